This design comes from an exercise in tuning for a short achievable clock period and few clock cycles on the open sky130 flow, not from production work.
The RTL was checked by simulation tests, not by an equivalence proof against the original design.
Runs are listed by start time; runs that overlapped did not see each other's results, and the first one shown may already differ from the original design.
Some runs may be left out. An edit can pass the tests and still lose a function that they never use.
No activity file was given, so power comes from the tool's default toggle rates.

==> design.v <==
package riscv_pkg;
    localparam int xlen = 32;
    localparam int reg_addr_w = 5;
    typedef logic [xlen-1:0] word_t;
    typedef logic [reg_addr_w-1:0] reg_addr_t;
    localparam logic [6:0] op_alu_r = 7'b0110011;
    localparam logic [6:0] op_alu_i = 7'b0010011;
    localparam logic [6:0] op_lui = 7'b0110111;
    localparam logic [6:0] op_load = 7'b0000011;
    localparam logic [6:0] op_store = 7'b0100011;
    localparam logic [6:0] op_branch = 7'b1100011;
    localparam logic [6:0] op_jal = 7'b1101111;
    localparam logic [1:0] br_eq = 2'd0;
    localparam logic [1:0] br_ne = 2'd1;
    localparam logic [1:0] br_lt = 2'd2;
    localparam word_t reset_pc = 32'h0000_0000;
    typedef enum logic [3:0] {
        alu_add,
        alu_sub,
        alu_and,
        alu_or,
        alu_xor,
        alu_slt,
        alu_sll,
        alu_srl,
        alu_pass_b
    } alu_op_t;
    typedef struct packed {
        logic valid;
        word_t pc;
        word_t inst;
    } if_id_t;
    typedef struct packed {
        logic valid;
        word_t pc;
        word_t rs1_val;
        word_t rs2_val;
        word_t imm;
        reg_addr_t rd;
        alu_op_t alu_op;
        logic use_imm;
        logic is_load;
        logic is_store;
        logic is_branch;
        logic is_jal;
        logic writes_rd;
        logic [1:0] branch_cond;
    } id_ex_t;
    typedef enum logic {
        mem_idle,
        mem_wait
    } mem_state_t;
endpackage
`timescale 1ns/1ps
module fetch_pc (
    input logic clk,
    input logic rst,
    input logic stall,
    input logic redirect,
    input riscv_pkg::word_t target,
    output riscv_pkg::word_t pc
);
    always_ff @(posedge clk or negedge rst) begin
        if (!rst) begin
            pc <= riscv_pkg::reset_pc;
        end else if (redirect) begin
            pc <= target;
        end else if (!stall) begin
            pc <= pc + 32'd4;
        end
    end
endmodule
`timescale 1ns/1ps
module inst_decoder (
    input riscv_pkg::word_t inst,
    output riscv_pkg::reg_addr_t rs1,
    output riscv_pkg::reg_addr_t rs2,
    output riscv_pkg::reg_addr_t rd,
    output riscv_pkg::word_t imm,
    output riscv_pkg::alu_op_t alu_op,
    output logic use_imm,
    output logic is_load,
    output logic is_store,
    output logic is_branch,
    output logic is_jal,
    output logic writes_rd,
    output logic [1:0] branch_cond
);
    logic [6:0] opcode;
    logic [2:0] funct3;
    function automatic logic [3:0] alu_from_f3(logic [2:0] f3, logic sub);
        case (f3)
            3'b000: alu_from_f3 = sub ? riscv_pkg::alu_sub : riscv_pkg::alu_add;
            3'b111: alu_from_f3 = riscv_pkg::alu_and;
            3'b110: alu_from_f3 = riscv_pkg::alu_or;
            3'b100: alu_from_f3 = riscv_pkg::alu_xor;
            3'b010: alu_from_f3 = riscv_pkg::alu_slt;
            3'b001: alu_from_f3 = riscv_pkg::alu_sll;
            3'b101: alu_from_f3 = riscv_pkg::alu_srl;
            default: alu_from_f3 = riscv_pkg::alu_add;
        endcase
    endfunction
    assign opcode = inst[6:0];
    assign funct3 = inst[14:12];
    assign rs1 = inst[19:15];
    assign rs2 = inst[24:20];
    assign rd = inst[11:7];
    always_comb begin
        imm = {{20{inst[31]}}, inst[31:20]};
        alu_op = riscv_pkg::alu_add;
        use_imm = 1'b0;
        is_load = 1'b0;
        is_store = 1'b0;
        is_branch = 1'b0;
        is_jal = 1'b0;
        writes_rd = 1'b0;
        branch_cond = riscv_pkg::br_eq;
        case (opcode)
            riscv_pkg::op_alu_r: begin
                alu_op = riscv_pkg::alu_op_t'(alu_from_f3(funct3, inst[30]));
                writes_rd = 1'b1;
            end
            riscv_pkg::op_alu_i: begin
                alu_op = riscv_pkg::alu_op_t'(alu_from_f3(funct3, 1'b0));
                use_imm = 1'b1;
                writes_rd = 1'b1;
            end
            riscv_pkg::op_lui: begin
                imm = {inst[31:12], 12'd0};
                alu_op = riscv_pkg::alu_pass_b;
                use_imm = 1'b1;
                writes_rd = 1'b1;
            end
            riscv_pkg::op_load: begin
                use_imm = 1'b1;
                is_load = 1'b1;
                writes_rd = 1'b1;
            end
            riscv_pkg::op_store: begin
                imm = {{20{inst[31]}}, inst[31:25], inst[11:7]};
                use_imm = 1'b1;
                is_store = 1'b1;
            end
            riscv_pkg::op_branch: begin
                imm = {{19{inst[31]}}, inst[31], inst[7], inst[30:25], inst[11:8], 1'b0};
                is_branch = (funct3 == 3'b000) || (funct3 == 3'b001) || (funct3 == 3'b100);
                branch_cond = (funct3 == 3'b100) ? riscv_pkg::br_lt :
                              (funct3 == 3'b001) ? riscv_pkg::br_ne : riscv_pkg::br_eq;
            end
            riscv_pkg::op_jal: begin
                imm = {{11{inst[31]}}, inst[31], inst[19:12], inst[20], inst[30:21], 1'b0};
                is_jal = 1'b1;
                writes_rd = 1'b1;
            end
            default: ;
        endcase
    end
endmodule
`timescale 1ns/1ps
module reg_file (
    input logic clk,
    input logic rst,
    input riscv_pkg::reg_addr_t rs1,
    input riscv_pkg::reg_addr_t rs2,
    input riscv_pkg::reg_addr_t wr_addr,
    input logic wr_en,
    input riscv_pkg::word_t wr_data,
    output riscv_pkg::word_t rs1_data,
    output riscv_pkg::word_t rs2_data
);
    riscv_pkg::word_t regs [1:31];
    always_ff @(posedge clk or negedge rst) begin
        if (!rst) begin
            for (int i = 1; i < 32; i++) begin
                regs[i] <= '0;
            end
        end else if (wr_en && (wr_addr != '0)) begin
            regs[wr_addr] <= wr_data;
        end
    end
    assign rs1_data = (rs1 == '0) ? '0 : regs[rs1];
    assign rs2_data = (rs2 == '0) ? '0 : regs[rs2];
endmodule
`timescale 1ns/1ps
module stage_reg #(
    parameter int width = 1
) (
    input logic clk,
    input logic rst,
    input logic hold,
    input logic flush,
    input logic [width-1:0] d,
    output logic [width-1:0] q
);
    always_ff @(posedge clk or negedge rst) begin
        if (!rst) begin
            q <= '0;
        end else if (flush) begin
            q <= '0;
        end else if (!hold) begin
            q <= d;
        end
    end
endmodule
`timescale 1ns/1ps
module exec_alu (
    input riscv_pkg::word_t pc,
    input riscv_pkg::word_t a,
    input riscv_pkg::word_t b,
    input riscv_pkg::word_t imm,
    input riscv_pkg::alu_op_t alu_op,
    input logic use_imm,
    input logic is_branch,
    input logic is_jal,
    input logic valid,
    input logic [1:0] branch_cond,
    output riscv_pkg::word_t result,
    output riscv_pkg::word_t target,
    output logic taken
);
    riscv_pkg::word_t op_b;
    riscv_pkg::word_t alu_out;
    logic cond_met;
    assign op_b = use_imm ? imm : b;
    always_comb begin
        case (alu_op)
            riscv_pkg::alu_add: alu_out = a + op_b;
            riscv_pkg::alu_sub: alu_out = a - op_b;
            riscv_pkg::alu_and: alu_out = a & op_b;
            riscv_pkg::alu_or: alu_out = a | op_b;
            riscv_pkg::alu_xor: alu_out = a ^ op_b;
            riscv_pkg::alu_slt: alu_out = {31'd0, $signed(a) < $signed(op_b)};
            riscv_pkg::alu_sll: alu_out = a << op_b[4:0];
            riscv_pkg::alu_srl: alu_out = a >> op_b[4:0];
            riscv_pkg::alu_pass_b: alu_out = op_b;
            default: alu_out = '0;
        endcase
    end
    always_comb begin
        case (branch_cond)
            riscv_pkg::br_eq: cond_met = (a == b);
            riscv_pkg::br_ne: cond_met = (a != b);
            riscv_pkg::br_lt: cond_met = ($signed(a) < $signed(b));
            default: cond_met = 1'b0;
        endcase
    end
    assign result = is_jal ? pc + 32'd4 : alu_out;
    assign target = pc + imm;
    assign taken = valid && (is_jal || (is_branch && cond_met));
endmodule
`timescale 1ns/1ps
module mem_access_fsm (
    input logic clk,
    input logic rst,
    input logic start_load,
    input logic start_store,
    input riscv_pkg::word_t addr,
    input riscv_pkg::word_t store_data,
    input riscv_pkg::word_t rdata,
    input logic mem_ready,
    output logic read_en,
    output logic write_en,
    output logic busy,
    output riscv_pkg::word_t mem_addr,
    output riscv_pkg::word_t wdata,
    output riscv_pkg::word_t load_data
);
    riscv_pkg::mem_state_t state;
    logic rd_q;
    logic wr_q;
    riscv_pkg::word_t addr_q;
    riscv_pkg::word_t data_q;
    always_ff @(posedge clk or negedge rst) begin
        if (!rst) begin
            state <= riscv_pkg::mem_idle;
            rd_q <= 1'b0;
            wr_q <= 1'b0;
        end else begin
            case (state)
                riscv_pkg::mem_idle: begin
                    if ((start_load || start_store) && !mem_ready) begin
                        state <= riscv_pkg::mem_wait;
                        rd_q <= start_load;
                        wr_q <= start_store;
                    end
                end
                riscv_pkg::mem_wait: begin
                    if (mem_ready) begin
                        state <= riscv_pkg::mem_idle;
                    end
                end
                default: state <= riscv_pkg::mem_idle;
            endcase
        end
    end
    always_ff @(posedge clk) begin
        if (state == riscv_pkg::mem_idle) begin
            addr_q <= addr;
            data_q <= store_data;
        end
    end
    always_comb begin
        if (state == riscv_pkg::mem_wait) begin
            read_en = rd_q;
            write_en = wr_q;
            mem_addr = addr_q;
            wdata = data_q;
        end else begin
            read_en = start_load;
            write_en = start_store;
            mem_addr = addr;
            wdata = store_data;
        end
    end
    assign busy = (read_en || write_en) && !mem_ready;
    assign load_data = rdata;
endmodule
`timescale 1ns/1ps
module hazard_ctrl (
    input logic clk,
    input logic rst,
    input riscv_pkg::reg_addr_t rs1,
    input riscv_pkg::reg_addr_t rs2,
    input riscv_pkg::word_t rf_rs1,
    input riscv_pkg::word_t rf_rs2,
    input riscv_pkg::reg_addr_t ex_rd,
    input logic ex_writes,
    input riscv_pkg::word_t ex_value,
    input logic mem_busy,
    input logic taken,
    output riscv_pkg::word_t op_a,
    output riscv_pkg::word_t op_b,
    output riscv_pkg::reg_addr_t wb_addr,
    output logic wb_en,
    output riscv_pkg::word_t wb_data,
    output logic stall,
    output logic flush
);
    logic ex_hit_a;
    logic ex_hit_b;
    logic wb_hit_a;
    logic wb_hit_b;
    logic wb_load;
    assign ex_hit_a = ex_writes && (ex_rd != '0) && (ex_rd == rs1);
    assign ex_hit_b = ex_writes && (ex_rd != '0) && (ex_rd == rs2);
    assign wb_hit_a = wb_en && (wb_addr != '0) && (wb_addr == rs1);
    assign wb_hit_b = wb_en && (wb_addr != '0) && (wb_addr == rs2);
    assign op_a = ex_hit_a ? ex_value : (wb_hit_a ? wb_data : rf_rs1);
    assign op_b = ex_hit_b ? ex_value : (wb_hit_b ? wb_data : rf_rs2);
    assign wb_load = ex_writes && !mem_busy;
    always_ff @(posedge clk or negedge rst) begin
        if (!rst) begin
            wb_en <= 1'b0;
        end else begin
            wb_en <= wb_load;
        end
    end
    always_ff @(posedge clk) begin
        if (wb_load) begin
            wb_addr <= ex_rd;
            wb_data <= ex_value;
        end
    end
    assign stall = mem_busy;
    assign flush = taken;
endmodule
`timescale 1ns/1ps
module riscv_core (
    input logic clk,
    input logic rst,
    output riscv_pkg::word_t inst_addr,
    input riscv_pkg::word_t inst_data,
    output riscv_pkg::word_t mem_addr,
    output riscv_pkg::word_t wdata,
    output logic read_en,
    output logic write_en,
    input riscv_pkg::word_t rdata,
    input logic mem_ready
);
    riscv_pkg::if_id_t if_id_d;
    riscv_pkg::if_id_t if_id_q;
    riscv_pkg::id_ex_t id_ex_d;
    riscv_pkg::id_ex_t id_ex_q;
    riscv_pkg::reg_addr_t rs1;
    riscv_pkg::reg_addr_t rs2;
    riscv_pkg::word_t rf_rs1;
    riscv_pkg::word_t rf_rs2;
    riscv_pkg::reg_addr_t wb_addr;
    riscv_pkg::word_t wb_data;
    logic wb_en;
    riscv_pkg::word_t ex_result;
    riscv_pkg::word_t ex_target;
    riscv_pkg::word_t ex_value;
    riscv_pkg::word_t load_data;
    logic taken;
    logic mem_busy;
    logic stall;
    logic flush;
    fetch_pc u_fetch_pc (
        .clk(clk), .rst(rst), .stall(stall), .redirect(taken),
        .target(ex_target), .pc(inst_addr)
    );
    assign if_id_d.valid = 1'b1;
    assign if_id_d.pc = inst_addr;
    assign if_id_d.inst = inst_data;
    stage_reg #(.width($bits(if_id_d))) u_if_id (
        .clk(clk), .rst(rst), .hold(stall), .flush(flush), .d(if_id_d), .q(if_id_q)
    );
    inst_decoder u_inst_decoder (
        .inst(if_id_q.inst), .rs1(rs1), .rs2(rs2), .rd(id_ex_d.rd), .imm(id_ex_d.imm),
        .alu_op(id_ex_d.alu_op), .use_imm(id_ex_d.use_imm), .is_load(id_ex_d.is_load),
        .is_store(id_ex_d.is_store), .is_branch(id_ex_d.is_branch), .is_jal(id_ex_d.is_jal),
        .writes_rd(id_ex_d.writes_rd), .branch_cond(id_ex_d.branch_cond)
    );
    reg_file u_reg_file (
        .clk(clk), .rst(rst), .rs1(rs1), .rs2(rs2), .wr_addr(wb_addr), .wr_en(wb_en),
        .wr_data(wb_data), .rs1_data(rf_rs1), .rs2_data(rf_rs2)
    );
    hazard_ctrl u_hazard_ctrl (
        .clk(clk), .rst(rst), .rs1(rs1), .rs2(rs2), .rf_rs1(rf_rs1), .rf_rs2(rf_rs2),
        .ex_rd(id_ex_q.rd), .ex_writes(id_ex_q.valid && id_ex_q.writes_rd),
        .ex_value(ex_value), .mem_busy(mem_busy), .taken(taken),
        .op_a(id_ex_d.rs1_val), .op_b(id_ex_d.rs2_val), .wb_addr(wb_addr), .wb_en(wb_en),
        .wb_data(wb_data), .stall(stall), .flush(flush)
    );
    assign id_ex_d.valid = if_id_q.valid;
    assign id_ex_d.pc = if_id_q.pc;
    stage_reg #(.width($bits(id_ex_d))) u_id_ex (
        .clk(clk), .rst(rst), .hold(stall), .flush(flush), .d(id_ex_d), .q(id_ex_q)
    );
    exec_alu u_exec_alu (
        .pc(id_ex_q.pc), .a(id_ex_q.rs1_val), .b(id_ex_q.rs2_val), .imm(id_ex_q.imm),
        .alu_op(id_ex_q.alu_op), .use_imm(id_ex_q.use_imm), .is_branch(id_ex_q.is_branch),
        .is_jal(id_ex_q.is_jal), .valid(id_ex_q.valid), .branch_cond(id_ex_q.branch_cond),
        .result(ex_result), .target(ex_target), .taken(taken)
    );
    mem_access_fsm u_mem_access_fsm (
        .clk(clk), .rst(rst), .start_load(id_ex_q.valid && id_ex_q.is_load),
        .start_store(id_ex_q.valid && id_ex_q.is_store), .addr(ex_result),
        .store_data(id_ex_q.rs2_val), .rdata(rdata), .mem_ready(mem_ready),
        .read_en(read_en), .write_en(write_en), .busy(mem_busy), .mem_addr(mem_addr),
        .wdata(wdata), .load_data(load_data)
    );
    assign ex_value = id_ex_q.is_load ? load_data : ex_result;
endmodule
==> run.sh <==
#!/bin/bash
# synth_recipe.tcl (not shown) runs the flow's synth.tcl, then flattens the netlist and writes it again
# the make line also repeats each setting of config.mk as NAME=value (left out here)
make -C /OpenROAD-flow-scripts/flow DESIGN_CONFIG=/design/flow/config.mk WORK_HOME=/design/flow/orfs CLKGATE_MAP_FILE= SYNTH_SCRIPT=/design/flow/synth_recipe.tcl finish
==> config.mk <==
export PLATFORM = sky130hd
export DESIGN_NAME = riscv_core
export DESIGN_NICKNAME = riscv_core
export VERILOG_FILES = /design/flow/design.v
export SDC_FILE = /design/flow/constraint.sdc
export NUM_CORES = 4
export LEC_CHECK = 0
export CAP_MARGIN = 20
export CORE_MARGIN = 2
export CORE_UTILIZATION = 40
export SLEW_MARGIN = 20
==> constraint.sdc <==
create_clock -name core_clock -period 10.0 [get_ports {clk}]
set_input_delay 2.0000 -clock core_clock [delete_from_list [all_inputs] [get_ports {clk}]]
set_output_delay 2.0000 -clock core_clock [all_outputs]
set_load 0.01 [all_outputs]
==> impl_results.md, run 1 <==
- Flip-flop and latch count after synthesis: 1,340
- Clk_skew: 67.9 ps
- Endpoints failing setup: 0
- Die span in y: 440 um
- Post-layout nets: 7,580
- Unique cell type count in the Yosys netlist: 95
- Normalized max-slew margin: 0.129
- Buffer depth of the longest clock path: 3
- Area share of and/or/nand/nor cells after synthesis: 0.102
- Clock tree from TritonCTS: built
- Cts-stage hold buffer count: 0
- Clock period minus final worst setup slack: 8520 ps
- Result of the run: timing/DRC/antenna clean
- Detail Placement HPWL: 238,000 um
- Clock insertion delay at the later pin of the skew report: 830 ps
- Number of hold violations in the final report: 0
- Detailed-routing iteration count for the pre-antenna-repair pass: 13
- Synthesis-to-layout area growth: 13.6%
- CTS clock-pin slew for the worst setup and hold paths: 50 ps
- Switching share of total power: 0.329
- Crit Path Category: reg -> out
- Top-area cell type share of the netlist area: 0.408
- Antenna violations before repair: 23
- Internal cell power: 10,300 uW
- WL per Instance: 38.3 um
- Unrepaired setup endpoints after global routing: false
- Initial core utilization: 0.401
- Transition time at the pin with the least slew margin: 1300 ps
- R2R Path Start: u_id_ex.q[7]
- Power per cell area: 178 mW/mm2
- Class of the tightest hold or removal check: reg -> reg
- Data arrival, critical path: 6520 ps
- Final sum of negative setup slack: 0 ps
- Synth top area cells: sky130_fd_sc_hd__dfrtp_1 41%, sky130_fd_sc_hd__mux2_2 15%, sky130_fd_sc_hd__a22oi_1 8.2%, sky130_fd_sc_hd__nand2_1 3.3%, sky130_fd_sc_hd__a21oi_1 2.9%
- FMAX: 117 MHz
- Max-cap viol count: 0
- Number of H-tree branching levels: 4
- Combinational cell fraction of total power: 0.210
- Sinks on the clock net: 1,340
- Die ar.: 0.194 mm2
- GR Overflow Total: 0
- Pins Over Slew Limit: 0
- Via total after detailed routing: 71.4k
- X dimension of the die: 440 um
- Hold Slack: 453 ps
- Share of final-layout standard cells stronger than drive strength 1: 0.231
- Vias per cell: 7.13
- Xor and xnor fraction of the mapped netlist area: 0.0139
- Share of async-settable or async-resettable flops after synthesis: 0.925
- Top post-synthesis cells by count: 1,239 x sky130_fd_sc_hd__dfrtp_1, 1,004 x sky130_fd_sc_hd__mux2_2, 833 x sky130_fd_sc_hd__a22oi_1
- Number of global-route vias before repair: 66.9k
- Number of gates resized after cts: 0
- Num rows: 160
- Post-CTS Repair Setup Buffers: 0
- Cell type contributing the most total cell area after synthesis: sky130_fd_sc_hd__dfrtp_1
- Peak ir drop on the vdd network: 0.195 mV
- Most used flip-flop cell after synthesis: sky130_fd_sc_hd__dfrtp_1
- Worst hold path startpoint: u_mem_access_fsm.addr_q[19]
- Area of the mapped netlist: 0.0760 mm2
- Clock buffers created by TritonCTS: 147
- Number of port buffers: 164
- Cell leakage power: 0.0378 uW
- Req. time, crit path: 8000 ps
- Wire length of the first global-routing pass: 530,000 um
- Worst Path Max Fanout: 36
- Adder-cell area share of the yosys netlist: 0.0274
- Count of boundary I/O pins: 165
- Start point of the critical path: u_id_ex.q[7]
- Yosys warning total: 9
- Power share of the clock group: 0.366
- Largest net degree at the start of global routing: 161
- Number of standard cells after synthesis: 7,429
- Worst setup EP type: output pin
- Post-synth EDFFs: 37
- Main combinational cell family by area after synthesis: compound AO/OA/AOI/OAI gates
- Count of filler cells inserted in the layout: 17.8k
- Cell with the most instances after synthesis: sky130_fd_sc_hd__dfrtp_1
- DRT Wirelength: 384,000 um
- Share of the synthesized area in compound gates (AO/OA/AOI/OAI): 0.195
- DRC violations left: 0
- Violation count after the first detailed-routing iteration: 13.8k
- Core area: 0.190 mm2
- Sequential area share after synthesis: 0.439
- Fraction of power consumed by sequential logic: 0.424
- GRT Util Overall: 0.385
- Switch Pwr: 5070 uW
- Startpoint kind of the worst setup timing path: flip-flop
- Final weighted congestion of routability-driven global placement: 1.04
- Root buffer cell: sky130_fd_sc_hd__clkbuf_16
- Share of cell area taken by muxes after synthesis: 0.180
- Fin crit share: 0.852
- DRT antenna net count: 0
- Post-synthesis area per instance: 10.2 um2
sequential cells by signal, indices dropped and copies added, names as in the netlist:
register and cells:
u_hazard_ctrl.wb_data 32, u_fetch_pc.pc 32, u_hazard_ctrl.wb_en 1, u_if_id.q 65, u_mem_access_fsm.rd_q 1, u_mem_access_fsm.data_q 32
u_mem_access_fsm.addr_q 32, u_id_ex.q 146, u_mem_access_fsm.state 1, u_reg_file.regs 992, u_hazard_ctrl.wb_addr 5, u_mem_access_fsm.wr_q 1
cell type report:
| class | instances | area [um2] | area share |
|---|---|---|---|
| tap | 2511 | 3140 | 0.0364 |
| multi-input combinational | 5261 | 40200 | 0.466 |
| clock inverter | 55 | 618 | 0.00716 |
| timing repair buffer | 423 | 3900 | 0.0452 |
| sequential | 1340 | 33400 | 0.387 |
| inverter | 175 | 657 | 0.00761 |
| antenna | 25 | 62.6 | 0.000725 |
| clock buffer | 215 | 4320 | 0.0500 |
cell usage in the layout (no fill, tap or decap), drive strengths merged, types with 43 or more instances in the layout:
cell type	Yosys	routed
a211oi	71	71
nor4	45	45
mux2	1004	1004
nand4	166	166
clkbuf	516	217
xor2	48	48
a221oi	47	47
nor2	339	339
nor3	121	121
clkinv	1	43
dfrtp	1239	1239
mux4	59	59
inv	174	179
a222oi	67	67
clkdlybuf4s50	0	163
ha	162	162
mux2i	98	98
o211ai	52	52
buf	137	258
nand2	668	668
dfxtp	64	64
a22oi	833	833
o21ai	270	270
nand3	117	117
xnor2	73	73
a21o	43	43
a21oi	434	434
critical path, stage by stage, from the launching register on:
cell and delay [ps]:
sky130_fd_sc_hd__dfrtp_2 620, sky130_fd_sc_hd__buf_4 530, sky130_fd_sc_hd__mux2i_1 250, sky130_fd_sc_hd__ha_1 630, sky130_fd_sc_hd__nor2b_1 130, sky130_fd_sc_hd__o21ai_0 320, sky130_fd_sc_hd__nand2_1 160, sky130_fd_sc_hd__o31ai_1 710
sky130_fd_sc_hd__a41oi_1 300, sky130_fd_sc_hd__a221o_1 380, sky130_fd_sc_hd__or3_1 340, sky130_fd_sc_hd__nand3_1 100, sky130_fd_sc_hd__a21oi_1 70, sky130_fd_sc_hd__o31ai_1 390, sky130_fd_sc_hd__clkdlybuf4s50_1 730
layer usage:
| layer | vias to the layer above | global-route usage | part of all wire |
|---|---|---|---|
| li1 | 27800 | - | - |
| met1 | 35500 | 0.474 | 0.36 |
| met2 | 6050 | 0.550 | 0.41 |
| met3 | 1919 | 0.157 | 0.14 |
| met4 | 16 | 0.260 | 0.086 |
| met5 | - | 0.00199 | 0.00052 |
per-stage QoR:
stage	std cells	utilization	instance area, um2	power [uW]	setup slack (ps)
2_1_floorplan	7429	-	76000	8170	3770
3_3_place_gp	9685	0.427	80900	9660	2370
3_5_place_dp	9689	0.427	81000	9710	2410
4_1_cts	9959	0.453	85900	15300	1530
5_1_grt	9983	0.455	86300	15900	1260
6_report	10000	0.455	86300	15400	1480
cell families after synthesis:
group,Yosys count
buf+inv,828
fa+ha+maj,165
mux,1161
flops,1340
xor+xnor,121
simple gates,1671
compound gates,2143
power groups by stage:
| stage | clock network, uW | logic (uW) | registers [uW] |
|---|---|---|---|
| 6_report | 5630 | 3240 | 6520 |
| 5_1_grt | 5890 | 3420 | 6570 |
| 4_1_cts | 5660 | 3120 | 6520 |
| 3_5_place_dp | 0 | 3100 | 6610 |
| 3_3_place_gp | 0 | 3070 | 6600 |
| 2_1_floorplan | 0 | 1820 | 6340 |
path summary, 6_finish.rpt:
check,endpoint,slack [ps],cells past startpoint
setup / recovery,mem_addr[29],1480,14
hold / removal,u_mem_access_fsm.addr_q[19],450,1
setup reg to reg,u_id_ex.q[49],4250,15
hold reg to reg,u_mem_access_fsm.addr_q[19],450,1
max in group asynchronous,u_reg_file.regs[13][21],6450,3
min in group asynchronous,u_id_ex.q[141],1170,1
Testbench counts, summed over its fixed seeds: cycles 80,174.
==> run 2: changes to the inputs <==
==> design.v (replaced) <==
package riscv_pkg;
    localparam int xlen = 32;
    localparam int reg_addr_w = 5;
    typedef logic [xlen-1:0] word_t;
    typedef logic [reg_addr_w-1:0] reg_addr_t;
    localparam logic [6:0] op_alu_r = 7'b0110011;
    localparam logic [6:0] op_alu_i = 7'b0010011;
    localparam logic [6:0] op_lui = 7'b0110111;
    localparam logic [6:0] op_load = 7'b0000011;
    localparam logic [6:0] op_store = 7'b0100011;
    localparam logic [6:0] op_branch = 7'b1100011;
    localparam logic [6:0] op_jal = 7'b1101111;
    localparam logic [1:0] br_eq = 2'd0;
    localparam logic [1:0] br_ne = 2'd1;
    localparam logic [1:0] br_lt = 2'd2;
    localparam word_t reset_pc = 32'h0000_0000;
    typedef enum logic [3:0] {
        alu_add,
        alu_sub,
        alu_and,
        alu_or,
        alu_xor,
        alu_slt,
        alu_sll,
        alu_srl,
        alu_pass_b
    } alu_op_t;
    typedef struct packed {
        logic valid;
        word_t pc;
        word_t inst;
    } if_id_t;
    typedef struct packed {
        logic valid;
        word_t pc;
        word_t rs1_val;
        word_t rs2_val;
        word_t imm;
        reg_addr_t rd;
        alu_op_t alu_op;
        logic use_imm;
        logic is_load;
        logic is_store;
        logic is_branch;
        logic is_jal;
        logic writes_rd;
        logic [1:0] branch_cond;
    } id_ex_t;
    typedef enum logic {
        mem_idle,
        mem_wait
    } mem_state_t;
endpackage
`timescale 1ns/1ps
module riscv_core (
    input logic clk,
    input logic rst,
    output logic [31:0] inst_addr,
    input logic [31:0] inst_data,
    output logic [31:0] mem_addr,
    output logic [31:0] wdata,
    output logic read_en,
    output logic write_en,
    input logic [31:0] rdata,
    input logic mem_ready
);
    logic [31:0] pc_f;
    logic        d_valid;
    logic [31:0] d_inst;
    logic [31:0] d_pc;
    logic [31:0] d_pc4;
    logic [31:0] d_pnpc;
    logic        d_hit;
    logic        e_valid;
    logic [31:0] e_a;
    logic [31:0] e_b;
    logic [31:0] e_sd;
    logic [31:0] e_pc4;
    logic [31:0] e_tgt;
    logic [4:0]  e_rd;
    logic        e_we;
    logic        e_isld;
    logic        e_isst;
    logic        e_isbr;
    logic        e_isjal;
    logic        e_bne;
    logic        e_blt;
    logic        e_pt;
    logic        e_pn;
    logic        e_a_m;
    logic        e_b_m;
    logic        e_s_m;
    logic        e_s_r;
    logic        e_sub;
    logic        e_sll;
    logic        e_slt;
    logic        e_xor;
    logic        e_srl;
    logic        e_or;
    logic        e_and;
    logic [31:0] m_res;
    logic [31:0] m_sd;
    logic [4:0]  m_rd;
    logic        m_we;
    logic        m_rd_en;
    logic        m_wr_en;
    logic        w_we;
    logic [4:0]  w_rd;
    logic [31:0] w_val;
    logic [31:0] rf [1:31];
    logic        btb_v [0:15];
    logic [5:0]  btb_tag [0:15];
    logic [31:0] btb_tgt [0:15];
    assign inst_addr = pc_f;
    assign mem_addr = m_res;
    assign wdata = m_sd;
    assign read_en = m_rd_en;
    assign write_en = m_wr_en;
    logic mem_stall;
    logic ex_mp;
    logic [31:0] ex_tgt;
    logic ld_stall;
    logic id_redir;
    logic [31:0] id_tgt;
    assign mem_stall = (m_rd_en || m_wr_en) && !mem_ready;
    logic [31:0] pc_f4;
    logic [3:0]  f_idx;
    logic        f_hit;
    logic [31:0] f_pnpc;
    assign pc_f4 = pc_f + 32'd4;
    assign f_idx = pc_f[5:2];
    assign f_hit = btb_v[f_idx] && (btb_tag[f_idx] == pc_f[11:6]);
    assign f_pnpc = f_hit ? btb_tgt[f_idx] : pc_f4;
    always_ff @(posedge clk or negedge rst) begin
        if (!rst) begin
            pc_f <= 32'd0;
        end else if (!mem_stall) begin
            if (ex_mp) pc_f <= ex_tgt;
            else if (ld_stall) pc_f <= pc_f;
            else if (id_redir) pc_f <= id_tgt;
            else pc_f <= f_pnpc;
        end
    end
    always_ff @(posedge clk or negedge rst) begin
        if (!rst) begin
            d_valid <= 1'b0;
        end else if (!mem_stall) begin
            if (ex_mp || id_redir) d_valid <= 1'b0;
            else if (!ld_stall) d_valid <= 1'b1;
        end
    end
    always_ff @(posedge clk) begin
        if (!mem_stall && !ld_stall) begin
            d_inst <= inst_data;
            d_pc <= pc_f;
            d_pc4 <= pc_f4;
            d_pnpc <= f_pnpc;
            d_hit <= f_hit;
        end
    end
    logic [6:0] opcode;
    logic [2:0] f3;
    logic [4:0] rs1;
    logic [4:0] rs2;
    logic [4:0] rd;
    logic is_alur, is_alui, is_lui, is_ld, is_st, is_brop, is_jal, br_ok;
    logic use_rs1, use_rs2b, writes;
    logic [31:0] imm_i, imm_s, imm_b, imm_j, imm_u, imm_bj, imm_x;
    logic st_taken;
    logic [31:0] rf1, rf2, r1, r2;
    logic [31:0] m_wval;
    logic [31:0] a_d, b_d;
    assign opcode = d_inst[6:0];
    assign f3 = d_inst[14:12];
    assign rs1 = d_inst[19:15];
    assign rs2 = d_inst[24:20];
    assign rd = d_inst[11:7];
    assign is_alur = opcode == 7'b0110011;
    assign is_alui = opcode == 7'b0010011;
    assign is_lui = opcode == 7'b0110111;
    assign is_ld = opcode == 7'b0000011;
    assign is_st = opcode == 7'b0100011;
    assign is_brop = opcode == 7'b1100011;
    assign is_jal = opcode == 7'b1101111;
    assign br_ok = is_brop && (f3 == 3'b000 || f3 == 3'b001 || f3 == 3'b100);
    assign use_rs1 = is_alur || is_alui || is_ld || is_st || br_ok;
    assign use_rs2b = is_alur || br_ok;
    assign writes = (is_alur || is_alui || is_lui || is_ld || is_jal) && (rd != 5'd0);
    assign imm_i = {{20{d_inst[31]}}, d_inst[31:20]};
    assign imm_s = {{20{d_inst[31]}}, d_inst[31:25], d_inst[11:7]};
    assign imm_b = {{19{d_inst[31]}}, d_inst[31], d_inst[7], d_inst[30:25], d_inst[11:8], 1'b0};
    assign imm_j = {{11{d_inst[31]}}, d_inst[31], d_inst[19:12], d_inst[20], d_inst[30:21], 1'b0};
    assign imm_u = {d_inst[31:12], 12'd0};
    assign imm_bj = is_jal ? imm_j : imm_b;
    assign imm_x = is_lui ? imm_u : (is_st ? imm_s : imm_i);
    assign id_tgt = d_pc + imm_bj;
    assign st_taken = is_jal || (br_ok && d_inst[31]);
    assign id_redir = d_valid && !d_hit && st_taken;
    assign rf1 = (rs1 == 5'd0) ? 32'd0 : rf[rs1];
    assign rf2 = (rs2 == 5'd0) ? 32'd0 : rf[rs2];
    assign m_wval = m_rd_en ? rdata : m_res;
    assign r1 = (m_we && m_rd == rs1) ? m_wval : ((w_we && w_rd == rs1) ? w_val : rf1);
    assign r2 = (m_we && m_rd == rs2) ? m_wval : ((w_we && w_rd == rs2) ? w_val : rf2);
    assign a_d = use_rs1 ? r1 : (is_jal ? d_pc4 : 32'd0);
    assign b_d = use_rs2b ? r2 : (is_jal ? 32'd0 : imm_x);
    assign ld_stall = d_valid && e_we && e_isld &&
                      ((use_rs1 && e_rd == rs1) || (use_rs2b && e_rd == rs2));
    always_ff @(posedge clk or negedge rst) begin
        if (!rst) begin
            e_valid <= 1'b0;
            e_we <= 1'b0;
            e_isld <= 1'b0;
            e_isst <= 1'b0;
            e_isbr <= 1'b0;
            e_isjal <= 1'b0;
        end else if (!mem_stall) begin
            if (ex_mp || ld_stall || !d_valid) begin
                e_valid <= 1'b0;
                e_we <= 1'b0;
                e_isld <= 1'b0;
                e_isst <= 1'b0;
                e_isbr <= 1'b0;
                e_isjal <= 1'b0;
            end else begin
                e_valid <= 1'b1;
                e_we <= writes;
                e_isld <= is_ld;
                e_isst <= is_st;
                e_isbr <= br_ok;
                e_isjal <= is_jal;
            end
        end
    end
    always_ff @(posedge clk) begin
        if (!mem_stall) begin
            e_a <= a_d;
            e_b <= b_d;
            e_sd <= r2;
            e_pc4 <= d_pc4;
            e_tgt <= id_tgt;
            e_rd <= rd;
            e_bne <= f3 == 3'b001;
            e_blt <= f3 == 3'b100;
            e_pt <= (!d_hit && st_taken) || (d_pnpc == id_tgt);
            e_pn <= (!d_hit && st_taken) ? (imm_bj == 32'd4) : (d_pnpc == d_pc4);
            e_a_m <= use_rs1 && e_we && !e_isld && e_rd == rs1;
            e_b_m <= use_rs2b && e_we && !e_isld && e_rd == rs2;
            e_s_m <= is_st && e_we && !e_isld && e_rd == rs2;
            e_s_r <= is_st && e_we && e_isld && e_rd == rs2;
            e_sub <= is_alur && f3 == 3'b000 && d_inst[30];
            e_sll <= (is_alur || is_alui) && f3 == 3'b001;
            e_slt <= (is_alur || is_alui) && f3 == 3'b010;
            e_xor <= (is_alur || is_alui) && f3 == 3'b100;
            e_srl <= (is_alur || is_alui) && f3 == 3'b101;
            e_or <= (is_alur || is_alui) && f3 == 3'b110;
            e_and <= (is_alur || is_alui) && f3 == 3'b111;
        end
    end
    always_ff @(posedge clk or negedge rst) begin
        if (!rst) begin
            for (int i = 0; i < 16; i++) btb_v[i] <= 1'b0;
        end else if (id_redir) begin
            btb_v[d_pc[5:2]] <= 1'b1;
        end
    end
    always_ff @(posedge clk) begin
        if (id_redir) begin
            btb_tag[d_pc[5:2]] <= d_pc[11:6];
            btb_tgt[d_pc[5:2]] <= id_tgt;
        end
    end
    logic [31:0] ea, eb, esd, sum, diff, res;
    logic lt, eq, cond, taken, plain_add;
    assign ea = e_a_m ? m_res : e_a;
    assign eb = e_b_m ? m_res : e_b;
    assign esd = e_s_m ? m_res : (e_s_r ? rdata : e_sd);
    assign sum = ea + eb;
    assign diff = ea - eb;
    assign lt = $signed(ea) < $signed(eb);
    assign eq = ea == eb;
    assign plain_add = !(e_sub || e_sll || e_slt || e_xor || e_srl || e_or || e_and);
    always_comb begin
        res = 32'd0;
        if (plain_add) res = res | sum;
        if (e_sub) res = res | diff;
        if (e_sll) res = res | (ea << eb[4:0]);
        if (e_slt) res = res | {31'd0, lt};
        if (e_xor) res = res | (ea ^ eb);
        if (e_srl) res = res | (ea >> eb[4:0]);
        if (e_or) res = res | (ea | eb);
        if (e_and) res = res | (ea & eb);
    end
    assign cond = e_bne ? !eq : (e_blt ? lt : eq);
    assign taken = e_isjal || (e_isbr && cond);
    assign ex_mp = e_valid && (taken ? !e_pt : !e_pn);
    assign ex_tgt = taken ? e_tgt : e_pc4;
    always_ff @(posedge clk or negedge rst) begin
        if (!rst) begin
            m_we <= 1'b0;
            m_rd_en <= 1'b0;
            m_wr_en <= 1'b0;
        end else if (!mem_stall) begin
            m_we <= e_we;
            m_rd_en <= e_isld;
            m_wr_en <= e_isst;
        end
    end
    always_ff @(posedge clk) begin
        if (!mem_stall) begin
            m_res <= res;
            m_sd <= esd;
            m_rd <= e_rd;
        end
    end
    always_ff @(posedge clk or negedge rst) begin
        if (!rst) begin
            w_we <= 1'b0;
        end else begin
            w_we <= m_we && !mem_stall;
        end
    end
    always_ff @(posedge clk) begin
        w_rd <= m_rd;
        w_val <= m_wval;
    end
    always_ff @(posedge clk or negedge rst) begin
        if (!rst) begin
            for (int i = 1; i < 32; i++) rf[i] <= 32'd0;
        end else if (w_we) begin
            rf[w_rd] <= w_val;
        end
    end
endmodule
--- a/config.mk
+++ b/config.mk
@@ -5,7 +5,9 @@
 export SDC_FILE = /design/flow/constraint.sdc
 export NUM_CORES = 4
 export LEC_CHECK = 0
+export ABC_CLOCK_PERIOD_IN_PS = 3000
 export CAP_MARGIN = 20
 export CORE_MARGIN = 2
 export CORE_UTILIZATION = 40
+export SETUP_SLACK_MARGIN = 5
 export SLEW_MARGIN = 20
==> impl_results.md, run 2 <==
- Transition time at the pin with the least slew margin: 1260 ps
- Final sum of negative setup slack: 0 ps
- Largest reg by FF count: rf
- Most used flip-flop cell after synthesis: sky130_fd_sc_hd__dfrtp_1
- Fraction of met1 tracks used by global routing: 0.430
- Clk_skew: 94.1 ps
- Pins Over Slew Limit: 0
- Violation count after the first detailed-routing iteration: 14.6k
- Cell count of the worst hold path: 0
- Synth top area cells: sky130_fd_sc_hd__edfxtp_1 29%, sky130_fd_sc_hd__dfrtp_1 26%, sky130_fd_sc_hd__mux2_2 12%, sky130_fd_sc_hd__mux4_2 4.1%, sky130_fd_sc_hd__a22oi_1 3.1%
- Clock tree from TritonCTS: built
- GR Overflow Total: 0
- Top-area cell type share of the netlist area: 0.291
- Count of filler cells inserted in the layout: 22.3k
- Worst hold path startpoint: m_rd[3]
- Root buffer cell: sky130_fd_sc_hd__clkbuf_16
- Top post-synthesis cells by count: 1,059 x sky130_fd_sc_hd__mux2_2, 1,051 x sky130_fd_sc_hd__dfrtp_1, 983 x sky130_fd_sc_hd__edfxtp_1
- DRC violations left: 0
- CTS clock-pin slew for the worst setup and hold paths: 60 ps
- Number of port buffers: 164
- Number of global-route vias before repair: 76.3k
- Cell with the most instances after synthesis: sky130_fd_sc_hd__mux2_2
- Clock period minus final worst setup slack: 5200 ps
- Post-layout nets: 8,237
- Post-synth EDFFs: 983
- Share of async-settable or async-resettable flops after synthesis: 0.507
- Worst path bufs/invs: 2
- Die ar.: 0.258 mm2
- Unrepaired setup endpoints after global routing: true
- Num rows: 184
- Flip-flop and latch count after synthesis: 2,071
- WL per Instance: 37.7 um
- Peak ir drop on the vdd network: 0.202 mV
- Worst setup slack after placement: 3130 ps
- Family with the most delay on the worst path: simple AND/OR/NAND/NOR gates
- Number of standard cells after synthesis: 7,993
- Final worst setup slack: 4800 ps
- Cell leakage power: 0.0469 uW
- Endpoints failing setup: 0
- Cts-stage hold buffer count: 0
- Worst Path Max Fanout: 33
- Share of cell area taken by muxes after synthesis: 0.176
- Class of the tightest hold or removal check: reg -> reg
- Most used routing layer in global routing: met2
- Share of final-layout standard cells stronger than drive strength 1: 0.268
- Post-synthesis area per instance: 12.7 um2
- Critical-path cell list: or3_1, nand2b_2, buf_4, nor2_1, nor2_4, buf_4, o21ai_0, nor2_1, a21oi_1, o21ai_0, a22o_1
- Core area: 0.252 mm2
- DRT antenna net count: 0
- Flip-flop count of the largest register after layout: 992
- Largest net degree at the start of global routing: 172
- Max-cap viol count: 0
- Die span in y: 508 um
- Flop-to-flop setup slack: 4800 ps
- Normalized max-slew margin: 0.149
- Xor and xnor fraction of the mapped netlist area: 0.0137
- Result of the run: timing/DRC/antenna clean
- Number of hold violations in the final report: 0
- Synthesis-to-layout area growth: 14.6%
- Commonest cells after routing, fill and taps aside: 1,059 x sky130_fd_sc_hd__mux2_2, 1,046 x sky130_fd_sc_hd__dfrtp_1, 983 x sky130_fd_sc_hd__edfxtp_1, 424 x sky130_fd_sc_hd__a22oi_1, 400 x sky130_fd_sc_hd__o21ai_0
- Cell type contributing the most total cell area after synthesis: sky130_fd_sc_hd__edfxtp_1
- Power per cell area: 217 mW/mm2
- Adder-cell area share of the yosys netlist: 0.0181
- Buffer depth of the longest clock path: 3
- Area of all sequential standard cells: 0.0566 mm2
- R2R Path Start: d_inst[22]
- Number of H-tree branching levels: 4
- Via total after detailed routing: 79.7k
- Detail Placement HPWL: 258,000 um
- GRT Util Overall: 0.328
- Main combinational cell family by area after synthesis: multiplexers
- Startpoint kind of the worst setup timing path: flip-flop
- Sequential area share after synthesis: 0.557
- Clock insertion delay at the later pin of the skew report: 910 ps
- Worst setup EP type: flip-flop
- Crit Path Category: reg -> reg
- DRT Wirelength: 436,000 um
- Count of boundary I/O pins: 165
- Combined area of the multi-input logic cells: 0.0435 mm2
- Share of the synthesized area in compound gates (AO/OA/AOI/OAI): 0.141
- Reg2reg path depth: 11
- Wire length of the first global-routing pass: 601,000 um
- Req. time, crit path: 10,780 ps
- Data arrival, critical path: 5970 ps
- Final weighted congestion of routability-driven global placement: 0.994
- Biggest cell delay along the critical path: 920 ps
- Highest-delay cell along the critical path: sky130_fd_sc_hd__edfxtp_1
- Area share of and/or/nand/nor cells after synthesis: 0.0647
- Yosys warning total: 3
- Met3 Use GR: 0.113
- Fin crit share: 0.520
- Antenna violations before repair: 24
- Sinks on the clock net: 2,071
- FMAX: 192 MHz
- Detailed-routing iteration count for the pre-antenna-repair pass: 9
- Unique cell type count in the Yosys netlist: 95
- R2R Path End: e_b[9]
- X dimension of the die: 508 um
- Vias per cell: 6.89
- Most common cell after layout, fill and taps aside: sky130_fd_sc_hd__mux2_2
- Initial core utilization: 0.403
- Worst-case hold path end point: w_rd[3]
- Clock buffers created by TritonCTS: 214
- Global-route track usage on met2: 0.466
- Area of the mapped netlist: 0.102 mm2
==> run 2: layout make-up <==
type / instances / area share
clock inverter: 107 / 0.0107
antenna: 13 / 0.000280
clock buffer: 291 / 0.0515
inverter: 126 / 0.00413
timing repair inverter: 1 / 0.0000430
tap: 3348 / 0.0360
sequential: 2071 / 0.486
timing repair buffer: 478 / 0.0373
multi-input combinational: 5133 / 0.374
==> run 2: worst max-delay path by stage <==
stage / startpoint / endpoint / slack, ps / cells past startpoint
floorplan: mem_ready / e_valid / 2080 / 5
global placement: e_b_m / pc_f[0] / 3150 / 18
detailed placement: e_b_m / pc_f[0] / 3130 / 18
CTS: e_b_m / pc_f[0] / 4980 / 20
global route: e_b_m / m_res[29] / 4780 / 15
finish: d_inst[22] / e_b[9] / 4800 / 11
==> run 2: cells by family (layout without fill, tap and decap cells) <==
logic type / after synthesis / after routing
other cells: 0 / 13
compound gates: 2023 / 2023
simple gates: 1381 / 1383
fa+ha+maj: 145 / 145
flops: 2071 / 2071
buf+inv: 791 / 1003
xor+xnor: 156 / 156
mux: 1426 / 1426
==> run 2: metal layers <==
layer | up-vias | part of all wire
met1 | 40300 | 0.37
met4 | 12 | 0.074
met3 | 1779 | 0.14
met5 | - | 0.00017
met2 | 6502 | 0.42
li1 | 31100 | -
==> run 2: report_power, final <==
group | internal (uW) | switching, uW
Sequential | 10300 | 1030
Combinational | 2240 | 3470
Clock | 4590 | 3630
Total | 17200 | 8140
==> run 2: worst register-to-register path, stage by stage (launching register included) <==
cell and delay [ps]:
sky130_fd_sc_hd__edfxtp_1 920, sky130_fd_sc_hd__or3_1 450, sky130_fd_sc_hd__nand2b_2 180, sky130_fd_sc_hd__buf_4 540, sky130_fd_sc_hd__nor2_1 160, sky130_fd_sc_hd__nor2_4 250, sky130_fd_sc_hd__buf_4 550, sky130_fd_sc_hd__o21ai_0 260
sky130_fd_sc_hd__nor2_1 640, sky130_fd_sc_hd__a21oi_1 150, sky130_fd_sc_hd__o21ai_0 730, sky130_fd_sc_hd__a22o_1 240
==> run 2: repair_timing <==
| action | CTS | global route |
|---|---|---|
| endpoints found under the setup margin | 179 | 93 |
| gates resized for setup | 70 | 68 |
| pin swaps | 15 | 13 |
| cloned | 5 | 4 |
| setup buffers | 22 | 24 |
==> run 2: per-stage QoR <==
stage / power [uW] / cell area, um2 / cells / hold WS, ps / util
2_1_floorplan: 14400 / 102000 / 7993 / 407 / -
3_3_place_gp: 16800 / 108000 / 11100 / 431 / 0.429
3_5_place_dp: 16900 / 108000 / 11100 / 428 / 0.429
4_1_cts: 25200 / 116000 / 11500 / 443 / 0.460
5_1_grt: 26100 / 116000 / 11600 / 457 / 0.462
6_report: 25300 / 116000 / 11600 / 445 / 0.462
Testbench counts for the RTL of run 2, summed over its fixed seeds: cycles 68,136.
==> run 3: changes to the inputs <==
--- a/design.v
+++ b/design.v
@@ -85,7 +85,8 @@
     logic        e_isjal;
     logic        e_bne;
     logic        e_blt;
-    logic        e_pt;
+    logic        e_ptf;
+    logic [31:0] e_pnpc;
     logic        e_pn;
     logic        e_a_m;
     logic        e_b_m;
@@ -110,7 +111,7 @@
     logic [31:0] rf [1:31];
     logic        btb_v [0:15];
     logic [5:0]  btb_tag [0:15];
-    logic [31:0] btb_tgt [0:15];
+    logic [9:0]  btb_tgt [0:15];
     assign inst_addr = pc_f;
     assign mem_addr = m_res;
     assign wdata = m_sd;
@@ -130,15 +131,12 @@
     assign pc_f4 = pc_f + 32'd4;
     assign f_idx = pc_f[5:2];
     assign f_hit = btb_v[f_idx] && (btb_tag[f_idx] == pc_f[11:6]);
-    assign f_pnpc = f_hit ? btb_tgt[f_idx] : pc_f4;
+    assign f_pnpc = f_hit ? {20'd0, btb_tgt[f_idx], 2'b00} : pc_f4;
     always_ff @(posedge clk or negedge rst) begin
         if (!rst) begin
             pc_f <= 32'd0;
         end else if (!mem_stall) begin
-            if (ex_mp) pc_f <= ex_tgt;
-            else if (ld_stall) pc_f <= pc_f;
-            else if (id_redir) pc_f <= id_tgt;
-            else pc_f <= f_pnpc;
+            pc_f <= taken ? pc_t : pc_n;
         end
     end
     always_ff @(posedge clk or negedge rst) begin
@@ -241,7 +239,8 @@
             e_rd <= rd;
             e_bne <= f3 == 3'b001;
             e_blt <= f3 == 3'b100;
-            e_pt <= (!d_hit && st_taken) || (d_pnpc == id_tgt);
+            e_ptf <= !d_hit && st_taken;
+            e_pnpc <= d_pnpc;
             e_pn <= (!d_hit && st_taken) ? (imm_bj == 32'd4) : (d_pnpc == d_pc4);
             e_a_m <= use_rs1 && e_we && !e_isld && e_rd == rs1;
             e_b_m <= use_rs2b && e_we && !e_isld && e_rd == rs2;
@@ -266,7 +265,7 @@
     always_ff @(posedge clk) begin
         if (id_redir) begin
             btb_tag[d_pc[5:2]] <= d_pc[11:6];
-            btb_tgt[d_pc[5:2]] <= id_tgt;
+            btb_tgt[d_pc[5:2]] <= id_tgt[11:2];
         end
     end
     logic [31:0] ea, eb, esd, sum, diff, res;
@@ -276,9 +275,22 @@
     assign esd = e_s_m ? m_res : (e_s_r ? rdata : e_sd);
     assign sum = ea + eb;
     assign diff = ea - eb;
-    assign lt = $signed(ea) < $signed(eb);
-    assign eq = ea == eb;
     assign plain_add = !(e_sub || e_sll || e_slt || e_xor || e_srl || e_or || e_and);
+    logic eq_nn, eq_mn, eq_nm, lt_nn, lt_mn, lt_nm;
+    assign eq_nn = e_a == e_b;
+    assign eq_mn = m_res == e_b;
+    assign eq_nm = e_a == m_res;
+    assign lt_nn = $signed(e_a) < $signed(e_b);
+    assign lt_mn = $signed(m_res) < $signed(e_b);
+    assign lt_nm = $signed(e_a) < $signed(m_res);
+    always_comb begin
+        case ({e_a_m, e_b_m})
+            2'b00: begin eq = eq_nn; lt = lt_nn; end
+            2'b10: begin eq = eq_mn; lt = lt_mn; end
+            2'b01: begin eq = eq_nm; lt = lt_nm; end
+            default: begin eq = 1'b1; lt = 1'b0; end
+        endcase
+    end
     always_comb begin
         res = 32'd0;
         if (plain_add) res = res | sum;
@@ -290,10 +302,19 @@
         if (e_or) res = res | (ea | eb);
         if (e_and) res = res | (ea & eb);
     end
+    logic pt, pn, mp_t, mp_n;
+    assign pt = e_ptf || (e_pnpc == e_tgt);
+    assign pn = e_pn;
     assign cond = e_bne ? !eq : (e_blt ? lt : eq);
     assign taken = e_isjal || (e_isbr && cond);
-    assign ex_mp = e_valid && (taken ? !e_pt : !e_pn);
+    assign mp_t = e_valid && !pt;
+    assign mp_n = e_valid && !pn;
+    assign ex_mp = taken ? mp_t : mp_n;
     assign ex_tgt = taken ? e_tgt : e_pc4;
+    logic [31:0] pc_norm, pc_t, pc_n;
+    assign pc_norm = ld_stall ? pc_f : (id_redir ? id_tgt : f_pnpc);
+    assign pc_t = mp_t ? e_tgt : pc_norm;
+    assign pc_n = mp_n ? e_pc4 : pc_norm;
     always_ff @(posedge clk or negedge rst) begin
         if (!rst) begin
             m_we <= 1'b0;
==> flow/run.sh (new file) <==
#!/bin/bash
set -euo pipefail
bash standard.sh SETUP_SLACK_MARGIN=6.5 finish > orfs_make.log 2>&1
==> standard.sh (new file) <==
#!/bin/bash
# synth_recipe.tcl (not shown) runs the flow's synth.tcl, then flattens the netlist and writes it again
# the make line also repeats each setting of config.mk as NAME=value (left out here)
make -C /OpenROAD-flow-scripts/flow DESIGN_CONFIG=/design/flow/config.mk WORK_HOME=/design/flow/orfs CLKGATE_MAP_FILE= SYNTH_SCRIPT=/design/flow/synth_recipe.tcl "${@:-finish}"
--- a/config.mk
+++ b/config.mk
@@ -5,9 +5,7 @@
 export SDC_FILE = /design/flow/constraint.sdc
 export NUM_CORES = 4
 export LEC_CHECK = 0
-export ABC_CLOCK_PERIOD_IN_PS = 3000
 export CAP_MARGIN = 20
 export CORE_MARGIN = 2
 export CORE_UTILIZATION = 40
-export SETUP_SLACK_MARGIN = 5
 export SLEW_MARGIN = 20
removed: run.sh
==> impl_results.md, run 3 <==
- Result of the run: timing/DRC/antenna clean
- Initial core utilization: 0.403
- Yosys warning total: 3
- Clock period minus final worst setup slack: 4140 ps
- Reg2reg path depth: 17
- Biggest cell delay along the critical path: 430 ps
- GR Overflow Total: 0
- Fraction of power consumed by sequential logic: 0.420
- Combinational cell fraction of total power: 0.243
- Synth top area cells: sky130_fd_sc_hd__dfrtp_1 29%, sky130_fd_sc_hd__edfxtp_1 22%, sky130_fd_sc_hd__mux2_2 13%, sky130_fd_sc_hd__a22oi_1 3.3%, sky130_fd_sc_hd__ha_1 3.1%
- Buffer depth of the longest clock path: 3
- Normalized max-slew margin: 0.168
- Area of the mapped netlist: 0.0908 mm2
- Data arrival, critical path: 4730 ps
- Pins Over Slew Limit: 0
- Sinks on the clock net: 1,751
- Switch Pwr: 7080 uW
- Fin crit share: 0.414
- Count of boundary I/O pins: 165
- Highest-delay cell along the critical path: sky130_fd_sc_hd__edfxtp_1
- Commonest cells after routing, fill and taps aside: 1,023 x sky130_fd_sc_hd__dfrtp_1, 1,018 x sky130_fd_sc_hd__mux2_2, 663 x sky130_fd_sc_hd__edfxtp_1, 485 x sky130_fd_sc_hd__buf_4, 445 x sky130_fd_sc_hd__nand2_1
- Sequential area share after synthesis: 0.517
- DRT Wirelength: 423,000 um
- Top-area cell type share of the netlist area: 0.290
- GRT Util Overall: 0.350
- Number of global-route vias before repair: 75.7k
- Die ar.: 0.231 mm2
- Share of final-layout standard cells stronger than drive strength 1: 0.350
- Req. time, crit path: 10,590 ps
- Share of async-settable or async-resettable flops after synthesis: 0.600
- Via total after detailed routing: 80.4k
- Synthesis-to-layout area growth: 24.8%
- Count of filler cells inserted in the layout: 19.3k
- Wire length of the first global-routing pass: 579,000 um
- Post-synth EDFFs: 663
- Startpoint kind of the worst setup timing path: flip-flop
- Root buffer cell: sky130_fd_sc_hd__clkbuf_16
- Flop-to-flop setup slack: 5860 ps
- FMAX: 242 MHz
- Flip-flop count of the largest register after layout: 992
- Number of standard cells after synthesis: 7,825
- DRT antenna net count: 0
- Class of the tightest hold or removal check: reg -> reg
- Final sum of negative setup slack: 0 ps
- Vias per cell: 6.99
- Cell count of the worst hold path: 0
- X dimension of the die: 480 um
- Power per cell area: 195 mW/mm2
- Unique cell type count in the Yosys netlist: 97
- Antenna violations before repair: 25
- Peak ir drop on the vdd network: 0.193 mV
- Area of all sequential standard cells: 0.0470 mm2
- Cell with the most instances after synthesis: sky130_fd_sc_hd__dfrtp_1
- Worst hold path startpoint: m_rd[0]
- Largest reg by FF count: rf
- Most common cell after layout, fill and taps aside: sky130_fd_sc_hd__dfrtp_1
- Largest net degree at the start of global routing: 178
- R2R Path End: m_res[30]
- Worst-case hold path end point: w_rd[0]
- Die span in y: 480 um
- Critical-path cell list: buf_6, clkbuf_16, clkinvlp_4, a21boi_4, buf_6, ha_4, fa_2, nor2_4, o311a_4, a2bb2oi_4, a221oi_4, o21a_2, a211oi_4, a211o_1, a21o_1, a31o_2, a221o_1
- Number of hold violations in the final report: 0
- Unrepaired setup endpoints after global routing: true
- DRC violations left: 0
- Clock insertion delay at the later pin of the skew report: 890 ps
- Detailed-routing iteration count for the pre-antenna-repair pass: 13
- Number of H-tree branching levels: 4
- Internal cell power: 15,000 uW
- Cell type contributing the most total cell area after synthesis: sky130_fd_sc_hd__dfrtp_1
- Violation count after the first detailed-routing iteration: 15.6k
- Detail Placement HPWL: 238,000 um
- Worst setup EP type: flip-flop
- Transition time at the pin with the least slew margin: 1250 ps
- CP dominant cell by count: sky130_fd_sc_hd__buf_6
- Num rows: 174
- R2R Path Start: e_a_m
- Most used flip-flop cell after synthesis: sky130_fd_sc_hd__dfrtp_1
- WL per Instance: 36.8 um
- Clk_skew: 88.1 ps
- Post-layout nets: 8,618
- Combined area of the multi-input logic cells: 0.0450 mm2
- Cell leakage power: 0.0483 uW
- Final weighted congestion of routability-driven global placement: 0.991
- Top post-synthesis cells by count: 1,051 x sky130_fd_sc_hd__dfrtp_1, 1,026 x sky130_fd_sc_hd__mux2_2, 663 x sky130_fd_sc_hd__edfxtp_1
- Flip-flop and latch count after synthesis: 1,751
- Worst Path Max Fanout: 5
- Worst path bufs/invs: 4
- Post-synthesis area per instance: 11.6 um2
- CTS clock-pin slew for the worst setup and hold paths: 60 ps
- Family with the most delay on the worst path: compound AO/OA/AOI/OAI gates
- Power share of the clock group: 0.337
- Number of port buffers: 164
- Endpoints failing setup: 0
- Max-cap viol count: 0
- Core area: 0.225 mm2
- Switching share of total power: 0.321
- Cts-stage hold buffer count: 0
- Hold Slack: 443 ps
- Clock tree from TritonCTS: built
- Clock buffers created by TritonCTS: 185
- Crit Path Category: reg -> reg
## run 3: final cells by class
type                       instances  area share
antenna                           14    0.000309
sequential                      1751       0.415
timing repair buffer             933      0.0891
inverter                         213     0.00748
clock buffer                     268      0.0483
tap                             2992      0.0330
timing repair inverter             1   0.0000773
multi-input combinational       5237       0.397
clock inverter                    81     0.00995
## run 3: kinds of logic after synthesis
family                   after synthesis  synth area share
AO/OA/AOI/OAI                       2129             0.165
flip-flops                          1751             0.517
AND/OR/NAND/NOR                     1515            0.0786
multiplexers                        1199             0.156
buffers and inverters                842            0.0355
adder cells (fa/ha/maj)              229            0.0318
XOR/XNOR                             160            0.0154
## run 3: worst max-delay path by stage
stage	from	to	slack (ps)	depth (start not counted)
final	e_a_m	m_res[30]	5860	17
after global routing	e_a_m	m_res[27]	5750	18
after CTS	d_inst[4]	pc_f[31]	5920	17
after detailed placement	mem_ready	d_inst[25]	4670	7
after global placement	mem_ready	d_inst[25]	4300	6
after floorplan	mem_ready	d_hit	5350	4
## run 3: per-layer routing
layer / vias up / track usage / part of all wire
li1: 31000 / - / -
met5: - / 0.00829 / 0.00089
met4: 26 / 0.228 / 0.087
met3: 2232 / 0.132 / 0.15
met2: 7220 / 0.490 / 0.41
met1: 39900 / 0.449 / 0.36
## run 3: per-stage QoR
step	util	std cells	area, um2	setup WS, ps	power (uW)
floorplan	-	7825	91100	5350	11400
global placement	0.428	10600	96500	4300	13200
detailed placement	0.429	10600	96600	4670	13300
CTS	0.485	11300	109000	5920	21600
global route	0.503	11500	113000	5750	22700
finish	0.503	11500	113000	5860	22100
## run 3: what timing repair did
action | CTS | global route
setup endpoints to repair | 993 | 588
endpoints found under the hold margin | 0 | 0
setup buffers | 286 | 197
gates resized for setup | 1043 | 456
gates cloned | 37 | 15
pin swaps | 184 | 204
## run 3: worst register-to-register path: cells and delay by family (launching register included)
family,cells,cell delay (ps)
adder cells (fa/ha/maj),2,370
buffers and inverters,4,530
AO/OA/AOI/OAI,10,2500
flip-flops,1,430
AND/OR/NAND/NOR,1,50
## run 3: power groups by stage
stage / sequential (uW) / combinational (uW) / clock (uW)
2_1_floorplan: 9000 / 2430 / 0
6_report: 9280 / 5370 / 7440
4_1_cts: 9230 / 4920 / 7460
3_3_place_gp: 9460 / 3730 / 0
3_5_place_dp: 9470 / 3780 / 0
5_1_grt: 9320 / 5590 / 7760
Testbench counts for the RTL of run 3, summed over its fixed seeds: cycles 68,136.
==> run 4: changes to the inputs <==
==> design.v (replaced) <==
package riscv_pkg;
    localparam int xlen = 32;
    localparam int reg_addr_w = 5;
    typedef logic [xlen-1:0] word_t;
    typedef logic [reg_addr_w-1:0] reg_addr_t;
    localparam logic [6:0] op_alu_r = 7'b0110011;
    localparam logic [6:0] op_alu_i = 7'b0010011;
    localparam logic [6:0] op_lui = 7'b0110111;
    localparam logic [6:0] op_load = 7'b0000011;
    localparam logic [6:0] op_store = 7'b0100011;
    localparam logic [6:0] op_branch = 7'b1100011;
    localparam logic [6:0] op_jal = 7'b1101111;
    localparam logic [1:0] br_eq = 2'd0;
    localparam logic [1:0] br_ne = 2'd1;
    localparam logic [1:0] br_lt = 2'd2;
    localparam word_t reset_pc = 32'h0000_0000;
    typedef enum logic [3:0] {
        alu_add,
        alu_sub,
        alu_and,
        alu_or,
        alu_xor,
        alu_slt,
        alu_sll,
        alu_srl,
        alu_pass_b
    } alu_op_t;
    typedef struct packed {
        logic valid;
        word_t pc;
        word_t inst;
    } if_id_t;
    typedef struct packed {
        logic valid;
        word_t pc;
        word_t rs1_val;
        word_t rs2_val;
        word_t imm;
        reg_addr_t rd;
        alu_op_t alu_op;
        logic use_imm;
        logic is_load;
        logic is_store;
        logic is_branch;
        logic is_jal;
        logic writes_rd;
        logic [1:0] branch_cond;
    } id_ex_t;
    typedef enum logic {
        mem_idle,
        mem_wait
    } mem_state_t;
endpackage
`timescale 1ns/1ps
module pg_leaf (
    input logic a,
    input logic b,
    output logic g,
    output logic t
);
    assign g = a & b;
    assign t = a | b;
endmodule
module pg_cell_n (
    input logic gh,
    input logic th,
    input logic gl,
    input logic tl,
    output logic gn,
    output logic tn
);
    assign gn = !(gh | (th & gl));
    assign tn = !(th & tl);
endmodule
module pg_cell_p (
    input logic ghn,
    input logic thn,
    input logic gln,
    input logic tln,
    output logic g,
    output logic t
);
    assign g = !(ghn & (thn | gln));
    assign t = !(thn | tln);
endmodule
module sum_bit (
    input logic a,
    input logic b,
    input logic c,
    output logic s
);
    assign s = a ^ b ^ c;
endmodule
module ks_add #(
    parameter int W = 32
) (
    input logic [W-1:0] a,
    input logic [W-1:0] b,
    input logic cin,
    output logic [W-1:0] s
);
    localparam int N = W + 1;
    localparam int L = (N > 32) ? 6 : (N > 8) ? 4 : 2;
    logic [(L+1)*N-1:0] g;
    logic [(L+1)*N-1:0] t;
    assign g[0] = cin;
    assign t[0] = 1'b0;
    for (genvar i = 0; i < W; i++) begin : leaf
        pg_leaf u_leaf (.a(a[i]), .b(b[i]), .g(g[i+1]), .t(t[i+1]));
    end
    for (genvar l = 0; l < L; l++) begin : lvl
        for (genvar i = 0; i < N; i++) begin : pos
            if (i >= (1 << l)) begin : c
                if (l % 2 == 0) begin : n
                    pg_cell_n u_cell (
                        .gh(g[l*N+i]), .th(t[l*N+i]),
                        .gl(g[l*N+i-(1<<l)]), .tl(t[l*N+i-(1<<l)]),
                        .gn(g[(l+1)*N+i]), .tn(t[(l+1)*N+i])
                    );
                end else begin : p
                    pg_cell_p u_cell (
                        .ghn(g[l*N+i]), .thn(t[l*N+i]),
                        .gln(g[l*N+i-(1<<l)]), .tln(t[l*N+i-(1<<l)]),
                        .g(g[(l+1)*N+i]), .t(t[(l+1)*N+i])
                    );
                end
            end else begin : p
                assign g[(l+1)*N+i] = !g[l*N+i];
                assign t[(l+1)*N+i] = !t[l*N+i];
            end
        end
    end
    for (genvar i = 0; i < W; i++) begin : sum
        sum_bit u_sum (.a(a[i]), .b(b[i]), .c(g[L*N+i]), .s(s[i]));
    end
endmodule
module cmp_leaf_l (
    input logic a,
    input logic b,
    output logic l
);
    assign l = !a & b;
endmodule
module cmp_leaf_e (
    input logic a,
    input logic b,
    output logic e
);
    assign e = !(a ^ b);
endmodule
module cmp_cell_n (
    input logic lh,
    input logic eh,
    input logic ll,
    input logic el,
    output logic ln,
    output logic en
);
    assign ln = !(lh | (eh & ll));
    assign en = !(eh & el);
endmodule
module cmp_cell_p (
    input logic lhn,
    input logic ehn,
    input logic lln,
    input logic eln,
    output logic l,
    output logic e
);
    assign l = !(lhn & (ehn | lln));
    assign e = !(ehn | eln);
endmodule
module ks_cmp (
    input logic [31:0] a,
    input logic [31:0] b,
    output logic lt,
    output logic eq
);
    logic [63:0] l;
    logic [63:0] e;
    for (genvar i = 0; i < 31; i++) begin : leaf
        cmp_leaf_l u_l (.a(a[i]), .b(b[i]), .l(l[32+i]));
        cmp_leaf_e u_e (.a(a[i]), .b(b[i]), .e(e[32+i]));
    end
    cmp_leaf_l u_sl (.a(b[31]), .b(a[31]), .l(l[63]));
    cmp_leaf_e u_se (.a(a[31]), .b(b[31]), .e(e[63]));
    for (genvar k = 1; k < 32; k++) begin : node
        if (k >= 16 || (k >= 4 && k < 8) || k == 1) begin : n
            cmp_cell_n u_cell (
                .lh(l[2*k+1]), .eh(e[2*k+1]), .ll(l[2*k]), .el(e[2*k]),
                .ln(l[k]), .en(e[k])
            );
        end else begin : p
            cmp_cell_p u_cell (
                .lhn(l[2*k+1]), .ehn(e[2*k+1]), .lln(l[2*k]), .eln(e[2*k]),
                .l(l[k]), .e(e[k])
            );
        end
    end
    assign lt = !l[1];
    assign eq = !e[1];
endmodule
module inc4_m (
    input logic [31:0] a,
    output logic [31:0] y
);
    assign y = {a[31:2] + 30'd1, a[1:0]};
endmodule
`timescale 1ns/1ps
module if_pred_m (
    input logic [11:0] pc,
    input logic [31:0] inst,
    input logic bht_t,
    output logic pt,
    output logic [11:0] tgt
);
    logic isjal, isbr;
    logic [11:0] tj, tb;
    assign isjal = inst[6:0] == 7'b1101111;
    assign isbr = inst[6:0] == 7'b1100011 &&
                  (inst[14:12] == 3'b000 || inst[14:12] == 3'b001 || inst[14:12] == 3'b100);
    assign pt = isjal || (isbr && (inst[31] || bht_t));
    ks_add #(.W(12)) u_tj (.a(pc), .b({inst[20], inst[30:21], 1'b0}), .cin(1'b0), .s(tj));
    ks_add #(.W(12)) u_tb (.a(pc), .b({inst[7], inst[30:25], inst[11:8], 1'b0}), .cin(1'b0), .s(tb));
    assign tgt = isjal ? tj : tb;
endmodule
module shift_m (
    input logic [31:0] a,
    input logic [4:0] n,
    output logic [31:0] shl,
    output logic [31:0] shr
);
    assign shl = a << n;
    assign shr = a >> n;
endmodule
module ex_m (
    input logic [31:0] e_a,
    input logic [31:0] e_b,
    input logic [31:0] e_sd,
    input logic [31:0] m_res,
    input logic [31:0] rdata,
    input logic e_a_m,
    input logic e_b_m,
    input logic e_s_m,
    input logic e_s_r,
    input logic e_sub,
    input logic e_sll,
    input logic e_slt,
    input logic e_xor,
    input logic e_srl,
    input logic e_or,
    input logic e_and,
    input logic e_pt,
    input logic [31:0] e_tgt,
    input logic [31:0] e_pc4,
    input logic e_bne,
    input logic e_blt,
    input logic e_isjal,
    input logic e_isbr,
    input logic e_valid,
    input logic e_pn,
    input logic [31:0] pc_norm,
    output logic [31:0] ea,
    output logic [31:0] eb,
    output logic [31:0] res,
    output logic [31:0] sum,
    output logic [31:0] esd,
    output logic cond,
    output logic taken,
    output logic ex_mp,
    output logic [31:0] pc_next
);
    logic [31:0] diff;
    logic lt, eq, plain_add;
    logic [31:0] sum_nn, sum_mn, sum_nm, diff_nn, diff_mn, diff_nm;
    logic eq_nn, eq_mn, eq_nm, lt_nn, lt_mn, lt_nm;
    assign ea = e_a_m ? m_res : e_a;
    assign eb = e_b_m ? m_res : e_b;
    assign esd = e_s_m ? m_res : (e_s_r ? rdata : e_sd);
    ks_add #(.W(32)) u_sum_nn (.a(e_a), .b(e_b), .cin(1'b0), .s(sum_nn));
    ks_add #(.W(32)) u_sum_mn (.a(m_res), .b(e_b), .cin(1'b0), .s(sum_mn));
    ks_add #(.W(32)) u_sum_nm (.a(e_a), .b(m_res), .cin(1'b0), .s(sum_nm));
    ks_add #(.W(32)) u_diff_nn (.a(e_a), .b(~e_b), .cin(1'b1), .s(diff_nn));
    ks_add #(.W(32)) u_diff_mn (.a(m_res), .b(~e_b), .cin(1'b1), .s(diff_mn));
    ks_add #(.W(32)) u_diff_nm (.a(e_a), .b(~m_res), .cin(1'b1), .s(diff_nm));
    ks_cmp u_cmp_nn (.a(e_a), .b(e_b), .lt(lt_nn), .eq(eq_nn));
    ks_cmp u_cmp_mn (.a(m_res), .b(e_b), .lt(lt_mn), .eq(eq_mn));
    ks_cmp u_cmp_nm (.a(e_a), .b(m_res), .lt(lt_nm), .eq(eq_nm));
    always_comb begin
        case ({e_a_m, e_b_m})
            2'b00: begin sum = sum_nn; diff = diff_nn; eq = eq_nn; lt = lt_nn; end
            2'b10: begin sum = sum_mn; diff = diff_mn; eq = eq_mn; lt = lt_mn; end
            2'b01: begin sum = sum_nm; diff = diff_nm; eq = eq_nm; lt = lt_nm; end
            default: begin sum = {m_res[30:0], 1'b0}; diff = 32'd0; eq = 1'b1; lt = 1'b0; end
        endcase
    end
    logic [31:0] shl, shr;
    shift_m u_shift (.a(ea), .n(eb[4:0]), .shl(shl), .shr(shr));
    assign plain_add = !(e_sub || e_sll || e_slt || e_xor || e_srl || e_or || e_and);
    always_comb begin
        res = 32'd0;
        if (plain_add) res = res | sum;
        if (e_sub) res = res | diff;
        if (e_sll) res = res | shl;
        if (e_slt) res = res | {31'd0, lt};
        if (e_xor) res = res | (ea ^ eb);
        if (e_srl) res = res | shr;
        if (e_or) res = res | (ea | eb);
        if (e_and) res = res | (ea & eb);
    end
    logic pt, mp_t, mp_n;
    logic [31:0] pc_t, pc_n;
    assign pt = e_pt;
    assign cond = e_bne ? !eq : (e_blt ? lt : eq);
    assign taken = e_isjal || (e_isbr && cond);
    assign mp_t = e_valid && !pt;
    assign mp_n = e_valid && !e_pn;
    assign ex_mp = taken ? mp_t : mp_n;
    assign pc_t = mp_t ? e_tgt : pc_norm;
    assign pc_n = mp_n ? e_pc4 : pc_norm;
    assign pc_next = taken ? pc_t : pc_n;
endmodule
`timescale 1ns/1ps
module riscv_core (
    input logic clk,
    input logic rst,
    output logic [31:0] inst_addr,
    input logic [31:0] inst_data,
    output logic [31:0] mem_addr,
    output logic [31:0] wdata,
    output logic read_en,
    output logic write_en,
    input logic [31:0] rdata,
    input logic mem_ready
);
    logic [31:0] pc_f;
    logic        d_valid;
    logic [31:0] d_inst;
    logic [31:0] d_pc;
    logic [31:0] d_pc4;
    logic [31:0] d_pnpc;
    logic        e_valid;
    logic [31:0] e_a;
    logic [31:0] e_b;
    logic [31:0] e_sd;
    logic [31:0] e_pc4;
    logic [31:0] e_tgt;
    logic        e_pt;
    logic [3:0]  e_idx;
    logic [4:0]  e_rd;
    logic        e_we;
    logic        e_isld;
    logic        e_isst;
    logic        e_isbr;
    logic        e_fwd;
    logic        e_isjal;
    logic        e_bne;
    logic        e_blt;
    logic        e_pn;
    logic        e_a_m;
    logic        e_b_m;
    logic        e_s_m;
    logic        e_s_r;
    logic        e_sub;
    logic        e_sll;
    logic        e_slt;
    logic        e_xor;
    logic        e_srl;
    logic        e_or;
    logic        e_and;
    logic [31:0] m_res;
    logic [31:0] p_addr;
    logic [31:0] p_data;
    logic [31:0] p_data_c;
    logic [4:0]  m_rd;
    logic        m_we;
    logic        p_rd;
    logic        p_wr;
    logic        w_we;
    logic [4:0]  w_rd;
    logic [31:0] w_val;
    logic [31:0] rf [1:31];
    logic [1:0]  bht [0:15];
    assign inst_addr = pc_f;
    assign mem_addr = p_addr;
    assign wdata = p_data;
    assign read_en = p_rd;
    assign write_en = p_wr;
    logic load_stall;
    logic port_stall;
    logic hold;
    logic ex_mp;
    logic ld_stall;
    logic taken;
    assign load_stall = p_rd && !mem_ready;
    assign port_stall = (e_isld || e_isst) && p_wr && !mem_ready;
    assign hold = load_stall || port_stall;
    logic [31:0] pc_f4;
    logic        f_pt;
    logic [31:0] f_pnpc;
    inc4_m u_pc4 (.a(pc_f), .y(pc_f4));
    logic [11:0] f_t12;
    if_pred_m u_if_pred (.pc(pc_f[11:0]), .inst(inst_data), .bht_t(bht[pc_f[5:2]][1]),
                         .pt(f_pt), .tgt(f_t12));
    assign f_pnpc = f_pt ? {pc_f[31:12], f_t12} : pc_f4;
    always_ff @(posedge clk or negedge rst) begin
        if (!rst) begin
            pc_f <= 32'd0;
        end else if (!hold) begin
            pc_f <= pc_next;
        end
    end
    always_ff @(posedge clk or negedge rst) begin
        if (!rst) begin
            d_valid <= 1'b0;
        end else if (!hold) begin
            if (ex_mp) d_valid <= 1'b0;
            else if (!ld_stall) d_valid <= 1'b1;
        end
    end
    always_ff @(posedge clk) begin
        if (!hold && !ld_stall) begin
            d_inst <= inst_data;
            d_pc <= pc_f;
            d_pc4 <= pc_f4;
            d_pnpc <= f_pnpc;
        end
    end
    logic [6:0] opcode;
    logic [2:0] f3;
    logic [4:0] rs1;
    logic [4:0] rs2;
    logic [4:0] rd;
    logic is_alur, is_alui, is_lui, is_ld, is_st, is_brop, is_jal, br_ok;
    logic use_rs1, use_rs2b, writes;
    logic [31:0] imm_i, imm_s, imm_b, imm_j, imm_u, imm_x;
    logic [31:0] tgt_b, tgt_j, id_tgt;
    logic [31:0] rf1, rf2, r1, r2;
    logic [31:0] m_wval;
    logic [31:0] a_d, b_d;
    assign opcode = d_inst[6:0];
    assign f3 = d_inst[14:12];
    assign rs1 = d_inst[19:15];
    assign rs2 = d_inst[24:20];
    assign rd = d_inst[11:7];
    assign is_alur = opcode == 7'b0110011;
    assign is_alui = opcode == 7'b0010011;
    assign is_lui = opcode == 7'b0110111;
    assign is_ld = opcode == 7'b0000011;
    assign is_st = opcode == 7'b0100011;
    assign is_brop = opcode == 7'b1100011;
    assign is_jal = opcode == 7'b1101111;
    assign br_ok = is_brop && (f3 == 3'b000 || f3 == 3'b001 || f3 == 3'b100);
    assign use_rs1 = is_alur || is_alui || is_ld || is_st || br_ok;
    assign use_rs2b = is_alur || br_ok;
    assign writes = (is_alur || is_alui || is_lui || is_ld || is_jal) && (rd != 5'd0);
    assign imm_i = {{20{d_inst[31]}}, d_inst[31:20]};
    assign imm_s = {{20{d_inst[31]}}, d_inst[31:25], d_inst[11:7]};
    assign imm_b = {{19{d_inst[31]}}, d_inst[31], d_inst[7], d_inst[30:25], d_inst[11:8], 1'b0};
    assign imm_j = {{11{d_inst[31]}}, d_inst[31], d_inst[19:12], d_inst[20], d_inst[30:21], 1'b0};
    assign imm_u = {d_inst[31:12], 12'd0};
    assign imm_x = is_lui ? imm_u : (is_st ? imm_s : imm_i);
    ks_add #(.W(32)) u_tgt_b (.a(d_pc), .b(imm_b), .cin(1'b0), .s(tgt_b));
    ks_add #(.W(32)) u_tgt_j (.a(d_pc), .b(imm_j), .cin(1'b0), .s(tgt_j));
    assign id_tgt = is_jal ? tgt_j : tgt_b;
    assign rf1 = (rs1 == 5'd0) ? 32'd0 : rf[rs1];
    assign rf2 = (rs2 == 5'd0) ? 32'd0 : rf[rs2];
    assign m_wval = p_rd ? rdata : m_res;
    assign r1 = (m_we && m_rd == rs1) ? m_wval : ((w_we && w_rd == rs1) ? w_val : rf1);
    assign r2 = (m_we && m_rd == rs2) ? m_wval : ((w_we && w_rd == rs2) ? w_val : rf2);
    assign a_d = use_rs1 ? r1 : (is_jal ? d_pc4 : 32'd0);
    assign b_d = use_rs2b ? r2 : (is_jal ? 32'd0 : imm_x);
    assign ld_stall = d_valid && e_we && e_isld &&
                      ((use_rs1 && e_rd == rs1) || (use_rs2b && e_rd == rs2));
    always_ff @(posedge clk or negedge rst) begin
        if (!rst) begin
            e_valid <= 1'b0;
            e_we <= 1'b0;
            e_isld <= 1'b0;
            e_isst <= 1'b0;
            e_isbr <= 1'b0;
            e_isjal <= 1'b0;
        end else if (!hold) begin
            if (ex_mp || ld_stall || !d_valid) begin
                e_valid <= 1'b0;
                e_we <= 1'b0;
                e_isld <= 1'b0;
                e_isst <= 1'b0;
                e_isbr <= 1'b0;
                e_isjal <= 1'b0;
            end else begin
                e_valid <= 1'b1;
                e_we <= writes;
                e_isld <= is_ld;
                e_isst <= is_st;
                e_isbr <= br_ok;
                e_isjal <= is_jal;
            end
        end
    end
    always_ff @(posedge clk) begin
        if (!hold) begin
            e_pc4 <= d_pc4;
            e_tgt <= id_tgt;
            e_pt <= d_pnpc == id_tgt;
            e_idx <= d_pc[5:2];
            e_rd <= rd;
            e_fwd <= !d_inst[31];
            e_bne <= f3 == 3'b001;
            e_blt <= f3 == 3'b100;
            e_pn <= d_pnpc == d_pc4;
            e_sub <= is_alur && f3 == 3'b000 && d_inst[30];
            e_sll <= (is_alur || is_alui) && f3 == 3'b001;
            e_slt <= (is_alur || is_alui) && f3 == 3'b010;
            e_xor <= (is_alur || is_alui) && f3 == 3'b100;
            e_srl <= (is_alur || is_alui) && f3 == 3'b101;
            e_or <= (is_alur || is_alui) && f3 == 3'b110;
            e_and <= (is_alur || is_alui) && f3 == 3'b111;
        end
    end
    always_ff @(posedge clk) begin
        if (hold) begin
            e_a <= ea;
            e_b <= eb;
            e_a_m <= 1'b0;
            e_b_m <= 1'b0;
        end else begin
            e_a <= a_d;
            e_b <= b_d;
            e_a_m <= use_rs1 && e_we && !e_isld && e_rd == rs1;
            e_b_m <= use_rs2b && e_we && !e_isld && e_rd == rs2;
        end
    end
    always_ff @(posedge clk) begin
        if (port_stall) begin
            e_sd <= esd;
            e_s_m <= 1'b0;
            e_s_r <= 1'b0;
        end else if (!load_stall) begin
            e_sd <= r2;
            e_s_m <= is_st && e_we && !e_isld && e_rd == rs2;
            e_s_r <= is_st && e_we && e_isld && e_rd == rs2;
        end
    end
    logic [31:0] ea, eb, esd, sum, res, pc_norm, pc_next;
    logic cond;
    assign pc_norm = ld_stall ? pc_f : f_pnpc;
    ex_m u_ex (
        .e_a(e_a), .e_b(e_b), .e_sd(e_sd), .m_res(m_res),
        .rdata(rdata), .e_a_m(e_a_m), .e_b_m(e_b_m), .e_s_m(e_s_m), .e_s_r(e_s_r),
        .e_sub(e_sub), .e_sll(e_sll), .e_slt(e_slt), .e_xor(e_xor), .e_srl(e_srl),
        .e_or(e_or), .e_and(e_and), .e_pt(e_pt), .e_tgt(e_tgt), .e_pc4(e_pc4),
        .e_bne(e_bne), .e_blt(e_blt), .e_isjal(e_isjal), .e_isbr(e_isbr),
        .e_valid(e_valid), .e_pn(e_pn), .pc_norm(pc_norm),
        .ea(ea), .eb(eb), .res(res), .sum(sum), .esd(esd), .cond(cond), .taken(taken), .ex_mp(ex_mp),
        .pc_next(pc_next)
    );
    always_ff @(posedge clk or negedge rst) begin
        if (!rst) begin
            for (int i = 0; i < 16; i++) bht[i] <= 2'b01;
        end else if (!hold && e_isbr && e_fwd) begin
            if (cond) bht[e_idx] <= (bht[e_idx] == 2'b11) ? 2'b11 : bht[e_idx] + 2'b01;
            else bht[e_idx] <= (bht[e_idx] == 2'b00) ? 2'b00 : bht[e_idx] - 2'b01;
        end
    end
    always_ff @(posedge clk or negedge rst) begin
        if (!rst) begin
            m_we <= 1'b0;
        end else if (port_stall) begin
            m_we <= 1'b0;
        end else if (!load_stall) begin
            m_we <= e_we;
        end
    end
    always_ff @(posedge clk) begin
        if (!load_stall) begin
            m_rd <= e_rd;
        end
    end
    always_ff @(posedge clk) begin
        m_res <= res;
    end
    always_ff @(posedge clk or negedge rst) begin
        if (!rst) begin
            p_rd <= 1'b0;
            p_wr <= 1'b0;
        end else if (!load_stall) begin
            if ((e_isld || e_isst) && !port_stall) begin
                p_rd <= e_isld;
                p_wr <= e_isst;
            end else if (mem_ready) begin
                p_rd <= 1'b0;
                p_wr <= 1'b0;
            end
        end
    end
    logic p_take;
    assign p_take = (e_isld || e_isst) && !hold;
    always_ff @(posedge clk) begin
        if (p_take) begin
            p_addr <= sum;
        end
    end
    always_ff @(posedge clk) begin
        if (p_take && e_isst) begin
            p_data_c <= esd;
        end
    end
    always_ff @(posedge clk) begin
        p_data <= p_take ? esd : p_data_c;
    end
    always_ff @(posedge clk or negedge rst) begin
        if (!rst) begin
            w_we <= 1'b0;
        end else begin
            w_we <= m_we && !load_stall;
        end
    end
    always_ff @(posedge clk) begin
        w_rd <= m_rd;
        w_val <= m_wval;
    end
    always_ff @(posedge clk or negedge rst) begin
        if (!rst) begin
            for (int i = 1; i < 32; i++) rf[i] <= 32'd0;
        end else if (w_we) begin
            rf[w_rd] <= w_val;
        end
    end
endmodule
--- a/config.mk
+++ b/config.mk
@@ -9,3 +9,5 @@
 export CORE_MARGIN = 2
 export CORE_UTILIZATION = 40
 export SLEW_MARGIN = 20
+export SYNTH_HIERARCHICAL = 1
+export SYNTH_MINIMUM_KEEP_SIZE = 0
==> impl_results.md, run 4 <==
- WL per Instance: 38.4 um
- Clk_skew: 100 ps
- Count of boundary I/O pins: 165
- GRT Util Overall: 0.402
- Largest reg by FF count: rf
- Cell leakage power: 0.0575 uW
- Cell count of the worst hold path: 2
- DRT Wirelength: 600,000 um
- Buffer depth of the longest clock path: 4
- Result of the run: timing/DRC/antenna clean
- Post-synthesis area per instance: 9.99 um2
- GR Overflow Total: 0
- R2R Path End: e_b[6]
- Normalized max-slew margin: 0.0620
- Number of hold violations in the final report: 0
- CTS clock-pin slew for the worst setup and hold paths: 70 ps
- Cts-stage hold buffer count: 0
- DRT antenna net count: 0
- Worst setup EP type: flip-flop
- Number of standard cells after synthesis: 11.2k
- Core area: 0.279 mm2
- Die span in y: 533 um
- Wire length of the first global-routing pass: 811,000 um
- Sinks on the clock net: 1,550
- Cell total after placement: 14.8k
- Commonest cells after routing, fill and taps aside: 1,146 x sky130_fd_sc_hd__nand2_1, 1,091 x sky130_fd_sc_hd__mux2_2, 1,030 x sky130_fd_sc_hd__dfrtp_1, 688 x sky130_fd_sc_hd__a21oi_2, 570 x sky130_fd_sc_hd__buf_4
- Vias per cell: 6.89
- Area of all sequential standard cells: 0.0398 mm2
- Final worst setup slack: 6260 ps
- Placement-stage cell area: 0.119 mm2
- Peak ir drop on the vdd network: 0.124 mV
- Startpoint kind of the worst setup timing path: flip-flop
- Unrepaired setup endpoints after global routing: true
- Clock tree from TritonCTS: built
- Post-Route Utilization: 0.478
- Detail Placement HPWL: 376,000 um
- Fin crit share: 0.374
- Clock buffers created by TritonCTS: 183
- R2R Path Start: d_inst[21]
- Num rows: 194
- FMAX: 267 MHz
- Detailed-routing iteration count for the pre-antenna-repair pass: 14
- Number of H-tree branching levels: 4
- Flop-to-flop setup slack: 6260 ps
- Largest net degree at the start of global routing: 177
- Req. time, crit path: 10,780 ps
- Max-cap viol count: 0
- Root buffer cell: sky130_fd_sc_hd__clkbuf_16
- Number of global-route vias before repair: 101k
- Final sum of negative setup slack: 0 ps
- Worst Path Max Fanout: 30
- Power per cell area: 172 mW/mm2
- Share of final-layout standard cells stronger than drive strength 1: 0.391
- Initial core utilization: 0.402
- Clock period minus final worst setup slack: 3740 ps
- Synthesis-to-layout area growth: 19.1%
- Flip-flop count of the largest register after layout: 992
- Yosys warning total: 12
- Start point of the critical path: d_inst[21]
- Endpoints failing setup: 0
- Transition time at the pin with the least slew margin: 1390 ps
- Endpoint of the worst setup timing path: e_b[6]
- Area of the mapped netlist: 0.112 mm2
- Via total after detailed routing: 108k
- Pins Over Slew Limit: 0
- Combined area of the multi-input logic cells: 0.0706 mm2
- Number of port buffers: 164
- Clock insertion delay at the later pin of the skew report: 940 ps
- Most common cell after layout, fill and taps aside: sky130_fd_sc_hd__nand2_1
- Count of placed standard cells in the final layout, fillers left out: 15.6k
- Data arrival, critical path: 4520 ps
- Reg2reg path depth: 9
- Antenna violations before repair: 71
- X dimension of the die: 533 um
- Crit Path Category: reg -> reg
- Summed area of non-filler cells in the final layout: 0.133 mm2
- Violation count after the first detailed-routing iteration: 19.6k
- DRC violations left: 0
- Post-layout nets: 11.8k
- Die ar.: 0.284 mm2
- Class of the tightest hold or removal check: reg -> reg
- Count of filler cells inserted in the layout: 25.5k
- Worst setup slack after placement: 4490 ps
- Final weighted congestion of routability-driven global placement: 1.04
==> run 4: stage by stage <==
| step | hold WS [ps] | total power, uW |
|---|---|---|
| floorplan | 408 | 12300 |
| global placement | 423 | 14800 |
| detailed placement | 426 | 14900 |
| CTS | 440 | 22400 |
| global route | 455 | 23500 |
| finish | 438 | 22900 |
==> run 4: what timing repair did <==
item	in CTS	in global routing
pin swaps	41	80
setup buffers	264	161
gates resized for setup	1022	330
endpoints found under the setup margin	556	598
gates cloned	27	12
==> run 4: cell type report <==
cell class | count | area share
multi-input cells | 8546 | 0.529
flip-flops and latches | 1550 | 0.298
repair buffers | 964 | 0.0761
clock buffers | 264 | 0.0394
well taps | 3724 | 0.0349
inverters | 453 | 0.0139
clock inverters | 66 | 0.00656
diodes | 63 | 0.00118
repair inverters | 5 | 0.000300
==> run 4: worst min path at each step <==
stage                      start         end  slack [ps]
floorplan                m_rd[0]     w_rd[0]         410
detailed placement   p_data_c[1]   p_data[1]         430
finish              p_data_c[13]  p_data[13]         440
global placement    p_data_c[21]  p_data[21]         420
global route         p_data_c[5]   p_data[5]         450
CTS                  p_data_c[0]   p_data[0]         440
==> run 4: routing by layer <==
metal / global-route usage / routed length (um) / up-vias
met5: 0.00799 / 693 / -
met4: 0.327 / 62900 / 57
met3: 0.169 / 88100 / 3143
met2: 0.549 / 235000 / 9743
met1: 0.491 / 213000 / 52700
li1: - / - / 42100
==> run 4: power breakdown <==
group | total, uW | switching, uW | internal, uW | leakage, uW
clock network | 7070 | 2960 | 4120 | 0.00299
logic | 7810 | 4660 | 3150 | 0.0353
registers | 8050 | 928 | 7120 | 0.0192
total | 22900 | 8550 | 14400 | 0.0575
==> run 4: worst max-delay path, stage by stage (launching register included) <==
cell and delay, ps:
sky130_fd_sc_hd__edfxtp_1 440, sky130_fd_sc_hd__clkbuf_16 360, sky130_fd_sc_hd__nand2_1 90, sky130_fd_sc_hd__buf_4 270, sky130_fd_sc_hd__nor2_2 930, sky130_fd_sc_hd__a2111oi_0 320
sky130_fd_sc_hd__o2111ai_1 220, sky130_fd_sc_hd__o221a_2 420, sky130_fd_sc_hd__o221ai_1 310, sky130_fd_sc_hd__a21oi_1 210
Testbench counts for the RTL of run 4, summed over its fixed seeds: cycles 63,101.
==> run 5: changes to the inputs <==
--- a/design.v
+++ b/design.v
@@ -52,6 +52,14 @@
     } mem_state_t;
 endpackage
 `timescale 1ns/1ps
+module rf_read_m (
+    input logic [1023:0] regs,
+    input logic [4:0] sel,
+    output logic [31:0] v
+);
+    assign v = regs[sel * 32 +: 32];
+endmodule
+`timescale 1ns/1ps
 module pg_leaf (
     input logic a,
     input logic b,
@@ -376,6 +384,17 @@
     logic        m_we;
     logic        p_rd;
     logic        p_wr;
+    logic        m_ld;
+    logic        pl_valid;
+    logic        pl_dead;
+    logic [4:0]  pl_rd;
+    logic        sb_valid;
+    logic        sb_pend;
+    logic [31:0] sb_addr;
+    logic [31:0] sb_data;
+    logic        lw_we;
+    logic [4:0]  lw_rd;
+    logic [31:0] lw_val;
     logic        w_we;
     logic [4:0]  w_rd;
     logic [31:0] w_val;
@@ -386,15 +405,20 @@
     assign wdata = p_data;
     assign read_en = p_rd;
     assign write_en = p_wr;
-    logic load_stall;
     logic port_stall;
     logic hold;
+    logic ld_done;
+    logic h_m;
+    logic h_pend;
+    logic id_stall;
     logic ex_mp;
     logic ld_stall;
     logic taken;
-    assign load_stall = p_rd && !mem_ready;
-    assign port_stall = (e_isld || e_isst) && p_wr && !mem_ready;
-    assign hold = load_stall || port_stall;
+    assign ld_done = p_rd && mem_ready;
+    logic pfree;
+    assign pfree = !(p_rd || p_wr) || mem_ready;
+    assign port_stall = e_isld ? (!pfree || sb_valid) : (e_isst && sb_valid && !pfree);
+    assign hold = port_stall;
     logic [31:0] pc_f4;
     logic        f_pt;
     logic [31:0] f_pnpc;
@@ -415,11 +439,11 @@
             d_valid <= 1'b0;
         end else if (!hold) begin
             if (ex_mp) d_valid <= 1'b0;
-            else if (!ld_stall) d_valid <= 1'b1;
+            else if (!id_stall) d_valid <= 1'b1;
         end
     end
     always_ff @(posedge clk) begin
-        if (!hold && !ld_stall) begin
+        if (!hold && !id_stall) begin
             d_inst <= inst_data;
             d_pc <= pc_f;
             d_pc4 <= pc_f4;
@@ -463,15 +487,34 @@
     ks_add #(.W(32)) u_tgt_b (.a(d_pc), .b(imm_b), .cin(1'b0), .s(tgt_b));
     ks_add #(.W(32)) u_tgt_j (.a(d_pc), .b(imm_j), .cin(1'b0), .s(tgt_j));
     assign id_tgt = is_jal ? tgt_j : tgt_b;
-    assign rf1 = (rs1 == 5'd0) ? 32'd0 : rf[rs1];
-    assign rf2 = (rs2 == 5'd0) ? 32'd0 : rf[rs2];
-    assign m_wval = p_rd ? rdata : m_res;
-    assign r1 = (m_we && m_rd == rs1) ? m_wval : ((w_we && w_rd == rs1) ? w_val : rf1);
-    assign r2 = (m_we && m_rd == rs2) ? m_wval : ((w_we && w_rd == rs2) ? w_val : rf2);
+    logic [1023:0] rf_flat;
+    always_comb begin
+        rf_flat[31:0] = 32'd0;
+        for (int i = 1; i < 32; i++) rf_flat[i*32 +: 32] = rf[i];
+    end
+    rf_read_m u_rf1 (.regs(rf_flat), .sel(rs1), .v(rf1));
+    rf_read_m u_rf2 (.regs(rf_flat), .sel(rs2), .v(rf2));
+    assign m_wval = m_ld ? rdata : m_res;
+    assign r1 = (m_we && m_rd == rs1) ? m_wval :
+                (w_we && w_rd == rs1) ? w_val :
+                (lw_we && lw_rd == rs1) ? lw_val :
+                (pl_valid && !pl_dead && pl_rd == rs1) ? rdata : rf1;
+    assign r2 = (m_we && m_rd == rs2) ? m_wval :
+                (w_we && w_rd == rs2) ? w_val :
+                (lw_we && lw_rd == rs2) ? lw_val :
+                (pl_valid && !pl_dead && pl_rd == rs2) ? rdata : rf2;
     assign a_d = use_rs1 ? r1 : (is_jal ? d_pc4 : 32'd0);
     assign b_d = use_rs2b ? r2 : (is_jal ? 32'd0 : imm_x);
     assign ld_stall = d_valid && e_we && e_isld &&
                       ((use_rs1 && e_rd == rs1) || (use_rs2b && e_rd == rs2));
+    logic use_rs2x;
+    assign use_rs2x = use_rs2b || is_st;
+    assign h_m = d_valid && m_ld && m_we && !mem_ready &&
+                 ((use_rs1 && rs1 == m_rd) || (use_rs2x && rs2 == m_rd) || (writes && rd == m_rd));
+    assign h_pend = d_valid && pl_valid && !pl_dead && !mem_ready &&
+                    ((use_rs1 && rs1 == pl_rd) || (use_rs2x && rs2 == pl_rd) ||
+                     (writes && rd == pl_rd));
+    assign id_stall = ld_stall || h_m || h_pend;
     always_ff @(posedge clk or negedge rst) begin
         if (!rst) begin
             e_valid <= 1'b0;
@@ -481,7 +524,7 @@
             e_isbr <= 1'b0;
             e_isjal <= 1'b0;
         end else if (!hold) begin
-            if (ex_mp || ld_stall || !d_valid) begin
+            if (ex_mp || id_stall || !d_valid) begin
                 e_valid <= 1'b0;
                 e_we <= 1'b0;
                 e_isld <= 1'b0;
@@ -533,10 +576,11 @@
     end
     always_ff @(posedge clk) begin
         if (port_stall) begin
-            e_sd <= esd;
-            e_s_m <= 1'b0;
-            e_s_r <= 1'b0;
-        end else if (!load_stall) begin
+            if (!e_s_r) begin
+                e_sd <= esd;
+                e_s_m <= 1'b0;
+            end
+        end else begin
             e_sd <= r2;
             e_s_m <= is_st && e_we && !e_isld && e_rd == rs2;
             e_s_r <= is_st && e_we && e_isld && e_rd == rs2;
@@ -544,7 +588,7 @@
     end
     logic [31:0] ea, eb, esd, sum, res, pc_norm, pc_next;
     logic cond;
-    assign pc_norm = ld_stall ? pc_f : f_pnpc;
+    assign pc_norm = id_stall ? pc_f : f_pnpc;
     ex_m u_ex (
         .e_a(e_a), .e_b(e_b), .e_sd(e_sd), .m_res(m_res),
         .rdata(rdata), .e_a_m(e_a_m), .e_b_m(e_b_m), .e_s_m(e_s_m), .e_s_r(e_s_r),
@@ -566,54 +610,91 @@
     always_ff @(posedge clk or negedge rst) begin
         if (!rst) begin
             m_we <= 1'b0;
+            m_ld <= 1'b0;
         end else if (port_stall) begin
             m_we <= 1'b0;
-        end else if (!load_stall) begin
+            m_ld <= 1'b0;
+        end else begin
             m_we <= e_we;
+            m_ld <= e_isld;
         end
     end
     always_ff @(posedge clk) begin
-        if (!load_stall) begin
-            m_rd <= e_rd;
+        m_rd <= e_rd;
+    end
+    always_ff @(posedge clk or negedge rst) begin
+        if (!rst) begin
+            pl_valid <= 1'b0;
+            lw_we <= 1'b0;
+        end else begin
+            if (m_ld && !mem_ready) pl_valid <= 1'b1;
+            else if (ld_done) pl_valid <= 1'b0;
+            lw_we <= pl_valid && ld_done && !pl_dead;
         end
     end
     always_ff @(posedge clk) begin
+        if (m_ld && !mem_ready) begin
+            pl_rd <= m_rd;
+            pl_dead <= !m_we || (e_we && e_rd == m_rd);
+        end
+        lw_rd <= pl_rd;
+        lw_val <= rdata;
+    end
+    always_ff @(posedge clk) begin
         m_res <= res;
     end
+    logic port_sb, port_e, sb_take;
+    logic [31:0] sb_wdata;
+    assign port_sb = pfree && sb_valid;
+    assign port_e = pfree && !sb_valid && (e_isld || e_isst);
+    assign sb_take = e_isst && !port_stall && !port_e;
+    assign sb_wdata = sb_pend ? rdata : sb_data;
     always_ff @(posedge clk or negedge rst) begin
         if (!rst) begin
             p_rd <= 1'b0;
             p_wr <= 1'b0;
-        end else if (!load_stall) begin
-            if ((e_isld || e_isst) && !port_stall) begin
+            sb_valid <= 1'b0;
+        end else begin
+            if (port_sb) begin
+                p_rd <= 1'b0;
+                p_wr <= 1'b1;
+            end else if (port_e) begin
                 p_rd <= e_isld;
                 p_wr <= e_isst;
             end else if (mem_ready) begin
                 p_rd <= 1'b0;
                 p_wr <= 1'b0;
             end
+            if (sb_take) sb_valid <= 1'b1;
+            else if (port_sb) sb_valid <= 1'b0;
         end
     end
-    logic p_take;
-    assign p_take = (e_isld || e_isst) && !hold;
     always_ff @(posedge clk) begin
-        if (p_take) begin
-            p_addr <= sum;
+        if (sb_take) begin
+            sb_addr <= sum;
+            sb_data <= esd;
+            sb_pend <= e_s_r && !ld_done;
+        end else if (ld_done) begin
+            sb_data <= sb_wdata;
+            sb_pend <= 1'b0;
         end
     end
     always_ff @(posedge clk) begin
-        if (p_take && e_isst) begin
-            p_data_c <= esd;
-        end
+        if (port_sb) p_addr <= sb_addr;
+        else if (port_e) p_addr <= sum;
     end
     always_ff @(posedge clk) begin
-        p_data <= p_take ? esd : p_data_c;
+        if (port_sb) p_data_c <= sb_wdata;
+        else if (port_e && e_isst) p_data_c <= esd;
+    end
+    always_ff @(posedge clk) begin
+        p_data <= port_sb ? sb_wdata : (port_e ? esd : p_data_c);
     end
     always_ff @(posedge clk or negedge rst) begin
         if (!rst) begin
             w_we <= 1'b0;
         end else begin
-            w_we <= m_we && !load_stall;
+            w_we <= m_we && (!m_ld || mem_ready);
         end
     end
     always_ff @(posedge clk) begin
@@ -623,8 +704,9 @@
     always_ff @(posedge clk or negedge rst) begin
         if (!rst) begin
             for (int i = 1; i < 32; i++) rf[i] <= 32'd0;
-        end else if (w_we) begin
-            rf[w_rd] <= w_val;
+        end else begin
+            if (w_we) rf[w_rd] <= w_val;
+            if (lw_we && !(w_we && w_rd == lw_rd)) rf[lw_rd] <= lw_val;
         end
     end
 endmodule
==> impl_results.md, run 5 <==
- Final weighted congestion of routability-driven global placement: 1.05
- Yosys warning total: 12
- Post-layout nets: 14.8k
- Fin crit share: 0.371
- Core area: 0.330 mm2
- Summed area of non-filler cells in the final layout: 0.155 mm2
- Pins Over Slew Limit: 0
- Count of filler cells inserted in the layout: 31.1k
- Worst setup EP type: flip-flop
- Data arrival, critical path: 4450 ps
- Crit Path Category: reg -> reg
- Placement-stage cell area: 0.139 mm2
- X dimension of the die: 580 um
- Normalized max-slew margin: 0.156
- Violation count after the first detailed-routing iteration: 18.8k
- Endpoints failing setup: 0
- Wire length of the first global-routing pass: 850,000 um
- Die ar.: 0.336 mm2
- Commonest cells after routing, fill and taps aside: 2,214 x sky130_fd_sc_hd__nand2_1, 2,189 x sky130_fd_sc_hd__mux2i_1, 1,165 x sky130_fd_sc_hd__o21ai_0, 1,033 x sky130_fd_sc_hd__dfrtp_1, 670 x sky130_fd_sc_hd__a21oi_2
- DRT Wirelength: 619,000 um
- Largest reg by FF count: rf
- Vias per cell: 6.31
- DRC violations left: 0
- Detailed-routing iteration count for the pre-antenna-repair pass: 10
- Root buffer cell: sky130_fd_sc_hd__clkbuf_16
- Clock buffers created by TritonCTS: 200
- Flip-flop count of the largest register after layout: 992
- Buffer depth of the longest clock path: 4
- Worst Path Max Fanout: 6
- Initial core utilization: 0.402
- Hold Slack: 431 ps
- Req. time, crit path: 10,730 ps
- CTS clock-pin slew for the worst setup and hold paths: 60 ps
- GRT Util Overall: 0.351
- Startpoint kind of the worst setup timing path: flip-flop
- Number of H-tree branching levels: 4
- Cell leakage power: 0.0677 uW
- Unrepaired setup endpoints after global routing: true
- Most common cell after layout, fill and taps aside: sky130_fd_sc_hd__nand2_1
- Via total after detailed routing: 121k
- DRT antenna net count: 0
- Num rows: 211
- Clock tree from TritonCTS: built
- Clock period minus final worst setup slack: 3710 ps
- Count of boundary I/O pins: 165
- Antenna violations before repair: 55
- WL per Instance: 32.2 um
- Cts-stage hold buffer count: 0
- Share of final-layout standard cells stronger than drive strength 1: 0.255
- Synthesis-to-layout area growth: 17.0%
- Number of hold violations in the final report: 0
- Max-cap viol count: 0
- Area of the mapped netlist: 0.133 mm2
- Clk_skew: 105 ps
- Transition time at the pin with the least slew margin: 1250 ps
- Detail Placement HPWL: 381,000 um
- Sinks on the clock net: 1,662
- Final sum of negative setup slack: 0 ps
- Class of the tightest hold or removal check: reg -> reg
- Number of port buffers: 164
- GR Overflow Total: 0
- Die span in y: 580 um
- Power per cell area: 161 mW/mm2
- Post-synthesis area per instance: 9.18 um2
- Largest net degree at the start of global routing: 145
- FMAX: 269 MHz
- Result of the run: timing/DRC/antenna clean
- Number of standard cells after synthesis: 14.4k
- Peak ir drop on the vdd network: 0.165 mV
- Clock insertion delay at the later pin of the skew report: 970 ps
- Number of global-route vias before repair: 112k
==> run 5: layout make-up <==
| type | count | area [um2] | share of cell area |
|---|---|---|---|
| diodes | 43 | 108 | 0.000694 |
| clock buffers | 292 | 5850 | 0.0377 |
| clock inverters | 72 | 926 | 0.00597 |
| inverters | 463 | 1900 | 0.0122 |
| multi-input cells | 11200 | 86000 | 0.555 |
| flip-flops and latches | 1662 | 42800 | 0.276 |
| well taps | 4366 | 5460 | 0.0352 |
| repair buffers | 1064 | 12000 | 0.0774 |
| repair inverters | 7 | 53.8 | 0.000347 |
==> run 5: through the flow <==
| stage | utilization | total power [uW] | setup slack [ps] | std cells |
|---|---|---|---|---|
| 3_3_place_gp | 0.420 | 16100 | 3270 | 18200 |
| 3_5_place_dp | 0.420 | 16100 | 3190 | 18200 |
| 2_1_floorplan | - | 13400 | 4650 | 14600 |
| 6_report | 0.470 | 25000 | 6290 | 19200 |
| 5_1_grt | 0.469 | 25600 | 6230 | 19200 |
| 4_1_cts | 0.457 | 24400 | 6290 | 18900 |
==> run 5: path summary, 6_finish.rpt <==
| kind | startpoint | to | slack [ps] | depth (start not counted) |
|---|---|---|---|---|
| max in group asynchronous | rst | rf[29][28] | 6930 | 3 |
| worst max-delay path | e_a_m | m_res[26] | 6290 | 14 |
| worst min-delay path | p_data_c[14] | p_data[14] | 430 | 2 |
| min in group asynchronous | rst | rf[7][17] | 1060 | 1 |
| worst min register to register | p_data_c[14] | p_data[14] | 430 | 2 |
| worst max register to register | e_a_m | m_res[26] | 6290 | 14 |
==> run 5: what timing repair did <==
item	4_1_cts	5_1_grt
pin swaps	73	92
setup buffers	213	274
gates resized for setup	987	371
setup endpoints to repair	1618	242
cloned	62	17
==> run 5: per-layer routing <==
layer / up-vias / track usage / part of all wire / routed length, um
met5: - / 0.00553 / 0.0010 / 646
met4: 22 / 0.217 / 0.073 / 45400
met3: 1955 / 0.114 / 0.13 / 79600
met2: 8270 / 0.496 / 0.40 / 251000
met1: 59200 / 0.463 / 0.39 / 243000
li1: 51900 / - / - / -
==> run 5: report_power, final <==
part / switching (uW) / internal [uW] / total [uW] / leakage [uW]
combinational: 5260 / 3520 / 8780 / 0.0442
clock: 3240 / 4490 / 7730 / 0.00331
sequential: 875 / 7590 / 8470 / 0.0201
total: 9380 / 15600 / 25000 / 0.0677
==> run 5: critical path, stage by stage, from the launching register on <==
cell and delay, ps:
sky130_fd_sc_hd__dfxtp_4 390, sky130_fd_sc_hd__buf_12 130, sky130_fd_sc_hd__buf_16 120, sky130_fd_sc_hd__buf_12 130
sky130_fd_sc_hd__buf_6 110, sky130_fd_sc_hd__mux2i_4 250, sky130_fd_sc_hd__inv_4 80, sky130_fd_sc_hd__buf_4 150
sky130_fd_sc_hd__buf_12 140, sky130_fd_sc_hd__mux4_2 460, sky130_fd_sc_hd__mux2_2 340, sky130_fd_sc_hd__a32oi_1 190
sky130_fd_sc_hd__nand2_1 80, sky130_fd_sc_hd__a222oi_1 720, sky130_fd_sc_hd__o2111ai_1 230
Testbench counts for the RTL of run 5, summed over its fixed seeds: cycles 61,092.
==> run 6: changes to the inputs <==
--- a/design.v
+++ b/design.v
@@ -305,17 +305,20 @@
     logic [31:0] shl, shr;
     shift_m u_shift (.a(ea), .n(eb[4:0]), .shl(shl), .shr(shr));
     assign plain_add = !(e_sub || e_sll || e_slt || e_xor || e_srl || e_or || e_and);
-    always_comb begin
-        res = 32'd0;
-        if (plain_add) res = res | sum;
-        if (e_sub) res = res | diff;
-        if (e_sll) res = res | shl;
-        if (e_slt) res = res | {31'd0, lt};
-        if (e_xor) res = res | (ea ^ eb);
-        if (e_srl) res = res | shr;
-        if (e_or) res = res | (ea | eb);
-        if (e_and) res = res | (ea & eb);
-    end
+    logic v_nn, v_mn, v_nm, v_mm;
+    logic [12:0] rsel;
+    assign v_nn = !e_a_m && !e_b_m;
+    assign v_mn = e_a_m && !e_b_m;
+    assign v_nm = !e_a_m && e_b_m;
+    assign v_mm = e_a_m && e_b_m;
+    assign rsel = {e_slt, e_and, e_or, e_xor, e_srl, e_sll,
+                   e_sub && v_nm, e_sub && v_mn, e_sub && v_nn,
+                   plain_add && v_mm, plain_add && v_nm, plain_add && v_mn, plain_add && v_nn};
+    res_mux_m u_res (
+        .s_nn(sum_nn), .s_mn(sum_mn), .s_nm(sum_nm), .s_mm({m_res[30:0], 1'b0}),
+        .d_nn(diff_nn), .d_mn(diff_mn), .d_nm(diff_nm), .shl(shl), .shr(shr),
+        .lx(ea ^ eb), .lo(ea | eb), .la(ea & eb), .lt(lt), .sel(rsel), .res(res)
+    );
     logic pt, mp_t, mp_n;
     logic [31:0] pc_t, pc_n;
     assign pt = e_pt;
@@ -328,6 +331,29 @@
     assign pc_n = mp_n ? e_pc4 : pc_norm;
     assign pc_next = taken ? pc_t : pc_n;
 endmodule
+module res_mux_m (
+    input logic [31:0] s_nn,
+    input logic [31:0] s_mn,
+    input logic [31:0] s_nm,
+    input logic [31:0] s_mm,
+    input logic [31:0] d_nn,
+    input logic [31:0] d_mn,
+    input logic [31:0] d_nm,
+    input logic [31:0] shl,
+    input logic [31:0] shr,
+    input logic [31:0] lx,
+    input logic [31:0] lo,
+    input logic [31:0] la,
+    input logic lt,
+    input logic [12:0] sel,
+    output logic [31:0] res
+);
+    assign res = ({32{sel[0]}} & s_nn) | ({32{sel[1]}} & s_mn) | ({32{sel[2]}} & s_nm) |
+                 ({32{sel[3]}} & s_mm) | ({32{sel[4]}} & d_nn) | ({32{sel[5]}} & d_mn) |
+                 ({32{sel[6]}} & d_nm) | ({32{sel[7]}} & shl) | ({32{sel[8]}} & shr) |
+                 ({32{sel[9]}} & lx) | ({32{sel[10]}} & lo) | ({32{sel[11]}} & la) |
+                 {31'd0, sel[12] & lt};
+endmodule
 `timescale 1ns/1ps
 module riscv_core (
     input logic clk,
@@ -399,7 +425,7 @@
     logic [4:0]  w_rd;
     logic [31:0] w_val;
     logic [31:0] rf [1:31];
-    logic [1:0]  bht [0:15];
+    logic [15:0] bht;
     assign inst_addr = pc_f;
     assign mem_addr = p_addr;
     assign wdata = p_data;
@@ -424,7 +450,7 @@
     logic [31:0] f_pnpc;
     inc4_m u_pc4 (.a(pc_f), .y(pc_f4));
     logic [11:0] f_t12;
-    if_pred_m u_if_pred (.pc(pc_f[11:0]), .inst(inst_data), .bht_t(bht[pc_f[5:2]][1]),
+    if_pred_m u_if_pred (.pc(pc_f[11:0]), .inst(inst_data), .bht_t(bht[pc_f[5:2]]),
                          .pt(f_pt), .tgt(f_t12));
     assign f_pnpc = f_pt ? {pc_f[31:12], f_t12} : pc_f4;
     always_ff @(posedge clk or negedge rst) begin
@@ -601,10 +627,9 @@
     );
     always_ff @(posedge clk or negedge rst) begin
         if (!rst) begin
-            for (int i = 0; i < 16; i++) bht[i] <= 2'b01;
+            bht <= 16'd0;
         end else if (!hold && e_isbr && e_fwd) begin
-            if (cond) bht[e_idx] <= (bht[e_idx] == 2'b11) ? 2'b11 : bht[e_idx] + 2'b01;
-            else bht[e_idx] <= (bht[e_idx] == 2'b00) ? 2'b00 : bht[e_idx] - 2'b01;
+            bht[e_idx] <= cond;
         end
     end
     always_ff @(posedge clk or negedge rst) begin
==> impl_results.md, run 6 <==
- Startpoint kind of the worst setup timing path: flip-flop
- Number of standard cells after synthesis: 14.2k
- Via total after detailed routing: 117k
- Area of all sequential standard cells: 0.0423 mm2
- Initial core utilization: 0.402
- Detailed-routing iteration count for the pre-antenna-repair pass: 9
- Req. time, crit path: 10,710 ps
- Vias per cell: 6.21
- Violation count after the first detailed-routing iteration: 16.4k
- Num rows: 210
- CTS clock-pin slew for the worst setup and hold paths: 60 ps
- X dimension of the die: 578 um
- Count of boundary I/O pins: 165
- Switch Pwr: 9220 uW
- Die span in y: 578 um
- Worst path bufs/invs: 2
- Largest reg by FF count: rf
- Peak ir drop on the vdd network: 0.143 mV
- Area of the mapped netlist: 0.132 mm2
- DRT Wirelength: 591,000 um
- Detail Placement HPWL: 376,000 um
- GRT Util Overall: 0.339
- Sinks on the clock net: 1,646
- Combinational cell fraction of total power: 0.341
- Fraction of met1 tracks used by global routing: 0.448
- Post-layout nets: 14.4k
- Endpoints failing setup: 0
- Count of filler cells inserted in the layout: 31.2k
- DRC violations left: 0
- Final weighted congestion of routability-driven global placement: 1.11
- Normalized max-slew margin: 0.145
- Largest net degree at the start of global routing: 154
- Clk_skew: 86.6 ps
- Internal cell power: 15,300 uW
- Worst setup EP type: flip-flop
- Power per cell area: 162 mW/mm2
- Met3 Use GR: 0.111
- Core area: 0.327 mm2
- Biggest cell delay along the critical path: 670 ps
- Synthesis-to-layout area growth: 14.7%
- Number of global-route vias before repair: 108k
- Max-cap viol count: 0
- Die ar.: 0.334 mm2
- Flip-flop count of the largest register after layout: 992
- Share of final-layout standard cells stronger than drive strength 1: 0.244
- Most used routing layer in global routing: met2
- Wire length of the first global-routing pass: 818,000 um
- Fraction of power consumed by sequential logic: 0.349
- Transition time at the pin with the least slew margin: 1280 ps
- Global-route track usage on met2: 0.482
- Clock period minus final worst setup slack: 3700 ps
- Antenna violations before repair: 52
- Worst Path Max Fanout: 16
- DRT antenna net count: 0
- Number of H-tree branching levels: 4
- Number of port buffers: 164
- Clock tree from TritonCTS: built
- Critical-path cell list: buf_16, mux2i_1, inv_1, mux2i_1, mux2i_1, and2_1, a221oi_1, nand3_1
- Post-synthesis area per instance: 9.24 um2
- Switching share of total power: 0.376
- Commonest cells after routing, fill and taps aside: 2,191 x sky130_fd_sc_hd__mux2i_1, 2,142 x sky130_fd_sc_hd__nand2_1, 1,083 x sky130_fd_sc_hd__o21ai_0, 1,022 x sky130_fd_sc_hd__dfrtp_1, 679 x sky130_fd_sc_hd__a21oi_2
- Family with the most delay on the worst path: multiplexers
- Unrepaired setup endpoints after global routing: true
- Post-Route Utilization: 0.461
- WL per Instance: 31.3 um
- Pins Over Slew Limit: 0
- Cts-stage hold buffer count: 0
- Data arrival, critical path: 4410 ps
- FMAX: 270 MHz
- Power share of the clock group: 0.310
- Result of the run: timing/DRC/antenna clean
- Highest-delay cell along the critical path: sky130_fd_sc_hd__a221oi_1
- Yosys warning total: 9
- Most common cell after layout, fill and taps aside: sky130_fd_sc_hd__mux2i_1
- Crit Path Category: reg -> reg
- Root buffer cell: sky130_fd_sc_hd__clkbuf_16
- Number of hold violations in the final report: 0
- Final sum of negative setup slack: 0 ps
- Class of the tightest hold or removal check: reg -> reg
- Fin crit share: 0.370
- Buffer depth of the longest clock path: 4
- Clock insertion delay at the later pin of the skew report: 940 ps
- CP dominant cell by count: sky130_fd_sc_hd__mux2i_1
- Cell leakage power: 0.0663 uW
- Clock buffers created by TritonCTS: 202
- Hold Slack: 429 ps
- Combined area of the multi-input logic cells: 0.0849 mm2
- GR Overflow Total: 0
run 6: what timing repair did:
action,4_1_cts,5_1_grt
hold endpoints to repair,0,0
cloned,45,17
gates resized for setup,918,309
setup buffers,211,113
endpoints found under the setup margin,725,617
pin swaps,60,56
run 6: final timing paths:
check	startpoint	endpoint	slack (ps)	cells past startpoint
setup reg to reg	e_a_m	m_res[28]	6300	8
hold reg to reg	m_rd[1]	w_rd[1]	430	0
min in group asynchronous	rst	rf[7][8]	1090	1
hold / removal	m_rd[1]	w_rd[1]	430	0
setup / recovery	e_a_m	m_res[28]	6300	8
max in group asynchronous	rst	pc_f[7]	6870	3
run 6: power groups by stage:
| stage | registers, uW | clock network [uW] | logic, uW |
|---|---|---|---|
| detailed placement | 8770 | 0 | 7250 |
| global route | 8570 | 7900 | 8700 |
| floorplan | 8220 | 0 | 5100 |
| CTS | 8490 | 7640 | 7900 |
| finish | 8560 | 7590 | 8340 |
| global placement | 8760 | 0 | 7220 |
run 6: final cells by class:
cell class,count,share of cell area
multi-input combinational,11100,0.562
sequential,1646,0.280
timing repair buffer,868,0.0637
clock buffer,292,0.0380
tap,4346,0.0360
inverter,485,0.0127
clock inverter,82,0.00589
antenna,40,0.000663
timing repair inverter,6,0.000332
run 6: stage by stage:
step | power [uW] | instances | area (um2) | worst slack (ps)
final | 24500 | 18900 | 151000 | 6300
after detailed placement | 16000 | 18100 | 137000 | 3840
after CTS | 24000 | 18700 | 149000 | 6330
after global placement | 16000 | 18100 | 137000 | 3860
after floorplan | 13300 | 14400 | 133000 | 5580
after global routing | 25200 | 18800 | 151000 | 6240
run 6: routing by layer:
layer / routed length [um] / share of wire
met1: 236000 / 0.40
met2: 240000 / 0.41
met3: 74300 / 0.13
met4: 40200 / 0.068
met5: 915 / 0.0015
run 6: worst reg2reg max path, cell delays in order (launching register included):
cell,delay [ps]
sky130_fd_sc_hd__dfxtp_4,460
sky130_fd_sc_hd__buf_16,240
sky130_fd_sc_hd__mux2i_1,320
sky130_fd_sc_hd__inv_1,310
sky130_fd_sc_hd__mux2i_1,650
sky130_fd_sc_hd__mux2i_1,310
sky130_fd_sc_hd__and2_1,400
sky130_fd_sc_hd__a221oi_1,670
sky130_fd_sc_hd__nand3_1,130
Testbench counts for the RTL of run 6, summed over its fixed seeds: cycles 60,874.
==> run 7: changes to the inputs <==
--- a/design.v
+++ b/design.v
@@ -105,7 +105,8 @@
     input logic [W-1:0] a,
     input logic [W-1:0] b,
     input logic cin,
-    output logic [W-1:0] s
+    output logic [W-1:0] s,
+    output logic co
 );
     localparam int N = W + 1;
     localparam int L = (N > 32) ? 6 : (N > 8) ? 4 : 2;
@@ -141,6 +142,7 @@
     for (genvar i = 0; i < W; i++) begin : sum
         sum_bit u_sum (.a(a[i]), .b(b[i]), .c(g[L*N+i]), .s(s[i]));
     end
+    assign co = g[L*N+W];
 endmodule
 module cmp_leaf_l (
     input logic a,
@@ -220,17 +222,26 @@
     input logic [31:0] inst,
     input logic bht_t,
     output logic pt,
-    output logic [11:0] tgt
+    output logic [11:0] tgt,
+    output logic c12
 );
-    logic isjal, isbr;
+    logic isjal, isbr, cj, cb;
     logic [11:0] tj, tb;
     assign isjal = inst[6:0] == 7'b1101111;
     assign isbr = inst[6:0] == 7'b1100011 &&
                   (inst[14:12] == 3'b000 || inst[14:12] == 3'b001 || inst[14:12] == 3'b100);
     assign pt = isjal || (isbr && (inst[31] || bht_t));
-    ks_add #(.W(12)) u_tj (.a(pc), .b({inst[20], inst[30:21], 1'b0}), .cin(1'b0), .s(tj));
-    ks_add #(.W(12)) u_tb (.a(pc), .b({inst[7], inst[30:25], inst[11:8], 1'b0}), .cin(1'b0), .s(tb));
+    ks_add #(.W(12)) u_tj (.a(pc), .b({inst[20], inst[30:21], 1'b0}), .cin(1'b0), .s(tj), .co(cj));
+    ks_add #(.W(12)) u_tb (.a(pc), .b({inst[7], inst[30:25], inst[11:8], 1'b0}), .cin(1'b0), .s(tb), .co(cb));
     assign tgt = isjal ? tj : tb;
+    assign c12 = isjal ? cj : cb;
+endmodule
+module bht_read_m (
+    input logic [15:0] t,
+    input logic [3:0] idx,
+    output logic v
+);
+    assign v = t[idx];
 endmodule
 module shift_m (
     input logic [31:0] a,
@@ -285,12 +296,12 @@
     assign ea = e_a_m ? m_res : e_a;
     assign eb = e_b_m ? m_res : e_b;
     assign esd = e_s_m ? m_res : (e_s_r ? rdata : e_sd);
-    ks_add #(.W(32)) u_sum_nn (.a(e_a), .b(e_b), .cin(1'b0), .s(sum_nn));
-    ks_add #(.W(32)) u_sum_mn (.a(m_res), .b(e_b), .cin(1'b0), .s(sum_mn));
-    ks_add #(.W(32)) u_sum_nm (.a(e_a), .b(m_res), .cin(1'b0), .s(sum_nm));
-    ks_add #(.W(32)) u_diff_nn (.a(e_a), .b(~e_b), .cin(1'b1), .s(diff_nn));
-    ks_add #(.W(32)) u_diff_mn (.a(m_res), .b(~e_b), .cin(1'b1), .s(diff_mn));
-    ks_add #(.W(32)) u_diff_nm (.a(e_a), .b(~m_res), .cin(1'b1), .s(diff_nm));
+    ks_add #(.W(32)) u_sum_nn (.a(e_a), .b(e_b), .cin(1'b0), .s(sum_nn), .co());
+    ks_add #(.W(32)) u_sum_mn (.a(m_res), .b(e_b), .cin(1'b0), .s(sum_mn), .co());
+    ks_add #(.W(32)) u_sum_nm (.a(e_a), .b(m_res), .cin(1'b0), .s(sum_nm), .co());
+    ks_add #(.W(32)) u_diff_nn (.a(e_a), .b(~e_b), .cin(1'b1), .s(diff_nn), .co());
+    ks_add #(.W(32)) u_diff_mn (.a(m_res), .b(~e_b), .cin(1'b1), .s(diff_mn), .co());
+    ks_add #(.W(32)) u_diff_nm (.a(e_a), .b(~m_res), .cin(1'b1), .s(diff_nm), .co());
     ks_cmp u_cmp_nn (.a(e_a), .b(e_b), .lt(lt_nn), .eq(eq_nn));
     ks_cmp u_cmp_mn (.a(m_res), .b(e_b), .lt(lt_mn), .eq(eq_mn));
     ks_cmp u_cmp_nm (.a(e_a), .b(m_res), .lt(lt_nm), .eq(eq_nm));
@@ -373,6 +384,8 @@
     logic [31:0] d_pc;
     logic [31:0] d_pc4;
     logic [31:0] d_pnpc;
+    logic        d_pt;
+    logic        d_c12;
     logic        e_valid;
     logic [31:0] e_a;
     logic [31:0] e_b;
@@ -450,8 +463,10 @@
     logic [31:0] f_pnpc;
     inc4_m u_pc4 (.a(pc_f), .y(pc_f4));
     logic [11:0] f_t12;
-    if_pred_m u_if_pred (.pc(pc_f[11:0]), .inst(inst_data), .bht_t(bht[pc_f[5:2]]),
-                         .pt(f_pt), .tgt(f_t12));
+    logic f_bht, f_c12;
+    bht_read_m u_bht (.t(bht), .idx(pc_f[5:2]), .v(f_bht));
+    if_pred_m u_if_pred (.pc(pc_f[11:0]), .inst(inst_data), .bht_t(f_bht),
+                         .pt(f_pt), .tgt(f_t12), .c12(f_c12));
     assign f_pnpc = f_pt ? {pc_f[31:12], f_t12} : pc_f4;
     always_ff @(posedge clk or negedge rst) begin
         if (!rst) begin
@@ -474,6 +489,8 @@
             d_pc <= pc_f;
             d_pc4 <= pc_f4;
             d_pnpc <= f_pnpc;
+            d_pt <= f_pt;
+            d_c12 <= f_c12;
         end
     end
     logic [6:0] opcode;
@@ -510,8 +527,8 @@
     assign imm_j = {{11{d_inst[31]}}, d_inst[31], d_inst[19:12], d_inst[20], d_inst[30:21], 1'b0};
     assign imm_u = {d_inst[31:12], 12'd0};
     assign imm_x = is_lui ? imm_u : (is_st ? imm_s : imm_i);
-    ks_add #(.W(32)) u_tgt_b (.a(d_pc), .b(imm_b), .cin(1'b0), .s(tgt_b));
-    ks_add #(.W(32)) u_tgt_j (.a(d_pc), .b(imm_j), .cin(1'b0), .s(tgt_j));
+    ks_add #(.W(32)) u_tgt_b (.a(d_pc), .b(imm_b), .cin(1'b0), .s(tgt_b), .co());
+    ks_add #(.W(32)) u_tgt_j (.a(d_pc), .b(imm_j), .cin(1'b0), .s(tgt_j), .co());
     assign id_tgt = is_jal ? tgt_j : tgt_b;
     logic [1023:0] rf_flat;
     always_comb begin
@@ -571,7 +588,9 @@
         if (!hold) begin
             e_pc4 <= d_pc4;
             e_tgt <= id_tgt;
-            e_pt <= d_pnpc == id_tgt;
+            e_pt <= d_pt ? ((!is_jal || (d_inst[31] ? (&d_inst[19:12]) : !(|d_inst[19:12]))) &&
+                            (d_c12 == d_inst[31]))
+                         : ((is_jal ? imm_j : imm_b) == 32'd4);
             e_idx <= d_pc[5:2];
             e_rd <= rd;
             e_fwd <= !d_inst[31];
==> impl_results.md, run 7 <==
- Wire length of the first global-routing pass: 841,000 um
- Data arrival, critical path: 4330 ps
- Global-route track usage on met2: 0.506
- Cell leakage power: 0.0680 uW
- WL per Instance: 32.8 um
- Violation count after the first detailed-routing iteration: 16.8k
- Yosys warning total: 9
- Count of filler cells inserted in the layout: 31.1k
- Power per cell area: 159 mW/mm2
- Hold Slack: 478 ps
- Max-cap viol count: 0
- Reg2reg path depth: 12
- Post-layout nets: 14.2k
- R2R Path End: p_addr[31]
- Vias per cell: 6.30
- Number of global-route vias before repair: 108k
- Fraction of power consumed by sequential logic: 0.356
- Met3 Use GR: 0.118
- Number of hold violations in the final report: 0
- Cell total after placement: 17.9k
- Pins Over Slew Limit: 0
- Startpoint kind of the worst setup timing path: primary input
- Fin crit share: 0.369
- Req. time, crit path: 10,640 ps
- Root buffer cell: sky130_fd_sc_hd__clkbuf_16
- Most used routing layer in global routing: met2
- Number of port buffers: 164
- Cts-stage hold buffer count: 0
- Transition time at the pin with the least slew margin: 1300 ps
- DRC violations left: 0
- Design Power: 23,900 uW
- Number of standard cells after synthesis: 14.1k
- Worst-case hold path end point: w_rd[0]
- Antenna violations before repair: 70
- Cell count of the worst hold path: 0
- Switch Pwr: 8920 uW
- Die ar.: 0.332 mm2
- Switching share of total power: 0.374
- Worst Path Max Fanout: 6
- Count of boundary I/O pins: 165
- Clock period minus final worst setup slack: 3690 ps
- Class of the tightest hold or removal check: reg -> reg
- Number of H-tree branching levels: 4
- Internal cell power: 14,900 uW
- DRT antenna net count: 0
- Crit Path Category: in -> reg
- Final sum of negative setup slack: 0 ps
- Clock tree from TritonCTS: built
- Largest reg by FF count: rf
- Endpoints failing setup: 0
- GRT Util Overall: 0.353
- Worst setup slack after placement: 3520 ps
- R2R Path Start: e_b[0]
- Power share of the clock group: 0.316
- Result of the run: timing/DRC/antenna clean
- X dimension of the die: 576 um
- Worst hold path startpoint: m_rd[0]
- Count of placed standard cells in the final layout, fillers left out: 18.7k
- Via total after detailed routing: 118k
- Post-synthesis area per instance: 9.28 um2
- Clock insertion delay at the later pin of the skew report: 930 ps
- Fraction of met1 tracks used by global routing: 0.439
- Initial core utilization: 0.401
- FMAX: 271 MHz
- Core area: 0.327 mm2
- Num rows: 210
- Sinks on the clock net: 1,648
- Clk_skew: 76.3 ps
- Detailed-routing iteration count for the pre-antenna-repair pass: 8
- Die span in y: 576 um
- Flip-flop count of the largest register after layout: 992
- Detail Placement HPWL: 383,000 um
- Unrepaired setup endpoints after global routing: true
- Combinational cell fraction of total power: 0.329
- Peak ir drop on the vdd network: 0.141 mV
- Area of the mapped netlist: 0.131 mm2
- Share of final-layout standard cells stronger than drive strength 1: 0.243
- Synthesis-to-layout area growth: 14.4%
- DRT Wirelength: 613,000 um
- Final weighted congestion of routability-driven global placement: 1.09
- Clock buffers created by TritonCTS: 195
- Buffer depth of the longest clock path: 4
- Flop-to-flop setup slack: 6320 ps
- Final worst setup slack: 6310 ps
- Commonest cells after routing, fill and taps aside: 2,168 x sky130_fd_sc_hd__mux2i_1, 1,615 x sky130_fd_sc_hd__nor2_1, 1,303 x sky130_fd_sc_hd__a21oi_1, 1,030 x sky130_fd_sc_hd__dfrtp_1, 1,006 x sky130_fd_sc_hd__nand2_1
- CTS clock-pin slew for the worst setup and hold paths: 60 ps
- Worst setup EP type: flip-flop
- GR Overflow Total: 0
- Largest net degree at the start of global routing: 145
- Most common cell after layout, fill and taps aside: sky130_fd_sc_hd__mux2i_1
- Normalized max-slew margin: 0.131
## run 7: cell count changes in the layout (fill, tap and decap cells not counted), moves of 33 or more
cell,delta
sky130_fd_sc_hd__a21oi_1,+996
sky130_fd_sc_hd__nand2_1,-1136
sky130_fd_sc_hd__o21ai_0,-875
sky130_fd_sc_hd__o221ai_2,-33
sky130_fd_sc_hd__buf_4,-86
sky130_fd_sc_hd__mux2_2,+82
sky130_fd_sc_hd__nand3_1,+37
sky130_fd_sc_hd__nor3b_1,+34
sky130_fd_sc_hd__a31oi_1,-52
sky130_fd_sc_hd__o21ai_1,-53
sky130_fd_sc_hd__dfxtp_1,-41
sky130_fd_sc_hd__nor2_1,+1020
## run 7: power groups by stage
stage / sequential (uW) / clock (uW) / combinational, uW
after floorplan: 8140 / 0 / 4750
after global placement: 8630 / 0 / 6780
after detailed placement: 8630 / 0 / 6810
after CTS: 8410 / 7540 / 7400
after global routing: 8480 / 7790 / 8110
final: 8490 / 7530 / 7840
## run 7: layer usage
metal	wire, um	up-vias	share of wire
met4	55900	44	0.091
met5	430	-	0.00070
met3	76900	2286	0.13
met1	228000	56600	0.37
li1	-	50500	-
met2	252000	8181	0.41
## run 7: through the flow
stage          instance area, um2  utilization
6_report                   150000        0.459
5_1_grt                    150000        0.459
4_1_cts                    148000        0.452
3_5_place_dp               137000        0.419
3_3_place_gp               137000        0.419
2_1_floorplan              132000            -
## run 7: worst max path at each step
stage	cells after the start	from	end	slack, ps
floorplan	8	mem_ready	d_c12	4770
global placement	9	mem_ready	e_a[25]	3680
detailed placement	9	mem_ready	e_a[16]	3520
CTS	2	pc_f[4]	inst_addr[4]	6410
global route	6	w_rd[1]	rf[4][28]	6380
finish	5	rdata[28]	e_sd[28]	6310
## run 7: cell type report
cell class,count,area (um2),share of cell area
tap,4346,5440,0.0363
timing repair inverter,6,50.0,0.000334
clock buffer,280,5620,0.0375
timing repair buffer,769,8710,0.0581
sequential,1648,42500,0.283
clock inverter,77,895,0.00597
antenna,46,115,0.000768
inverter,458,1850,0.0123
multi-input combinational,11000,84700,0.565
## run 7: what timing repair did
| item | 4_1_cts | 5_1_grt |
|---|---|---|
| gates resized for setup | 887 | 292 |
| setup endpoints to repair | 889 | 830 |
| gates cloned | 44 | 11 |
| setup buffers | 192 | 81 |
| pin swaps | 24 | 66 |
## run 7: critical path, stage by stage
cell and delay, ps:
sky130_fd_sc_hd__clkdlybuf4s50_1 800, sky130_fd_sc_hd__mux2i_1 680, sky130_fd_sc_hd__inv_1 170, sky130_fd_sc_hd__a22oi_2 500, sky130_fd_sc_hd__a31oi_1 170
Testbench counts for the RTL of run 7, summed over its fixed seeds: cycles 60,874.
==> run 8: changes to the inputs <==
--- a/design.v
+++ b/design.v
@@ -258,6 +258,7 @@
     input logic [31:0] e_sd,
     input logic [31:0] m_res,
     input logic [31:0] rdata,
+    input logic [4:0] e_sh,
     input logic e_a_m,
     input logic e_b_m,
     input logic e_s_m,
@@ -314,7 +315,9 @@
         endcase
     end
     logic [31:0] shl, shr;
-    shift_m u_shift (.a(ea), .n(eb[4:0]), .shl(shl), .shr(shr));
+    logic [4:0] sh;
+    assign sh = e_b_m ? m_res[4:0] : e_sh;
+    shift_m u_shift (.a(ea), .n(sh), .shl(shl), .shr(shr));
     assign plain_add = !(e_sub || e_sll || e_slt || e_xor || e_srl || e_or || e_and);
     logic v_nn, v_mn, v_nm, v_mm;
     logic [12:0] rsel;
@@ -379,6 +382,7 @@
     input logic mem_ready
 );
     logic [31:0] pc_f;
+    logic [31:0] pc_o;
     logic        d_valid;
     logic [31:0] d_inst;
     logic [31:0] d_pc;
@@ -389,6 +393,7 @@
     logic        e_valid;
     logic [31:0] e_a;
     logic [31:0] e_b;
+    logic [4:0]  e_sh;
     logic [31:0] e_sd;
     logic [31:0] e_pc4;
     logic [31:0] e_tgt;
@@ -422,6 +427,8 @@
     logic [4:0]  m_rd;
     logic        m_we;
     logic        p_rd;
+    logic        p_rd_o;
+    logic        p_wr_o;
     logic        p_wr;
     logic        m_ld;
     logic        pl_valid;
@@ -439,11 +446,11 @@
     logic [31:0] w_val;
     logic [31:0] rf [1:31];
     logic [15:0] bht;
-    assign inst_addr = pc_f;
+    assign inst_addr = pc_o;
     assign mem_addr = p_addr;
     assign wdata = p_data;
-    assign read_en = p_rd;
-    assign write_en = p_wr;
+    assign read_en = p_rd_o;
+    assign write_en = p_wr_o;
     logic port_stall;
     logic hold;
     logic ld_done;
@@ -477,6 +484,13 @@
     end
     always_ff @(posedge clk or negedge rst) begin
         if (!rst) begin
+            pc_o <= 32'd0;
+        end else begin
+            pc_o <= hold ? pc_f : pc_next;
+        end
+    end
+    always_ff @(posedge clk or negedge rst) begin
+        if (!rst) begin
             d_valid <= 1'b0;
         end else if (!hold) begin
             if (ex_mp) d_valid <= 1'b0;
@@ -610,11 +624,13 @@
         if (hold) begin
             e_a <= ea;
             e_b <= eb;
+            e_sh <= e_b_m ? m_res[4:0] : e_sh;
             e_a_m <= 1'b0;
             e_b_m <= 1'b0;
         end else begin
             e_a <= a_d;
             e_b <= b_d;
+            e_sh <= b_d[4:0];
             e_a_m <= use_rs1 && e_we && !e_isld && e_rd == rs1;
             e_b_m <= use_rs2b && e_we && !e_isld && e_rd == rs2;
         end
@@ -641,7 +657,7 @@
         .e_or(e_or), .e_and(e_and), .e_pt(e_pt), .e_tgt(e_tgt), .e_pc4(e_pc4),
         .e_bne(e_bne), .e_blt(e_blt), .e_isjal(e_isjal), .e_isbr(e_isbr),
         .e_valid(e_valid), .e_pn(e_pn), .pc_norm(pc_norm),
-        .ea(ea), .eb(eb), .res(res), .sum(sum), .esd(esd), .cond(cond), .taken(taken), .ex_mp(ex_mp),
+        .e_sh(e_sh), .ea(ea), .eb(eb), .res(res), .sum(sum), .esd(esd), .cond(cond), .taken(taken), .ex_mp(ex_mp),
         .pc_next(pc_next)
     );
     always_ff @(posedge clk or negedge rst) begin
@@ -713,6 +729,15 @@
             else if (port_sb) sb_valid <= 1'b0;
         end
     end
+    always_ff @(posedge clk or negedge rst) begin
+        if (!rst) begin
+            p_rd_o <= 1'b0;
+            p_wr_o <= 1'b0;
+        end else begin
+            p_rd_o <= port_sb ? 1'b0 : (port_e ? e_isld : (!mem_ready && p_rd));
+            p_wr_o <= port_sb ? 1'b1 : (port_e ? e_isst : (!mem_ready && p_wr));
+        end
+    end
     always_ff @(posedge clk) begin
         if (sb_take) begin
             sb_addr <= sum;
==> impl_results.md, run 8 <==
- Result of the run: timing/DRC/antenna clean
- Crit Path Category: reg -> reg
- Count of filler cells inserted in the layout: 31.0k
- Biggest cell delay along the critical path: 410 ps
- Number of port buffers: 164
- Fin crit share: 0.373
- R2R Path Start: e_b[31]
- Sinks on the clock net: 1,655
- Count of boundary I/O pins: 165
- Worst setup EP type: flip-flop
- X dimension of the die: 578 um
- Class of the tightest hold or removal check: reg -> reg
- Detail Placement HPWL: 385,000 um
- Worst path bufs/invs: 4
- Violation count after the first detailed-routing iteration: 16.7k
- Synthesis-to-layout area growth: 14.4%
- Cell leakage power: 0.0662 uW
- DRT antenna net count: 0
- DRC violations left: 0
- GR Overflow Total: 0
- Post-synthesis area per instance: 9.19 um2
- Post-layout nets: 14.5k
- Share of final-layout standard cells stronger than drive strength 1: 0.233
- Unrepaired setup endpoints after global routing: true
- Vias per cell: 6.28
- Worst hold path startpoint: e_rd[1]
- Peak ir drop on the vdd network: 0.176 mV
- Detailed-routing iteration count for the pre-antenna-repair pass: 7
- Hold Slack: 471 ps
- Area of the mapped netlist: 0.132 mm2
- Startpoint kind of the worst setup timing path: flip-flop
- Number of global-route vias before repair: 111k
- Clock tree from TritonCTS: built
- Reg2reg path depth: 17
- Transition time at the pin with the least slew margin: 1190 ps
- Worst Path Max Fanout: 7
- Buffer depth of the longest clock path: 4
- Instance count on the critical path: 17
- FMAX: 268 MHz
- Final weighted congestion of routability-driven global placement: 1.09
- Critical-path cell list: xnor2_2, nand2_1, nor2_4, nand2_4, nor2_4, nand2_1, inv_1, mux2i_1, mux2_4, a221o_2, buf_12, or2_4, buf_6, buf_16, a311oi_4, nand2_1, nand2_1
- Number of standard cells after synthesis: 14.4k
- Req. time, crit path: 10,820 ps
- Number of H-tree branching levels: 4
- Fraction of met1 tracks used by global routing: 0.463
- DRT Wirelength: 605,000 um
- Data arrival, critical path: 4550 ps
- Yosys warning total: 9
- Endpoint of the worst setup timing path: pc_f[14]
- Via total after detailed routing: 118k
- Global-route track usage on met2: 0.490
- Largest net degree at the start of global routing: 158
- Core area: 0.328 mm2
- GRT Util Overall: 0.347
- Clock buffers created by TritonCTS: 203
- Final sum of negative setup slack: 0 ps
- Start point of the critical path: e_b[31]
- Area of all sequential standard cells: 0.0425 mm2
- Max-cap viol count: 0
- Wire length of the first global-routing pass: 837,000 um
- Endpoints failing setup: 0
- Highest-delay cell along the critical path: sky130_fd_sc_hd__a221o_2
- Flip-flop count of the largest register after layout: 992
- Combined area of the multi-input logic cells: 0.0850 mm2
- R2R Path End: pc_f[14]
- Pins Over Slew Limit: 0
- CP dominant cell by count: sky130_fd_sc_hd__nand2_1
- Normalized max-slew margin: 0.209
- CTS clock-pin slew for the worst setup and hold paths: 60 ps
- Most common cell after layout, fill and taps aside: sky130_fd_sc_hd__nand2_1
- Family with the most delay on the worst path: simple AND/OR/NAND/NOR gates
- Die ar.: 0.334 mm2
- WL per Instance: 32.0 um
- Summed area of non-filler cells in the final layout: 0.151 mm2
- Most used routing layer in global routing: met2
- Clk_skew: 98.4 ps
- Number of hold violations in the final report: 0
- Die span in y: 578 um
- Commonest cells after routing, fill and taps aside: 2,234 x sky130_fd_sc_hd__nand2_1, 2,162 x sky130_fd_sc_hd__mux2i_1, 1,123 x sky130_fd_sc_hd__o21ai_0, 1,031 x sky130_fd_sc_hd__dfrtp_1, 694 x sky130_fd_sc_hd__a21oi_2
- Clock period minus final worst setup slack: 3730 ps
- Root buffer cell: sky130_fd_sc_hd__clkbuf_16
- Initial core utilization: 0.402
- Largest reg by FF count: rf
- Met3 Use GR: 0.104
- Antenna violations before repair: 41
- Power per cell area: 160 mW/mm2
- Num rows: 210
- Clock insertion delay at the later pin of the skew report: 940 ps
- Flop-to-flop setup slack: 6270 ps
- Placement-stage cell area: 0.138 mm2
==> run 8: cell count changes in the layout (fill, tap and decap cells not counted), sizes merged, moves of 39 or more <==
cell	previous run	this run
a21oi	2014	1022
and3	48	105
mux2	226	138
nand2	1058	2266
nor2	1680	667
o21ai	706	1643
o22ai	48	9
o31ai	4	47
==> run 8: final cells by class <==
class / count / area share
Multi-Input combinational cell: 11200 / 0.563
Sequential cell: 1655 / 0.282
Timing Repair Buffer: 815 / 0.0615
Clock buffer: 292 / 0.0392
Tap cell: 4346 / 0.0360
Inverter: 430 / 0.0112
Clock inverter: 81 / 0.00662
Antenna cell: 22 / 0.000365
Timing Repair inverter: 6 / 0.000357
==> run 8: layer usage <==
layer	routed length [um]	part of all wire
met5	218	0.00036
met4	44500	0.074
met3	74200	0.12
met2	245000	0.40
met1	241000	0.40
==> run 8: metrics by stage <==
stage / std cells / utilization / power (uW) / setup WS, ps
6_report: 18900 / 0.461 / 24100 / 6270
5_1_grt: 18800 / 0.460 / 24800 / 6280
4_1_cts: 18700 / 0.455 / 23800 / 6270
3_3_place_gp: 18200 / 0.421 / 15500 / 4100
2_1_floorplan: 14500 / - / 13000 / 4690
3_5_place_dp: 18200 / 0.421 / 15500 / 4040
==> run 8: worst min-delay path by stage <==
stage | endpoint | slack (ps) | cells past startpoint
finish | m_rd[1] | 470 | 0
global route | w_rd[0] | 490 | 0
CTS | w_rd[0] | 470 | 0
detailed placement | m_rd[3] | 470 | 0
global placement | m_rd[4] | 470 | 0
floorplan | w_rd[0] | 430 | 0
==> run 8: report_power, final <==
group          internal [uW]  leakage (uW)  total [uW]  switching (uW)
combinational           3100        0.0427        7870            4760
sequential              7600        0.0201        8400             804
clock                   4600       0.00339        7870            3280
==> run 8: timing repair <==
action                     4_1_cts  5_1_grt
gates resized for setup        851      235
pin swaps                       36       72
cloned                          48       16
setup buffers                  137       85
hold buffers                     0        0
setup endpoints to repair      733      486
Testbench counts for the RTL of run 8, summed over its fixed seeds: cycles 60,874.

static timing again, ports no longer ideal:
The results above use ideal ports. As a check the final layouts listed here were re-extracted and re-timed, cells and wires unchanged. Step 1 (the two cells are an assumption about what drives the block):
set clk [get_ports {clk}]
set_driving_cell -lib_cell sky130_fd_sc_hd__clkbuf_16 $clk
set_driving_cell -lib_cell sky130_fd_sc_hd__buf_2 [delete_from_list [all_inputs] $clk]
Step 2 moves the port delays by t, midway between the first and last clock arrival at a register: inputs arrive t later, outputs are due t later. That takes back most of the time a late clock gives input paths. Slacks: ideal ports / drivers / drivers and shift; pairs: ideal ports / drivers.
run | shift t [ns] | slack for setup (ns) | worst setup path at the end | clock arrival spread, ns | slew at the worst register clock pin (ns)
run 1 | 0.887 | 1.480 / 1.391 / 2.278 | register to output | 0.075 / 0.074 | 0.07 / 0.07
run 2 | 0.972 | 4.804 / 4.804 / 4.435 | input to register | 0.115 / 0.115 | 0.07 / 0.07
run 3 | 0.952 | 5.864 / 5.864 / 5.675 | input to register | 0.095 / 0.095 | 0.08 / 0.08
run 4 | 0.991 | 6.258 / 6.252 / 5.514 | input to register | 0.104 / 0.104 | 0.07 / 0.07
run 5 | 1.026 | 6.288 / 6.236 / 5.337 | input to register | 0.113 / 0.113 | 0.07 / 0.07
run 6 | 1.002 | 6.298 / 6.298 / 5.456 | input to register | 0.089 / 0.090 | 0.07 / 0.07
run 7 | 1.017 | 6.314 / 6.284 / 5.267 | input to register | 0.100 / 0.100 | 0.07 / 0.07
run 8 | 0.992 | 6.270 / 6.270 / 5.364 | input to register | 0.101 / 0.101 | 0.08 / 0.08
After both steps every run listed still meets setup and hold. For run 7, which loses most, drivers alone change the setup slack by -0.030 ns; drivers and shift together by -1.047 ns.
